This design comes from an exercise in tuning for small area, a short achievable clock period and few clock cycles per item on the open sky130 flow, not from production work. At most, simulation tests tie the RTL to the original design; equivalence was not proved. Order is by start time. A run may have started before the one above it ended, and the first run may already hold edits. The series may have gaps, and a smaller design here may also do less where the tests do not look. For runs 2 and 3, only the layout was checked, not whether the RTL still works. Power and IR drop assume default switching activity.

$ cat flow/design.v
`default_nettype none
package pal_pkg;
  localparam int PAL_CAPACITY = 128;
  localparam int CMD_W = 2;
  localparam int POS_W = 8;
  localparam int VAL_W = 32;
  localparam int STS_W = 2;
  localparam int IDX_W = 7;
  localparam int LEN_W = 8;
  typedef enum logic [CMD_W-1:0] {
    CMD_INSERT = 2'd0,
    CMD_DELETE = 2'd1,
    CMD_LOCATE = 2'd2
  } pal_cmd_t;
  typedef enum logic [STS_W-1:0] {
    ST_OK       = 2'd0,
    ST_BAD      = 2'd1,
    ST_NOTFOUND = 2'd2
  } pal_status_t;
  typedef enum logic [1:0] {
    S_IDLE,
    S_SCAN,
    S_FINISH
  } pal_state_t;
endpackage
`default_nettype wire
`default_nettype none
import pal_pkg::*;
module pal_store #(
  parameter int CAPACITY = pal_pkg::PAL_CAPACITY,
  localparam int ADDR_W  = $clog2(CAPACITY)
) (
  input  wire logic                      clk,
  input  wire logic                      wr_en,
  input  wire logic [ADDR_W-1:0]         wr_addr,
  input  wire logic [pal_pkg::VAL_W-1:0] wr_data,
  input  wire logic                      rd_en,
  input  wire logic [ADDR_W-1:0]         rd_addr,
  output      logic [pal_pkg::VAL_W-1:0] rd_data
);
  logic [VAL_W-1:0] mem [CAPACITY];
  always_ff @(posedge clk) begin
    if (wr_en) begin
      mem[wr_addr] <= wr_data;
    end
  end
  always_ff @(posedge clk) begin
    if (rd_en) begin
      rd_data <= mem[rd_addr];
    end
  end
endmodule
`default_nettype wire
`default_nettype none
import pal_pkg::*;
module pal_seq #(
  parameter int CAPACITY = pal_pkg::PAL_CAPACITY,
  localparam int ADDR_W  = $clog2(CAPACITY),
  localparam int CNT_W   = $clog2(CAPACITY + 1)
) (
  input  wire logic                      clk,
  input  wire logic                      rst,
  input  wire logic                      req_valid,
  output      logic                      req_ready,
  input  wire logic [pal_pkg::CMD_W-1:0] req_command,
  input  wire logic [pal_pkg::POS_W-1:0] req_position,
  input  wire logic [pal_pkg::VAL_W-1:0] req_item_value,
  output      logic                      rsp_valid,
  input  wire logic                      rsp_ready,
  output      logic [pal_pkg::STS_W-1:0] rsp_status,
  output      logic [pal_pkg::VAL_W-1:0] rsp_removed_value,
  output      logic [pal_pkg::IDX_W-1:0] rsp_found_index,
  output      logic [pal_pkg::LEN_W-1:0] rsp_list_length,
  output      logic                      wr_en,
  output      logic [ADDR_W-1:0]         wr_addr,
  output      logic [pal_pkg::VAL_W-1:0] wr_data,
  output      logic                      rd_en,
  output      logic [ADDR_W-1:0]         rd_addr,
  input  wire logic [pal_pkg::VAL_W-1:0] rd_data
);
  localparam int CMP_W = ((CNT_W > POS_W) ? CNT_W : POS_W) + 1;
  pal_pkg::pal_state_t state, state_next;
  logic [CMD_W-1:0]  cmd;
  logic              ok;
  logic [ADDR_W-1:0] pidx;
  logic [VAL_W-1:0]  val;
  logic [CNT_W-1:0]  count;
  logic [ADDR_W-1:0] rd_ptr;
  logic [CNT_W-1:0]  rd_cnt;
  logic              dv;
  logic [ADDR_W-1:0] da;
  logic              found;
  logic [ADDR_W-1:0] fidx;
  logic [VAL_W-1:0]  removed;
  logic              out_valid;
  logic [STS_W-1:0]  out_status;
  logic [VAL_W-1:0]  out_removed;
  logic [IDX_W-1:0]  out_index;
  logic [LEN_W-1:0]  out_length;
  logic              accept;
  logic              out_free;
  logic              scan_done;
  logic [CMP_W-1:0]  posx;
  logic [CMP_W-1:0]  cntx;
  logic              ok_ins;
  logic              ok_del;
  logic [CNT_W-1:0]  count_next;
  logic [STS_W-1:0]  status_next;
  logic [VAL_W-1:0]  removed_next;
  logic [IDX_W-1:0]  index_next;
  assign accept   = req_valid && req_ready;
  assign out_free = !out_valid || rsp_ready;
  assign posx     = CMP_W'(req_position);
  assign cntx     = CMP_W'(count);
  assign ok_ins   = (req_position != '0) && (posx <= cntx + CMP_W'(1)) &&
                    (cntx < CMP_W'(CAPACITY));
  assign ok_del   = (req_position != '0) && (posx <= cntx);
  assign scan_done = (rd_cnt == '0 || found) && !dv;
  always_comb begin
    state_next = state;
    case (state)
      S_IDLE:   if (accept) state_next = S_SCAN;
      S_SCAN:   if (scan_done) state_next = S_FINISH;
      S_FINISH: if (out_free) state_next = S_IDLE;
      default:  state_next = S_IDLE;
    endcase
  end
  always_comb begin
    req_ready = (state == S_IDLE);
    rd_en     = (state == S_SCAN) && (rd_cnt != '0) && !found;
    rd_addr   = rd_ptr;
    wr_en     = 1'b0;
    wr_addr   = pidx;
    wr_data   = val;
    case (state)
      S_SCAN: begin
        if (dv) begin
          case (cmd)
            CMD_INSERT: begin
              wr_en   = 1'b1;
              wr_addr = da + ADDR_W'(1);
              wr_data = rd_data;
            end
            CMD_DELETE: begin
              wr_en   = (da != pidx);
              wr_addr = da - ADDR_W'(1);
              wr_data = rd_data;
            end
            default: wr_en = 1'b0;
          endcase
        end
      end
      S_FINISH: wr_en = (cmd == CMD_INSERT) && ok;
      default:  wr_en = 1'b0;
    endcase
  end
  always_comb begin
    count_next   = count;
    status_next  = ST_BAD;
    removed_next = '0;
    index_next   = '0;
    case (cmd)
      CMD_INSERT: begin
        if (ok) begin
          count_next  = count + CNT_W'(1);
          status_next = ST_OK;
        end
      end
      CMD_DELETE: begin
        if (ok) begin
          count_next   = count - CNT_W'(1);
          status_next  = ST_OK;
          removed_next = removed;
        end
      end
      CMD_LOCATE: begin
        if (found) begin
          status_next = ST_OK;
          index_next  = IDX_W'(fidx);
        end else begin
          status_next = ST_NOTFOUND;
        end
      end
      default: status_next = ST_BAD;
    endcase
  end
  always_ff @(posedge clk) begin
    if (rst) begin
      state     <= S_IDLE;
      count     <= '0;
      dv        <= 1'b0;
      found     <= 1'b0;
      out_valid <= 1'b0;
    end else begin
      state <= state_next;
      dv    <= rd_en;
      if (accept) begin
        found <= 1'b0;
      end else if (state == S_SCAN && dv && cmd == CMD_LOCATE && !found &&
                   rd_data == val) begin
        found <= 1'b1;
      end
      if (state == S_FINISH && out_free) begin
        count     <= count_next;
        out_valid <= 1'b1;
      end else if (rsp_ready) begin
        out_valid <= 1'b0;
      end
    end
  end
  always_ff @(posedge clk) begin
    da <= rd_ptr;
    if (accept) begin
      cmd  <= req_command;
      val  <= req_item_value;
      pidx <= ADDR_W'(posx - CMP_W'(1));
      case (req_command)
        CMD_INSERT: begin
          ok     <= ok_ins;
          rd_ptr <= ADDR_W'(cntx - CMP_W'(1));
          rd_cnt <= ok_ins ? CNT_W'(cntx - posx + CMP_W'(1)) : '0;
        end
        CMD_DELETE: begin
          ok     <= ok_del;
          rd_ptr <= ADDR_W'(posx - CMP_W'(1));
          rd_cnt <= ok_del ? CNT_W'(cntx - posx + CMP_W'(1)) : '0;
        end
        CMD_LOCATE: begin
          ok     <= 1'b1;
          rd_ptr <= '0;
          rd_cnt <= count;
        end
        default: begin
          ok     <= 1'b0;
          rd_ptr <= '0;
          rd_cnt <= '0;
        end
      endcase
    end else if (rd_en) begin
      rd_ptr <= (cmd == CMD_INSERT) ? rd_ptr - ADDR_W'(1) : rd_ptr + ADDR_W'(1);
      rd_cnt <= rd_cnt - CNT_W'(1);
    end
    if (state == S_SCAN && dv && cmd == CMD_DELETE && da == pidx) begin
      removed <= rd_data;
    end
    if (state == S_SCAN && dv && cmd == CMD_LOCATE && !found && rd_data == val) begin
      fidx <= da;
    end
    if (state == S_FINISH && out_free) begin
      out_status  <= status_next;
      out_removed <= removed_next;
      out_index   <= index_next;
      out_length  <= LEN_W'(count_next);
    end
  end
  assign rsp_valid         = out_valid;
  assign rsp_status        = out_status;
  assign rsp_removed_value = out_removed;
  assign rsp_found_index   = out_index;
  assign rsp_list_length   = out_length;
endmodule
`default_nettype wire
`default_nettype none
import pal_pkg::*;
module positional_array_list_unit #(
  parameter int CAPACITY = pal_pkg::PAL_CAPACITY
) (
  input  wire logic                      clk,
  input  wire logic                      rst,
  input  wire logic                      req_valid,
  output      logic                      req_ready,
  input  wire logic [pal_pkg::CMD_W-1:0] req_command,
  input  wire logic [pal_pkg::POS_W-1:0] req_position,
  input  wire logic [pal_pkg::VAL_W-1:0] req_item_value,
  output      logic                      rsp_valid,
  input  wire logic                      rsp_ready,
  output      logic [pal_pkg::STS_W-1:0] rsp_status,
  output      logic [pal_pkg::VAL_W-1:0] rsp_removed_value,
  output      logic [pal_pkg::IDX_W-1:0] rsp_found_index,
  output      logic [pal_pkg::LEN_W-1:0] rsp_list_length
);
  localparam int ADDR_W = $clog2(CAPACITY);
  logic              wr_en;
  logic [ADDR_W-1:0] wr_addr;
  logic [VAL_W-1:0]  wr_data;
  logic              rd_en;
  logic [ADDR_W-1:0] rd_addr;
  logic [VAL_W-1:0]  rd_data;
  pal_store #(.CAPACITY(CAPACITY)) u_store (
    .clk     (clk),
    .wr_en   (wr_en),
    .wr_addr (wr_addr),
    .wr_data (wr_data),
    .rd_en   (rd_en),
    .rd_addr (rd_addr),
    .rd_data (rd_data)
  );
  pal_seq #(.CAPACITY(CAPACITY)) u_seq (
    .clk               (clk),
    .rst               (rst),
    .req_valid         (req_valid),
    .req_ready         (req_ready),
    .req_command       (req_command),
    .req_position      (req_position),
    .req_item_value    (req_item_value),
    .rsp_valid         (rsp_valid),
    .rsp_ready         (rsp_ready),
    .rsp_status        (rsp_status),
    .rsp_removed_value (rsp_removed_value),
    .rsp_found_index   (rsp_found_index),
    .rsp_list_length   (rsp_list_length),
    .wr_en             (wr_en),
    .wr_addr           (wr_addr),
    .wr_data           (wr_data),
    .rd_en             (rd_en),
    .rd_addr           (rd_addr),
    .rd_data           (rd_data)
  );
endmodule
`default_nettype wire
$ cat flow/run.sh
#!/bin/bash
# synth_recipe.tcl (not shown) runs the flow's synth.tcl, then flattens the netlist and writes it again
# the make line also repeats each setting of config.mk as NAME=value (left out here)
make -C /OpenROAD-flow-scripts/flow DESIGN_CONFIG=/design/flow/config.mk WORK_HOME=/design/flow/orfs CLKGATE_MAP_FILE= SYNTH_SCRIPT=/design/flow/synth_recipe.tcl finish
$ cat flow/config.mk
export PLATFORM = sky130hd
export DESIGN_NAME = positional_array_list_unit
export DESIGN_NICKNAME = positional_array_list_unit
export VERILOG_FILES = /design/flow/design.v
export SDC_FILE = /design/flow/constraint.sdc
export NUM_CORES = 4
export LEC_CHECK = 0
export CAP_MARGIN = 20
export CORE_MARGIN = 2
export CORE_UTILIZATION = 30
export PLACE_DENSITY = 0.5
export SLEW_MARGIN = 20
$ cat flow/constraint.sdc
create_clock -name core_clock -period 5.5 [get_ports {clk}]
set_input_delay 1.1000 -clock core_clock [delete_from_list [all_inputs] [get_ports {clk}]]
set_output_delay 1.1000 -clock core_clock [all_outputs]
set_load 0.01 [all_outputs]
==> results of run 1 <==
worst max-delay path, stage by stage (launching register included):
cell	delay, ns
edfxtp_1	0.58
nor2_1	0.08
buf_4	0.19
fa_1	0.44
a21o_1	0.20
a21oi_1	0.25
xor2_1	0.33
a31oi_4	0.20
buf_4	0.31
or3_1	0.63
nor2_4	0.24
buf_4	0.47
report_power, final:
group          internal [mW]  switching (mW)  leakage [nW]
Sequential              38.8           0.855          38.6
Combinational           9.40            17.9          14.4
Clock                   16.3            12.7          6.74
logic make-up (layout without fill, tap and decap cells):
kind of cell / after synthesis / count (layout)
AOI/OAI and AO/OA: 848 / 848
xor gates and xnor gates: 91 / 91
adders and majority gates: 51 / 51
buffers and inverters: 494 / 1286
DFF: 4293 / 4293
muxes: 1284 / 1284
other: 0 / 13
and+or+nand+nor: 887 / 887
registers in the layout, summed over array words and instances, names as in the netlist:
signal and cells:
u_store.mem 4096, u_seq.out_removed 32, u_seq.removed 32, u_seq.val 32
u_store.rd_data 32, u_seq.count 8, u_seq.out_length 8, u_seq.rd_cnt 8
u_seq.da 7, u_seq.fidx 7, u_seq.out_index 7, u_seq.pidx 7
u_seq.rd_ptr 7, u_seq.cmd 2, u_seq.out_status 2, u_seq.state 2
u_seq.dv 1, u_seq.found 1, u_seq.ok 1, u_seq.out_valid 1
through the flow:
stage	hold WS (ns)	utilization	cells
3_3_place_gp	0.489	0.324	15200
4_1_cts	0.510	0.349	16000
5_1_grt	0.530	0.350	16000
3_5_place_dp	0.493	0.324	15200
6_report	0.517	0.350	16000
2_1_floorplan	0.343	-	7948
worst max-delay path by stage:
stage                       from                   end  slack [ns]  depth (start not counted)
floorplan           u_seq.cmd[0]   u_store.mem[101][0]        0.22                         11
global placement    u_seq.cmd[0]    u_store.mem[94][0]        1.11                         10
detailed placement  u_seq.cmd[1]    u_store.mem[94][6]        1.11                          9
CTS                 u_seq.cmd[1]   u_store.mem[94][30]        1.08                          9
global route        u_seq.cmd[1]   u_store.mem[29][18]        1.03                         11
finish              u_seq.cmd[1]  u_store.mem[111][18]        1.13                         11
layout make-up:
| cell class | count | area, sq um |
|---|---|---|
| inverter | 41 | 154 |
| clock buffer | 527 | 11300 |
| clock inverter | 267 | 2510 |
| sequential | 4293 | 129000 |
| fill | 50500 | 356000 |
| antenna | 13 | 32.5 |
| timing repair buffer | 451 | 4600 |
| multi-input combinational | 3161 | 35000 |
| tap | 7261 | 9080 |
cell usage after synthesis (28+ instances only):
cell type     n  area share
a211oi_1    228       0.010
a21oi_1      28     0.00085
a22oi_1     263       0.012
and3_1       38      0.0014
buf_2       159      0.0048
clkbuf_1    262      0.0060
edfxtp_1   4273        0.78
ha_1         47      0.0036
inv_1        38     0.00087
mux2i_1     516       0.031
mux4_2      768        0.11
nand2_1     474       0.011
nand3_1      46      0.0014
nor2_1      114      0.0026
nor3_1       89      0.0027
nor4_1       41      0.0016
o22ai_1     263       0.010
xnor2_1      64      0.0034
layer usage:
metal | routed length [um] | global-route usage | vias up
li1 | - | - | 34000
met1 | 202000 | 0.233 | 44100
met2 | 227000 | 0.273 | 2963
met3 | 30000 | 0.0211 | 613
met4 | 16700 | 0.0541 | 4
met5 | 27 | 0 | -
==> impl_summary.txt, run 1 <==
----------------------------------------------------
[Outcome]
  Result of the run ... complete, no violations

[Synthesis]
  Post-Syn Area per Cell ... 20.7 sq um
  Synthesis Warnings ... 2
  Mapped cell area ... 165000 sq um
  Multiplexer share of the synthesized area ... 0.136
  Sequential cell area fraction in the yosys report ... 0.782
  Simple logic cell fraction of the synthesized area ... 0.0241
  Number of synthesized register bits ... 4293
  Number of enable-type register cells in the synthesized netlist ... 4273
  Unique cell type count in the Yosys netlist ... 63
  Main synth FF type ... edfxtp_1
  Dominant combinational cell family by area after synthesis ... multiplexers
  Share of the synthesized netlist area taken by xor and xnor gates ... 0.00484
  Instance count of the mapped netlist ... 7948
  Proportion of synthesized flip-flops having asynchronous set or reset ... 0
  Compound-Gate Fraction of Synth Area ... 0.0360
  Share of synthesized cell area in full adder, half adder and majority cells ... 0.00406

[Clock tree]
  Buffers inserted by post-CTS timing repair ... 0
  Num CTS Buffers ... 436
  Level count of the clock H-tree ... 5
  CTS root buf ... clkbuf_16
  Clock tree from TritonCTS ... built
  Hold-fix buffers at CTS ... 0
  Post-cts sizing count ... 0
  Clock latency reported for the late side of the worst-skew pair ... 1.07 ns
  Clk pin slew, worst setup/hold paths ... 0.06 ns
  Clk buf depth ... 4
  Number of sinks driven by the clock tree ... 4293

[Layout]
  Finished Cell Area ... 191000 sq um
  Top library cells by usage in the layout, fill and taps aside ... edfxtp_1, mux4_2, mux2i_1, nand2_1, clkbuf_16
  Leading cell type in the layout, fill and taps excluded ... edfxtp_1
  Net total in the final layout ... 8481
  Synth-to-layout area growth ... 16.3%
  Fraction of layout cells with a size suffix above 1 ... 0.219

[Critical path]
  Top fanout value on the critical path ... 32
  Worst flop-to-flop path startpoint ... u_seq.cmd[1]
  Data arrival time of the critical path ... 4.98 ns
  Kind of launch point of the worst setup path ... register
  Type of the worst setup path ... register to register
  FF-to-FF path depth ... 11
  Destination of the worst register-to-register timing path ... u_store.mem[111][18]
  Flop2flop setup slack ... 1.13 ns
  Required time of the critical path ... 6.11 ns
  Type of destination of the critical path ... register

[Pwr]
  Total power ... 95.9 mW
  Peak supply drop ... 378 uV
  Leakage ... 59.8 nW
  Power density over the cells ... 501 nW/um^2

[Route]
  Residual DRC count ... 0
  Initial detailed-routing violation count ... 9407
  DRT Pass-1 Iters ... 7
  Via density per instance ... 5.10
  Remaining number of nets flagged by the antenna check after routing ... 0
  Routed wire length ... 476000 um
  Via count ... 81700
  Wire length per cell ... 29.7 um

[STA]
  Number of slew-limit violations in the final report ... 0
  Share of the clock period used by the worst path after layout ... 0.794
  Setup-violating endpoint count in the final report ... 0
  Final clock skew ... 0.100 ns
  Hold violation total from the final report ... 0
  Worst Tran Pin Value ... 1.18 ns
  Setup repair after global routing missed its margin ... false
  Worst max-slew margin expressed relative to the limit ... 0.215
  Highest clock rate ... 229 MHz
  Least setup slack across all paths after layout ... 1.13 ns
  Period minus WS final ... 4.37 ns
  Total negative slack ... 0 ns

[Place]
  Port Buf Inserts ... 96
  HPWL after detailed placement ... 287000 um
  Setup WS pre-CTS ... 1.11 ns
  Routability congestion estimate from global placement ... 0.857
  Area post-placement ... 178000 sq um

[Floorplan]
  Area of the die ... 555000 sq um
  Number of I/O pins ... 97
  Die height ... 745 um
  Area of the placeable core ... 548000 sq um
  Number of core rows ... 272
  Initial Util ... 0.301
  Floorplan die width ... 745 um

[Worst hold path]
  Hold worst-path end ... u_seq.fidx[2]
  Class of the worst hold path ... register to register
  Hold Crit Start ... u_seq.da[2]
  Number of cells traversed by the worst hold path ... 0

[GRT]
  Overall Global Routing Usage ... 0.167
  Number of antenna violations at the first check in global routing ... 36
  Vias in the first global route ... 82000
  Total congestion overflow ... 0
  Global-route wire length before repair ... 659000 um
  Maximum number of pins on one net before global-route repair ... 129

[Job]
  Number of maximum-capacitance violations ... 0

----------------------------------------------------
Testbench counts, summed over its fixed seeds: cycles 208,249, items 5,600.
==> run 2: changes to the inputs <==
==> flow/design.v (replaced) <==
`default_nettype none
package pal_pkg;
  localparam int PAL_CAPACITY = 128;
  localparam int CMD_W = 2;
  localparam int POS_W = 8;
  localparam int VAL_W = 32;
  localparam int STS_W = 2;
  localparam int IDX_W = 7;
  localparam int LEN_W = 8;
  typedef enum logic [CMD_W-1:0] {
    CMD_INSERT = 2'd0,
    CMD_DELETE = 2'd1,
    CMD_LOCATE = 2'd2
  } pal_cmd_t;
  typedef enum logic [STS_W-1:0] {
    ST_OK       = 2'd0,
    ST_BAD      = 2'd1,
    ST_NOTFOUND = 2'd2
  } pal_status_t;
  typedef enum logic [1:0] {
    S_IDLE,
    S_SCAN,
    S_FINISH
  } pal_state_t;
endpackage
`default_nettype wire
`default_nettype none
import pal_pkg::*;
module pal_store #(
  parameter int CAPACITY = pal_pkg::PAL_CAPACITY,
  parameter int GRP      = 8,
  localparam int ADDR_W  = $clog2(CAPACITY),
  localparam int CNT_W   = $clog2(CAPACITY + 1),
  localparam int NGRP    = CAPACITY / GRP,
  localparam int GIDX_W  = $clog2(GRP)
) (
  input  wire logic                      clk,
  input  wire logic                      ins,       
  input  wire logic                      del,       
  input  wire logic [ADDR_W-1:0]         pidx,      
  input  wire logic [pal_pkg::VAL_W-1:0] val,       
  input  wire logic [CNT_W-1:0]          len,       
  output      logic [NGRP-1:0]           gfound,    
  output      logic [NGRP*GIDX_W-1:0]    gidx,      
  output      logic [pal_pkg::VAL_W-1:0] rd_data    
);
  logic [VAL_W-1:0] ent [CAPACITY];
  logic [CAPACITY-1:0] eq;      
  logic [CAPACITY-1:0] gt;      
  logic [CAPACITY-1:0] match;   
  for (genvar i = 0; i < CAPACITY; i++) begin : g_ent
    logic s_up, s_ld, s_dn, s_hd;
    logic [VAL_W-1:0] lo, hi;
    assign eq[i] = (pidx == ADDR_W'(i));
    assign gt[i] = (pidx <  ADDR_W'(i));
    assign s_ld = ins & eq[i];
    assign s_up = ins & gt[i];
    assign s_dn = del & (eq[i] | gt[i]);
    assign s_hd = ~(s_ld | s_up | s_dn);
    if (i == 0) begin : g_lo0
      assign lo = '0;
    end else begin : g_lo
      assign lo = ent[i-1];
    end
    if (i == CAPACITY-1) begin : g_hi0
      assign hi = '0;
    end else begin : g_hi
      assign hi = ent[i+1];
    end
    always_ff @(posedge clk) begin
      ent[i] <= ({VAL_W{s_ld}} & val) | ({VAL_W{s_up}} & lo) |
                ({VAL_W{s_dn}} & hi)  | ({VAL_W{s_hd}} & ent[i]);
    end
    assign match[i] = (ent[i] == val) && (CNT_W'(i) < len);
  end
  always_comb begin
    rd_data = '0;
    for (int i = 0; i < CAPACITY; i++) begin
      rd_data = rd_data | (ent[i] & {VAL_W{eq[i]}});
    end
  end
  for (genvar g = 0; g < NGRP; g++) begin : g_grp
    logic [GIDX_W-1:0] idx;
    always_comb begin
      idx = '0;
      for (int k = GRP - 1; k >= 0; k--) begin
        if (match[g*GRP + k]) idx = GIDX_W'(k);
      end
    end
    assign gfound[g] = |match[g*GRP +: GRP];
    assign gidx[g*GIDX_W +: GIDX_W] = idx;
  end
endmodule
`default_nettype wire
`default_nettype none
import pal_pkg::*;
module pal_seq #(
  parameter int CAPACITY = pal_pkg::PAL_CAPACITY,
  parameter int GRP      = 8,
  localparam int ADDR_W  = $clog2(CAPACITY),
  localparam int CNT_W   = $clog2(CAPACITY + 1),
  localparam int NGRP    = CAPACITY / GRP,
  localparam int GIDX_W  = $clog2(GRP)
) (
  input  wire logic                      clk,
  input  wire logic                      rst,
  input  wire logic                      req_valid,
  output      logic                      req_ready,
  input  wire logic [pal_pkg::CMD_W-1:0] req_command,
  input  wire logic [pal_pkg::POS_W-1:0] req_position,
  input  wire logic [pal_pkg::VAL_W-1:0] req_item_value,
  output      logic                      rsp_valid,
  input  wire logic                      rsp_ready,
  output      logic [pal_pkg::STS_W-1:0] rsp_status,
  output      logic [pal_pkg::VAL_W-1:0] rsp_removed_value,
  output      logic [pal_pkg::IDX_W-1:0] rsp_found_index,
  output      logic [pal_pkg::LEN_W-1:0] rsp_list_length,
  output      logic                      st_ins,
  output      logic                      st_del,
  output      logic [ADDR_W-1:0]         st_pidx,
  output      logic [pal_pkg::VAL_W-1:0] st_val,
  output      logic [CNT_W-1:0]          st_len,
  input  wire logic [NGRP-1:0]           st_gfound,
  input  wire logic [NGRP*GIDX_W-1:0]    st_gidx,
  input  wire logic [pal_pkg::VAL_W-1:0] st_rd_data
);
  localparam int CMP_W = ((CNT_W > POS_W) ? CNT_W : POS_W) + 1;
  logic [CNT_W-1:0] count;
  logic              a_valid;
  logic [CMD_W-1:0]  a_cmd;
  logic              a_ins;
  logic              a_del;
  logic [ADDR_W-1:0] a_pidx;
  logic [VAL_W-1:0]  a_val;
  logic [CNT_W-1:0]  a_len;
  logic                   b_valid;
  logic [CMD_W-1:0]       b_cmd;
  logic                   b_ok;
  logic [CNT_W-1:0]       b_len;
  logic [VAL_W-1:0]       b_removed;
  logic [NGRP-1:0]        b_gfound;
  logic [NGRP*GIDX_W-1:0] b_gidx;
  logic [1:0]        q_cnt;
  logic              o_valid;
  logic [STS_W-1:0]  o_status,  s_status;
  logic [VAL_W-1:0]  o_removed, s_removed;
  logic [IDX_W-1:0]  o_index,   s_index;
  logic [LEN_W-1:0]  o_length,  s_length;
  logic              accept, exec, move_b, take;
  logic [CMP_W-1:0]  posx, cntx;
  logic              ok_ins, ok_del;
  logic [CNT_W-1:0]  count_next;
  logic              a_valid_next, b_valid_next;
  logic [1:0]        q_cnt_next;
  logic              found;
  logic [ADDR_W-1:0] fidx;
  logic [STS_W-1:0]  r_status;
  logic [IDX_W-1:0]  r_index;
  assign take   = o_valid && rsp_ready;
  assign move_b = b_valid && (q_cnt != 2'd2);
  assign exec   = a_valid && (!b_valid || move_b);
  assign accept = req_valid && req_ready;
  assign posx   = CMP_W'(req_position);
  assign cntx   = CMP_W'(count);
  assign ok_ins = (req_command == CMD_INSERT) && (req_position != '0) &&
                  (posx <= cntx + CMP_W'(1)) && (cntx < CMP_W'(CAPACITY));
  assign ok_del = (req_command == CMD_DELETE) && (req_position != '0) && (posx <= cntx);
  always_comb begin
    count_next = count;
    if (ok_ins) count_next = count + CNT_W'(1);
    if (ok_del) count_next = count - CNT_W'(1);
  end
  assign st_ins  = exec && a_ins;
  assign st_del  = exec && a_del;
  assign st_pidx = a_pidx;
  assign st_val  = a_val;
  assign st_len  = a_len;
  always_comb begin
    found = 1'b0;
    fidx  = '0;
    for (int g = NGRP - 1; g >= 0; g--) begin
      if (b_gfound[g]) begin
        found = 1'b1;
        fidx  = ADDR_W'(g * GRP) | ADDR_W'(b_gidx[g*GIDX_W +: GIDX_W]);
      end
    end
  end
  always_comb begin
    r_status = ST_BAD;
    r_index  = '0;
    case (b_cmd)
      CMD_INSERT: if (b_ok) r_status = ST_OK;
      CMD_DELETE: if (b_ok) r_status = ST_OK;
      CMD_LOCATE: begin
        if (found) begin
          r_status = ST_OK;
          r_index  = IDX_W'(fidx);
        end else begin
          r_status = ST_NOTFOUND;
        end
      end
      default: r_status = ST_BAD;
    endcase
  end
  always_comb begin
    a_valid_next = a_valid;
    if (exec)   a_valid_next = 1'b0;
    if (accept) a_valid_next = 1'b1;
    b_valid_next = b_valid;
    if (move_b) b_valid_next = 1'b0;
    if (exec)   b_valid_next = 1'b1;
    q_cnt_next = q_cnt;
    case ({move_b, take})
      2'b10:   q_cnt_next = q_cnt + 2'd1;
      2'b01:   q_cnt_next = q_cnt - 2'd1;
      default: q_cnt_next = q_cnt;
    endcase
  end
  always_ff @(posedge clk) begin
    if (rst) begin
      count     <= '0;
      a_valid   <= 1'b0;
      b_valid   <= 1'b0;
      q_cnt     <= 2'd0;
      o_valid   <= 1'b0;
      req_ready <= 1'b1;
    end else begin
      if (accept) count <= count_next;
      a_valid   <= a_valid_next;
      b_valid   <= b_valid_next;
      q_cnt     <= q_cnt_next;
      o_valid   <= (q_cnt_next != 2'd0);
      req_ready <= !a_valid_next || !b_valid_next || (q_cnt_next != 2'd2);
    end
  end
  always_ff @(posedge clk) begin
    if (accept) begin
      a_cmd  <= req_command;
      a_ins  <= ok_ins;
      a_del  <= ok_del;
      a_pidx <= ADDR_W'(posx - CMP_W'(1));
      a_val  <= req_item_value;
      a_len  <= count_next;
    end
  end
  always_ff @(posedge clk) begin
    if (exec) begin
      b_cmd     <= a_cmd;
      b_ok      <= a_ins | a_del;
      b_len     <= a_len;
      b_removed <= a_del ? st_rd_data : '0;
      b_gfound  <= st_gfound;
      b_gidx    <= st_gidx;
    end
  end
  always_ff @(posedge clk) begin
    if (q_cnt == 2'd0 || take) begin
      if (q_cnt == 2'd2) begin
        o_status  <= s_status;
        o_removed <= s_removed;
        o_index   <= s_index;
        o_length  <= s_length;
      end else begin
        o_status  <= r_status;
        o_removed <= b_removed;
        o_index   <= r_index;
        o_length  <= LEN_W'(b_len);
      end
    end
    if (q_cnt == 2'd1 && !take) begin
      s_status  <= r_status;
      s_removed <= b_removed;
      s_index   <= r_index;
      s_length  <= LEN_W'(b_len);
    end
  end
  assign rsp_valid         = o_valid;
  assign rsp_status        = o_status;
  assign rsp_removed_value = o_removed;
  assign rsp_found_index   = o_index;
  assign rsp_list_length   = o_length;
endmodule
`default_nettype wire
`default_nettype none
import pal_pkg::*;
module positional_array_list_unit #(
  parameter int CAPACITY = pal_pkg::PAL_CAPACITY
) (
  input  wire logic                      clk,
  input  wire logic                      rst,
  input  wire logic                      req_valid,
  output      logic                      req_ready,
  input  wire logic [pal_pkg::CMD_W-1:0] req_command,
  input  wire logic [pal_pkg::POS_W-1:0] req_position,
  input  wire logic [pal_pkg::VAL_W-1:0] req_item_value,
  output      logic                      rsp_valid,
  input  wire logic                      rsp_ready,
  output      logic [pal_pkg::STS_W-1:0] rsp_status,
  output      logic [pal_pkg::VAL_W-1:0] rsp_removed_value,
  output      logic [pal_pkg::IDX_W-1:0] rsp_found_index,
  output      logic [pal_pkg::LEN_W-1:0] rsp_list_length
);
  localparam int ADDR_W = $clog2(CAPACITY);
  localparam int CNT_W  = $clog2(CAPACITY + 1);
  localparam int GRP    = 8;
  localparam int NGRP   = CAPACITY / GRP;
  localparam int GIDX_W = $clog2(GRP);
  logic              st_ins;
  logic              st_del;
  logic [ADDR_W-1:0] st_pidx;
  logic [VAL_W-1:0]  st_val;
  logic [CNT_W-1:0]  st_len;
  logic [NGRP-1:0]        st_gfound;
  logic [NGRP*GIDX_W-1:0] st_gidx;
  logic [VAL_W-1:0]  st_rd_data;
  pal_store #(.CAPACITY(CAPACITY), .GRP(GRP)) u_store (
    .clk     (clk),
    .ins     (st_ins),
    .del     (st_del),
    .pidx    (st_pidx),
    .val     (st_val),
    .len     (st_len),
    .gfound  (st_gfound),
    .gidx    (st_gidx),
    .rd_data (st_rd_data)
  );
  pal_seq #(.CAPACITY(CAPACITY), .GRP(GRP)) u_seq (
    .clk               (clk),
    .rst               (rst),
    .req_valid         (req_valid),
    .req_ready         (req_ready),
    .req_command       (req_command),
    .req_position      (req_position),
    .req_item_value    (req_item_value),
    .rsp_valid         (rsp_valid),
    .rsp_ready         (rsp_ready),
    .rsp_status        (rsp_status),
    .rsp_removed_value (rsp_removed_value),
    .rsp_found_index   (rsp_found_index),
    .rsp_list_length   (rsp_list_length),
    .st_ins            (st_ins),
    .st_del            (st_del),
    .st_pidx           (st_pidx),
    .st_val            (st_val),
    .st_len            (st_len),
    .st_gfound         (st_gfound),
    .st_gidx           (st_gidx),
    .st_rd_data        (st_rd_data)
  );
endmodule
`default_nettype wire
--- a/flow/config.mk
+++ b/flow/config.mk
@@ -7,6 +7,6 @@
 export LEC_CHECK = 0
 export CAP_MARGIN = 20
 export CORE_MARGIN = 2
-export CORE_UTILIZATION = 30
-export PLACE_DENSITY = 0.5
+export CORE_UTILIZATION = 60
+export PLACE_DENSITY = 0.68
 export SLEW_MARGIN = 20
==> impl_summary.txt, run 2 <==
----------------------------------------------------
[Synthesis]
  Proportion of synthesized flip-flops having asynchronous set or reset ... 0 (unchanged)
  Most common cell in the netlist ... nand2_1
  Unique cell type count in the Yosys netlist ... 87 (+38%)
  Post-Syn Area per Cell ... 8.44 sq um (-59%)
  Dominant cells by area after synthesis ... dfxtp_1, a222oi_1, nand2_1, xor2_1, a22oi_1
  Mapped cell area ... 251000 sq um (+52%)
  Number of enable-type register cells in the synthesized netlist ... 256 (-94%)
  Sequential cell area fraction in the yosys report ... 0.359 (-0.423)
  Cell type with the highest aggregate area in the netlist ... dfxtp_1
  Main synth FF type ... dfxtp_1
  Number of synthesized register bits ... 4366 (+1.7%)
  Instance count of the mapped netlist ... 29700 (+270%)
  Yosys top cell area share ... 0.328 (-0.451)
  Synthesis Warnings ... 3 (+1)
  Most instantiated cells after synthesis ... nand2_1, dfxtp_1, a222oi_1

[Outcome]
  Result of the run ... aborted with a tool error
  Exit stage ... global routing (5_1_grt)
  Err ... [ERROR GRT-0116] Global routing finished with congestion. Check the congestion regions in the DRC Viewer.

[Clock tree]
  Num CTS Buffers ... 470 (+7.8%)
  Number of sinks driven by the clock tree ... 4366 (+1.7%)
  Buffers inserted by post-CTS timing repair ... 0 (unchanged)
  Clk buf depth ... 4 (unchanged)
  Level count of the clock H-tree ... 5 (unchanged)
  CTS root buf ... clkbuf_16
  Hold-fix buffers at CTS ... 0 (unchanged)

[Place]
  Routability congestion estimate from global placement ... 2.64 (+210%)
  Port Buf Inserts ... 96 (unchanged)
  HPWL after detailed placement ... 1910000 um (+560%)
  Post-placement cell count ... 34200 (+130%)
  Area post-placement ... 267000 sq um (+51%)

[Floorplan]
  Floorplan die width ... 650 um (-13%)
  Die height ... 650 um (-13%)
  Number of I/O pins ... 97 (unchanged)
  Number of core rows ... 237 (-13%)
  Initial Util ... 0.602 (+0.302)

[GRT]
  Overall Global Routing Usage ... 1.24
  Vias in the first global route ... 327000
  Total congestion overflow ... 87600
  Maximum number of pins on one net before global-route repair ... 71
  Global-route wire length before repair ... 3540000 um

----------------------------------------------------
[run 2: cell types whose count changed after synthesis, sizes merged, moves of 764 or more]
cell    previous run  this run
clkbuf           262      2483
a222oi             0      3314
xnor2             64      1358
xor2              27      2755
nor4              41       805
dfxtp             20      4110
nand2            474      7155
a22oi            263      2307
edfxtp          4273       256
mux4             768         0
[run 2: routing by layer]
layer | track usage | overflow
met4 | 1.15 | 8857
met2 | 1.50 | 45100
met3 | 1.08 | 9799
met5 | 0.994 | 1018
met1 | 1.18 | 22800
[run 2: worst max path at each step]
stage / slack [ns] / to / cells after the start / from
after floorplan: 0.62 / u_store.ent[68][1] / 14 / u_seq.q_cnt[0]
after CTS: 0.24 / u_seq.b_removed[17] / 9 / u_seq.a_pidx[6]
after global placement: -0.08 / u_seq.b_removed[17] / 9 / u_seq.a_pidx[6]
after detailed placement: -0.03 / u_seq.b_removed[17] / 9 / u_seq.a_pidx[6]
[run 2: cells by family after synthesis]
| logic type | Yosys count | synth area share |
|---|---|---|
| simple gates | 10100 | 0.174 |
| compound gates | 7674 | 0.266 |
| flops | 4366 | 0.359 |
| xor+xnor | 4113 | 0.144 |
| buf+inv | 3274 | 0.0509 |
| mux | 118 | 0.00502 |
| fa+ha+maj | 26 | 0.00129 |
[run 2: timing repair]
action                     CTS
cloned                       0
setup endpoints to repair    1
gates resized for setup      1
[run 2: power by group through the flow]
stage | logic [mW] | registers, mW | clock network (mW)
after CTS | 13.9 | 44.7 | 33.6
after detailed placement | 13.8 | 45.4 | 0
after global placement | 13.5 | 45.4 | 0
after floorplan | 7.74 | 37.9 | 0
[run 2: stage by stage]
step           hold slack [ns]  setup WS [ns]
3_5_place_dp             0.433        -0.0345
2_1_floorplan            0.400          0.621
3_3_place_gp             0.428        -0.0768
4_1_cts                  0.443          0.236
==> run 3: changes to the inputs <==
==> flow/design.v (replaced) <==
`default_nettype none
package pal_pkg;
  localparam int PAL_CAPACITY = 128;
  localparam int CMD_W = 2;
  localparam int POS_W = 8;
  localparam int VAL_W = 32;
  localparam int STS_W = 2;
  localparam int IDX_W = 7;
  localparam int LEN_W = 8;
  typedef enum logic [CMD_W-1:0] {
    CMD_INSERT = 2'd0,
    CMD_DELETE = 2'd1,
    CMD_LOCATE = 2'd2
  } pal_cmd_t;
  typedef enum logic [STS_W-1:0] {
    ST_OK       = 2'd0,
    ST_BAD      = 2'd1,
    ST_NOTFOUND = 2'd2
  } pal_status_t;
  typedef enum logic [1:0] {
    S_IDLE,
    S_SCAN,
    S_FINISH
  } pal_state_t;
endpackage
`default_nettype wire
`default_nettype none
import pal_pkg::*;
module pal_store #(
  parameter int CAPACITY = pal_pkg::PAL_CAPACITY,
  localparam int ADDR_W  = $clog2(CAPACITY)
) (
  input  wire logic                      clk,
  input  wire logic                      phase,     
  input  wire logic                      shift,     
  input  wire logic                      load,      
  input  wire logic [ADDR_W-1:0]         slot,      
  input  wire logic [ADDR_W-1:0]         x,         
  input  wire logic [ADDR_W-1:0]         y,
  input  wire logic                      r_wrap,    
  input  wire logic                      r_some,    
  input  wire logic                      r_all,     
  input  wire logic [pal_pkg::VAL_W-1:0] val,       
  output      logic [CAPACITY-1:0]       match,     
  output      logic [pal_pkg::VAL_W-1:0] rd_data    
);
  logic [VAL_W-1:0]    ent [CAPACITY];
  logic [VAL_W-1:0]    valp;    
  logic [VAL_W-1:0]    rd_raw;
  logic [CAPACITY-1:0] at;      
  assign valp = val ^ {VAL_W{phase}};
  for (genvar i = 0; i < CAPACITY; i++) begin : g_ent
    logic gt_x, le_y, in_r;
    logic s_up, s_ld, s_hd;
    assign gt_x = (ADDR_W'(i) > x);
    assign le_y = (ADDR_W'(i) <= y);
    assign in_r = r_all | (r_some & (r_wrap ? (gt_x | le_y) : (gt_x & le_y)));
    assign at[i] = (ADDR_W'(i) == slot);
    assign s_up = shift & in_r;
    assign s_ld = load & at[i];
    assign s_hd = ~(s_up | s_ld);
    always_ff @(posedge clk) begin
      ent[i] <= ~(({VAL_W{s_hd}} & ent[i]) |
                  ({VAL_W{s_up}} & ent[(i + CAPACITY - 1) % CAPACITY]) |
                  ({VAL_W{s_ld}} & valp));
    end
    assign match[i] = (ent[i] == valp) && in_r;
  end
  always_comb begin
    rd_raw = '0;
    for (int i = 0; i < CAPACITY; i++) begin
      rd_raw = rd_raw | (ent[i] & {VAL_W{at[i]}});
    end
    rd_data = rd_raw ^ {VAL_W{phase}};
  end
endmodule
`default_nettype wire
`default_nettype none
import pal_pkg::*;
module pal_seq #(
  parameter int CAPACITY = pal_pkg::PAL_CAPACITY,
  localparam int ADDR_W  = $clog2(CAPACITY),
  localparam int CNT_W   = $clog2(CAPACITY + 1)
) (
  input  wire logic                      clk,
  input  wire logic                      rst,
  input  wire logic                      req_valid,
  output      logic                      req_ready,
  input  wire logic [pal_pkg::CMD_W-1:0] req_command,
  input  wire logic [pal_pkg::POS_W-1:0] req_position,
  input  wire logic [pal_pkg::VAL_W-1:0] req_item_value,
  output      logic                      rsp_valid,
  input  wire logic                      rsp_ready,
  output      logic [pal_pkg::STS_W-1:0] rsp_status,
  output      logic [pal_pkg::VAL_W-1:0] rsp_removed_value,
  output      logic [pal_pkg::IDX_W-1:0] rsp_found_index,
  output      logic [pal_pkg::LEN_W-1:0] rsp_list_length,
  output      logic                      st_phase,
  output      logic                      st_shift,
  output      logic                      st_load,
  output      logic [ADDR_W-1:0]         st_slot,
  output      logic [ADDR_W-1:0]         st_x,
  output      logic [ADDR_W-1:0]         st_y,
  output      logic                      st_wrap,
  output      logic                      st_some,
  output      logic                      st_all,
  output      logic [pal_pkg::VAL_W-1:0] st_val,
  input  wire logic [CAPACITY-1:0]       st_match,
  input  wire logic [pal_pkg::VAL_W-1:0] st_rd_data
);
  localparam int CMP_W = ((CNT_W > POS_W) ? CNT_W : POS_W) + 1;
  logic [CNT_W-1:0]  count;
  logic [ADDR_W-1:0] head;
  logic              phase;
  logic              a_valid;
  logic [CMD_W-1:0]  a_cmd;
  logic              a_ins;
  logic              a_del;
  logic [ADDR_W-1:0] a_slot;
  logic [ADDR_W-1:0] a_x;
  logic [ADDR_W-1:0] a_y;
  logic              a_wrap;
  logic              a_some;
  logic              a_all;
  logic [VAL_W-1:0]  a_val;
  logic [CNT_W-1:0]  a_len;
  logic [ADDR_W-1:0] a_head;
  logic              b_valid;
  logic [CMD_W-1:0]  b_cmd;
  logic              b_ok;
  logic [CNT_W-1:0]  b_len;
  logic [ADDR_W-1:0] b_head;
  logic [VAL_W-1:0]  b_removed;
  logic [CAPACITY-1:0] b_match;
  logic [1:0]        q_cnt;
  logic              o_valid;
  logic [STS_W-1:0]  o_status,  s_status;
  logic [VAL_W-1:0]  o_removed, s_removed;
  logic [IDX_W-1:0]  o_index,   s_index;
  logic [LEN_W-1:0]  o_length,  s_length;
  logic              accept, exec, move_b, take;
  logic [CMP_W-1:0]  posx, cntx;
  logic              ok_ins, ok_del;
  logic [CNT_W-1:0]  count_next;
  logic [ADDR_W-1:0] pslot, eslot;
  logic [ADDR_W-1:0] rx, ry;
  logic              rsome, rall;
  logic              a_valid_next, b_valid_next;
  logic [1:0]        q_cnt_next;
  logic [CAPACITY-1:0] match_hi;
  logic              found, found_hi;
  logic [ADDR_W-1:0] fslot, fslot_hi, fslot_any;
  logic [STS_W-1:0]  r_status;
  logic [IDX_W-1:0]  r_index;
  assign take   = o_valid && rsp_ready;
  assign move_b = b_valid && (q_cnt != 2'd2);
  assign exec   = a_valid && (!b_valid || move_b);
  assign accept = req_valid && req_ready;
  assign posx   = CMP_W'(req_position);
  assign cntx   = CMP_W'(count);
  assign ok_ins = (req_command == CMD_INSERT) && (req_position != '0) &&
                  (posx <= cntx + CMP_W'(1)) && (cntx < CMP_W'(CAPACITY));
  assign ok_del = (req_command == CMD_DELETE) && (req_position != '0) && (posx <= cntx);
  always_comb begin
    count_next = count;
    if (ok_ins) count_next = count + CNT_W'(1);
    if (ok_del) count_next = count - CNT_W'(1);
  end
  assign pslot = head + ADDR_W'(req_position) - ADDR_W'(1);
  assign eslot = head + ADDR_W'(count);
  always_comb begin
    rx    = head - ADDR_W'(1);
    ry    = eslot - ADDR_W'(1);
    rsome = (count != '0);
    rall  = (cntx == CMP_W'(CAPACITY));
    case (req_command)
      CMD_INSERT: begin
        rx    = pslot;
        ry    = eslot;
        rsome = (posx <= cntx);
        rall  = 1'b0;
      end
      CMD_DELETE: begin
        rx    = head;
        ry    = pslot;
        rsome = (posx >= CMP_W'(2));
        rall  = 1'b0;
      end
      default: ;
    endcase
  end
  assign st_phase = phase;
  assign st_shift = exec && (a_ins || a_del);
  assign st_load  = exec && a_ins;
  assign st_slot  = a_slot;
  assign st_x     = a_x;
  assign st_y     = a_y;
  assign st_wrap  = a_wrap;
  assign st_some  = a_some;
  assign st_all   = a_all;
  assign st_val   = a_val;
  always_comb begin
    for (int i = 0; i < CAPACITY; i++) begin
      match_hi[i] = b_match[i] && (ADDR_W'(i) >= b_head);
    end
    found     = |b_match;
    found_hi  = |match_hi;
    fslot_hi  = '0;
    fslot_any = '0;
    for (int i = CAPACITY - 1; i >= 0; i--) begin
      if (match_hi[i]) fslot_hi  = ADDR_W'(i);
      if (b_match[i])  fslot_any = ADDR_W'(i);
    end
    fslot = found_hi ? fslot_hi : fslot_any;
  end
  always_comb begin
    r_status = ST_BAD;
    r_index  = '0;
    case (b_cmd)
      CMD_INSERT: if (b_ok) r_status = ST_OK;
      CMD_DELETE: if (b_ok) r_status = ST_OK;
      CMD_LOCATE: begin
        if (found) begin
          r_status = ST_OK;
          r_index  = IDX_W'(fslot - b_head);
        end else begin
          r_status = ST_NOTFOUND;
        end
      end
      default: r_status = ST_BAD;
    endcase
  end
  always_comb begin
    a_valid_next = a_valid;
    if (exec)   a_valid_next = 1'b0;
    if (accept) a_valid_next = 1'b1;
    b_valid_next = b_valid;
    if (move_b) b_valid_next = 1'b0;
    if (exec)   b_valid_next = 1'b1;
    q_cnt_next = q_cnt;
    case ({move_b, take})
      2'b10:   q_cnt_next = q_cnt + 2'd1;
      2'b01:   q_cnt_next = q_cnt - 2'd1;
      default: q_cnt_next = q_cnt;
    endcase
  end
  always_ff @(posedge clk) begin
    if (rst) begin
      count     <= '0;
      head      <= '0;
      phase     <= 1'b0;
      a_valid   <= 1'b0;
      b_valid   <= 1'b0;
      q_cnt     <= 2'd0;
      o_valid   <= 1'b0;
      req_ready <= 1'b1;
    end else begin
      phase     <= ~phase;
      if (accept) begin
        count <= count_next;
        if (ok_del) head <= head + ADDR_W'(1);
      end
      a_valid   <= a_valid_next;
      b_valid   <= b_valid_next;
      q_cnt     <= q_cnt_next;
      o_valid   <= (q_cnt_next != 2'd0);
      req_ready <= !a_valid_next || !b_valid_next || (q_cnt_next != 2'd2);
    end
  end
  always_ff @(posedge clk) begin
    if (accept) begin
      a_cmd  <= req_command;
      a_ins  <= ok_ins;
      a_del  <= ok_del;
      a_slot <= pslot;
      a_x    <= rx;
      a_y    <= ry;
      a_wrap <= (rx > ry);
      a_some <= rsome;
      a_all  <= rall;
      a_val  <= req_item_value;
      a_len  <= count_next;
      a_head <= head;
    end
  end
  always_ff @(posedge clk) begin
    if (exec) begin
      b_cmd     <= a_cmd;
      b_ok      <= a_ins | a_del;
      b_len     <= a_len;
      b_head    <= a_head;
      b_removed <= a_del ? st_rd_data : '0;
      b_match   <= st_match;
    end
  end
  always_ff @(posedge clk) begin
    if (q_cnt == 2'd0 || take) begin
      if (q_cnt == 2'd2) begin
        o_status  <= s_status;
        o_removed <= s_removed;
        o_index   <= s_index;
        o_length  <= s_length;
      end else begin
        o_status  <= r_status;
        o_removed <= b_removed;
        o_index   <= r_index;
        o_length  <= LEN_W'(b_len);
      end
    end
    if (q_cnt == 2'd1 && !take) begin
      s_status  <= r_status;
      s_removed <= b_removed;
      s_index   <= r_index;
      s_length  <= LEN_W'(b_len);
    end
  end
  assign rsp_valid         = o_valid;
  assign rsp_status        = o_status;
  assign rsp_removed_value = o_removed;
  assign rsp_found_index   = o_index;
  assign rsp_list_length   = o_length;
endmodule
`default_nettype wire
`default_nettype none
import pal_pkg::*;
module positional_array_list_unit #(
  parameter int CAPACITY = pal_pkg::PAL_CAPACITY
) (
  input  wire logic                      clk,
  input  wire logic                      rst,
  input  wire logic                      req_valid,
  output      logic                      req_ready,
  input  wire logic [pal_pkg::CMD_W-1:0] req_command,
  input  wire logic [pal_pkg::POS_W-1:0] req_position,
  input  wire logic [pal_pkg::VAL_W-1:0] req_item_value,
  output      logic                      rsp_valid,
  input  wire logic                      rsp_ready,
  output      logic [pal_pkg::STS_W-1:0] rsp_status,
  output      logic [pal_pkg::VAL_W-1:0] rsp_removed_value,
  output      logic [pal_pkg::IDX_W-1:0] rsp_found_index,
  output      logic [pal_pkg::LEN_W-1:0] rsp_list_length
);
  localparam int ADDR_W = $clog2(CAPACITY);
  logic                st_phase;
  logic                st_shift;
  logic                st_load;
  logic [ADDR_W-1:0]   st_slot;
  logic [ADDR_W-1:0]   st_x;
  logic [ADDR_W-1:0]   st_y;
  logic                st_wrap;
  logic                st_some;
  logic                st_all;
  logic [VAL_W-1:0]    st_val;
  logic [CAPACITY-1:0] st_match;
  logic [VAL_W-1:0]    st_rd_data;
  pal_store #(.CAPACITY(CAPACITY)) u_store (
    .clk     (clk),
    .phase   (st_phase),
    .shift   (st_shift),
    .load    (st_load),
    .slot    (st_slot),
    .x       (st_x),
    .y       (st_y),
    .r_wrap  (st_wrap),
    .r_some  (st_some),
    .r_all   (st_all),
    .val     (st_val),
    .match   (st_match),
    .rd_data (st_rd_data)
  );
  pal_seq #(.CAPACITY(CAPACITY)) u_seq (
    .clk               (clk),
    .rst               (rst),
    .req_valid         (req_valid),
    .req_ready         (req_ready),
    .req_command       (req_command),
    .req_position      (req_position),
    .req_item_value    (req_item_value),
    .rsp_valid         (rsp_valid),
    .rsp_ready         (rsp_ready),
    .rsp_status        (rsp_status),
    .rsp_removed_value (rsp_removed_value),
    .rsp_found_index   (rsp_found_index),
    .rsp_list_length   (rsp_list_length),
    .st_phase          (st_phase),
    .st_shift          (st_shift),
    .st_load           (st_load),
    .st_slot           (st_slot),
    .st_x              (st_x),
    .st_y              (st_y),
    .st_wrap           (st_wrap),
    .st_some           (st_some),
    .st_all            (st_all),
    .st_val            (st_val),
    .st_match          (st_match),
    .st_rd_data        (st_rd_data)
  );
endmodule
`default_nettype wire
--- a/flow/config.mk
+++ b/flow/config.mk
@@ -9,4 +9,5 @@
 export CORE_MARGIN = 2
 export CORE_UTILIZATION = 60
 export PLACE_DENSITY = 0.68
+export SETUP_SLACK_MARGIN = 2.0
 export SLEW_MARGIN = 20
==> impl_summary.txt, run 3 <==
----------------------------------------------------
[Synthesis]
  Synthesis Warnings ... 3 (unchanged)
  Number of synthesized register bits ... 4469 (+2.4%)
  Most instantiated cells after synthesis ... nor2_1, dfxtp_1, a221oi_1
  Yosys top cell area share ... 0.349 (+0.0206)
  Instance count of the mapped netlist ... 26800 (-9.9%)
  Most common cell in the netlist ... nor2_1
  Post-Syn Area per Cell ... 8.83 sq um (+4.6%)
  Mapped cell area ... 236000 sq um (-5.7%)
  Number of enable-type register cells in the synthesized netlist ... 351 (+37%)
  Sequential cell area fraction in the yosys report ... 0.393 (+0.0346)
  Proportion of synthesized flip-flops having asynchronous set or reset ... 0 (unchanged)
  Cell type with the highest aggregate area in the netlist ... dfxtp_1
  Main synth FF type ... dfxtp_1
  Dominant cells by area after synthesis ... dfxtp_1, a221oi_1, xnor2_1, nor2_1, a22oi_1
  Unique cell type count in the Yosys netlist ... 96 (+10%)

[Place]
  Port Buf Inserts ... 96 (unchanged)
  HPWL after detailed placement ... 1690000 um (-11%)
  Post-placement cell count ... 30800 (-10%)
  Routability congestion estimate from global placement ... 2.45 (-7.2%)
  Setup WS pre-CTS ... -0.489 ns (-0.455 ns)

[Clock tree]
  Level count of the clock H-tree ... 5 (unchanged)
  Number of sinks driven by the clock tree ... 4469 (+2.4%)
  Clk buf depth ... 4 (unchanged)
  CTS root buf ... clkbuf_16
  Num CTS Buffers ... 465 (-1.1%)

[Outcome]
  Result of the run ... aborted with a tool error
  Exit stage ... global routing (5_1_grt)
  Err ... [ERROR GRT-0116] Global routing finished with congestion. Check the congestion regions in the DRC Viewer.

[GRT]
  Vias in the first global route ... 290000
  Global-route wire length before repair ... 3160000 um
  Maximum number of pins on one net before global-route repair ... 86
  Overall Global Routing Usage ... 1.18
  Total congestion overflow ... 71000

[Floorplan]
  Initial Util ... 0.603 (about the same)
  Number of core rows ... 230 (-3.0%)
  Number of I/O pins ... 97 (unchanged)
  Die height ... 632 um (-2.9%)
  Floorplan die width ... 632 um (-2.9%)

----------------------------------------------------
run 3: per-stage QoR:
| stage | instance area, sq um | total power [mW] |
|---|---|---|
| after global placement | 249000 | 156 |
| after detailed placement | 249000 | 157 |
| after floorplan | 237000 | 97.9 |
| after CTS | 272000 | 191 |
run 3: worst max path at each step:
stage                               to            start  slack (ns)  cells after the start
global placement    u_seq.b_removed[2]  u_seq.a_slot[4]       -0.45                     13
CTS                   u_seq.o_index[5]  u_seq.b_head[4]        0.83                     20
detailed placement  u_seq.b_removed[2]  u_seq.a_slot[4]       -0.49                     13
floorplan             u_seq.o_index[6]  u_seq.b_head[1]        1.56                     21
run 3: power by group through the flow:
stage                     sequential, mW  clock (mW)  combinational, mW
after floorplan                     64.8           0               33.1
after global placement               113           0               42.8
after detailed placement             113           0               44.0
after CTS                            112        33.6               45.0
run 3: cells by family after synthesis:
group,count (synthesis),synth area share
fa+ha+maj,127,0.00610
simple gates,7853,0.149
buf+inv,2825,0.0490
mux,52,0.00246
compound gates,7267,0.246
flops,4469,0.393
xor+xnor,4173,0.155
run 3: repair_timing:
| item | CTS |
|---|---|
| hold buffers | 0 |
| endpoints found under the setup margin | 4011 |
| cloned | 27 |
| setup buffers | 357 |
| gates resized for setup | 489 |
| pin swaps | 204 |
run 3: layer usage:
| layer | GRT usage | overflow |
|---|---|---|
| met2 | 1.41 | 36600 |
| met5 | 0.910 | 607 |
| met1 | 1.13 | 18600 |
| met3 | 1.02 | 7666 |
| met4 | 1.11 | 7440 |
==> run 4: changes to the inputs <==
--- a/flow/design.v
+++ b/flow/design.v
@@ -28,7 +28,12 @@
 import pal_pkg::*;
 module pal_store #(
   parameter int CAPACITY = pal_pkg::PAL_CAPACITY,
-  localparam int ADDR_W  = $clog2(CAPACITY)
+  parameter int GRP      = 8,
+  localparam int ADDR_W  = $clog2(CAPACITY),
+  localparam int NGRP    = CAPACITY / GRP,
+  localparam int GIDX_W  = $clog2(GRP),
+  localparam int LO_W    = 4,
+  localparam int HI_W    = ADDR_W - LO_W
 ) (
   input  wire logic                      clk,
   input  wire logic                      phase,     
@@ -41,21 +46,44 @@
   input  wire logic                      r_some,    
   input  wire logic                      r_all,     
   input  wire logic [pal_pkg::VAL_W-1:0] val,       
-  output      logic [CAPACITY-1:0]       match,     
-  output      logic [pal_pkg::VAL_W-1:0] rd_data    
+  output      logic [NGRP-1:0]           g_any,     
+  output      logic [NGRP*GIDX_W-1:0]    g_idx,     
+  output      logic [NGRP-1:0]           g_any_hi,  
+  output      logic [NGRP*GIDX_W-1:0]    g_idx_hi,
+  output      logic [pal_pkg::VAL_W-1:0] rd_raw     
 );
   logic [VAL_W-1:0]    ent [CAPACITY];
   logic [VAL_W-1:0]    valp;    
-  logic [VAL_W-1:0]    rd_raw;
-  logic [CAPACITY-1:0] at;      
   assign valp = val ^ {VAL_W{phase}};
+  logic [(1<<HI_W)-1:0] x_hgt, x_heq, y_hgt, y_heq, s_heq;
+  logic [(1<<LO_W)-1:0] x_lgt, y_lgt, s_leq;
+  always_comb begin
+    for (int h = 0; h < (1 << HI_W); h++) begin
+      x_hgt[h] = (HI_W'(h) >  x[ADDR_W-1:LO_W]);
+      x_heq[h] = (HI_W'(h) == x[ADDR_W-1:LO_W]);
+      y_hgt[h] = (HI_W'(h) >  y[ADDR_W-1:LO_W]);
+      y_heq[h] = (HI_W'(h) == y[ADDR_W-1:LO_W]);
+      s_heq[h] = (HI_W'(h) == slot[ADDR_W-1:LO_W]);
+    end
+    for (int l = 0; l < (1 << LO_W); l++) begin
+      x_lgt[l] = (LO_W'(l) >  x[LO_W-1:0]);
+      y_lgt[l] = (LO_W'(l) >  y[LO_W-1:0]);
+      s_leq[l] = (LO_W'(l) == slot[LO_W-1:0]);
+    end
+  end
+  logic [CAPACITY-1:0] at;       
+  logic [CAPACITY-1:0] gt_x;     
+  logic [CAPACITY-1:0] m;        
+  logic [CAPACITY-1:0] m_hi;     
   for (genvar i = 0; i < CAPACITY; i++) begin : g_ent
-    logic gt_x, le_y, in_r;
+    localparam int IH = i >> LO_W;
+    localparam int IL = i % (1 << LO_W);
+    logic le_y, in_r;
     logic s_up, s_ld, s_hd;
-    assign gt_x = (ADDR_W'(i) > x);
-    assign le_y = (ADDR_W'(i) <= y);
-    assign in_r = r_all | (r_some & (r_wrap ? (gt_x | le_y) : (gt_x & le_y)));
-    assign at[i] = (ADDR_W'(i) == slot);
+    assign gt_x[i] = x_hgt[IH] | (x_heq[IH] & x_lgt[IL]);
+    assign le_y    = ~(y_hgt[IH] | (y_heq[IH] & y_lgt[IL]));
+    assign at[i]   = s_heq[IH] & s_leq[IL];
+    assign in_r    = r_all | (r_some & (r_wrap ? (gt_x[i] | le_y) : (gt_x[i] & le_y)));
     assign s_up = shift & in_r;
     assign s_ld = load & at[i];
     assign s_hd = ~(s_up | s_ld);
@@ -64,14 +92,29 @@
                   ({VAL_W{s_up}} & ent[(i + CAPACITY - 1) % CAPACITY]) |
                   ({VAL_W{s_ld}} & valp));
     end
-    assign match[i] = (ent[i] == valp) && in_r;
+    assign m[i]    = (ent[i] == valp) && in_r;
+    assign m_hi[i] = m[i] && gt_x[i];
   end
   always_comb begin
     rd_raw = '0;
     for (int i = 0; i < CAPACITY; i++) begin
       rd_raw = rd_raw | (ent[i] & {VAL_W{at[i]}});
     end
-    rd_data = rd_raw ^ {VAL_W{phase}};
+  end
+  for (genvar g = 0; g < NGRP; g++) begin : g_grp
+    logic [GIDX_W-1:0] idx, idx_hi;
+    always_comb begin
+      idx    = '0;
+      idx_hi = '0;
+      for (int k = GRP - 1; k >= 0; k--) begin
+        if (m[g*GRP + k])    idx    = GIDX_W'(k);
+        if (m_hi[g*GRP + k]) idx_hi = GIDX_W'(k);
+      end
+    end
+    assign g_any[g]    = |m[g*GRP +: GRP];
+    assign g_any_hi[g] = |m_hi[g*GRP +: GRP];
+    assign g_idx[g*GIDX_W +: GIDX_W]    = idx;
+    assign g_idx_hi[g*GIDX_W +: GIDX_W] = idx_hi;
   end
 endmodule
 `default_nettype wire
@@ -79,8 +122,12 @@
 import pal_pkg::*;
 module pal_seq #(
   parameter int CAPACITY = pal_pkg::PAL_CAPACITY,
+  parameter int GRP      = 8,
   localparam int ADDR_W  = $clog2(CAPACITY),
-  localparam int CNT_W   = $clog2(CAPACITY + 1)
+  localparam int CNT_W   = $clog2(CAPACITY + 1),
+  localparam int NGRP    = CAPACITY / GRP,
+  localparam int GIDX_W  = $clog2(GRP),
+  localparam int GNUM_W  = ADDR_W - GIDX_W
 ) (
   input  wire logic                      clk,
   input  wire logic                      rst,
@@ -105,13 +152,20 @@
   output      logic                      st_some,
   output      logic                      st_all,
   output      logic [pal_pkg::VAL_W-1:0] st_val,
-  input  wire logic [CAPACITY-1:0]       st_match,
-  input  wire logic [pal_pkg::VAL_W-1:0] st_rd_data
+  input  wire logic [NGRP-1:0]           st_g_any,
+  input  wire logic [NGRP*GIDX_W-1:0]    st_g_idx,
+  input  wire logic [NGRP-1:0]           st_g_any_hi,
+  input  wire logic [NGRP*GIDX_W-1:0]    st_g_idx_hi,
+  input  wire logic [pal_pkg::VAL_W-1:0] st_rd_raw
 );
   localparam int CMP_W = ((CNT_W > POS_W) ? CNT_W : POS_W) + 1;
   logic [CNT_W-1:0]  count;
   logic [ADDR_W-1:0] head;
   logic              phase;
+  logic              p_valid;
+  logic [CMD_W-1:0]  p_cmd;
+  logic [POS_W-1:0]  p_pos;
+  logic [VAL_W-1:0]  p_val;
   logic              a_valid;
   logic [CMD_W-1:0]  a_cmd;
   logic              a_ins;
@@ -125,55 +179,60 @@
   logic [VAL_W-1:0]  a_val;
   logic [CNT_W-1:0]  a_len;
   logic [ADDR_W-1:0] a_head;
-  logic              b_valid;
-  logic [CMD_W-1:0]  b_cmd;
-  logic              b_ok;
-  logic [CNT_W-1:0]  b_len;
-  logic [ADDR_W-1:0] b_head;
-  logic [VAL_W-1:0]  b_removed;
-  logic [CAPACITY-1:0] b_match;
+  logic                   b_valid;
+  logic [CMD_W-1:0]       b_cmd;
+  logic                   b_ok;
+  logic                   b_del;
+  logic                   b_phase;
+  logic [CNT_W-1:0]       b_len;
+  logic [ADDR_W-1:0]      b_head;
+  logic [VAL_W-1:0]       b_rd;
+  logic [NGRP-1:0]        b_any, b_any_hi;
+  logic [NGRP*GIDX_W-1:0] b_idx, b_idx_hi;
   logic [1:0]        q_cnt;
   logic              o_valid;
   logic [STS_W-1:0]  o_status,  s_status;
   logic [VAL_W-1:0]  o_removed, s_removed;
   logic [IDX_W-1:0]  o_index,   s_index;
   logic [LEN_W-1:0]  o_length,  s_length;
-  logic              accept, exec, move_b, take;
+  logic              accept, move_p, exec, move_b, take;
   logic [CMP_W-1:0]  posx, cntx;
   logic              ok_ins, ok_del;
   logic [CNT_W-1:0]  count_next;
   logic [ADDR_W-1:0] pslot, eslot;
   logic [ADDR_W-1:0] rx, ry;
   logic              rsome, rall;
-  logic              a_valid_next, b_valid_next;
+  logic              p_valid_next, a_valid_next, b_valid_next;
   logic [1:0]        q_cnt_next;
-  logic [CAPACITY-1:0] match_hi;
   logic              found, found_hi;
-  logic [ADDR_W-1:0] fslot, fslot_hi, fslot_any;
+  logic [GNUM_W-1:0] fg_hi, fg_any;
+  logic [ADDR_W-1:0] fslot;
   logic [STS_W-1:0]  r_status;
+  logic [VAL_W-1:0]  r_removed;
   logic [IDX_W-1:0]  r_index;
   assign take   = o_valid && rsp_ready;
   assign move_b = b_valid && (q_cnt != 2'd2);
   assign exec   = a_valid && (!b_valid || move_b);
+  assign move_p = p_valid && (!a_valid || exec);
   assign accept = req_valid && req_ready;
-  assign posx   = CMP_W'(req_position);
+  assign posx   = CMP_W'(p_pos);
   assign cntx   = CMP_W'(count);
-  assign ok_ins = (req_command == CMD_INSERT) && (req_position != '0) &&
+  assign ok_ins = (p_cmd == CMD_INSERT) && (p_pos != '0) &&
                   (posx <= cntx + CMP_W'(1)) && (cntx < CMP_W'(CAPACITY));
-  assign ok_del = (req_command == CMD_DELETE) && (req_position != '0) && (posx <= cntx);
+  assign ok_del = (p_cmd == CMD_DELETE) && (p_pos != '0) && (posx <= cntx);
   always_comb begin
     count_next = count;
     if (ok_ins) count_next = count + CNT_W'(1);
     if (ok_del) count_next = count - CNT_W'(1);
   end
-  assign pslot = head + ADDR_W'(req_position) - ADDR_W'(1);
+  assign pslot = head + ADDR_W'(p_pos) - ADDR_W'(1);
   assign eslot = head + ADDR_W'(count);
   always_comb begin
     rx    = head - ADDR_W'(1);
     ry    = eslot - ADDR_W'(1);
     rsome = (count != '0);
     rall  = (cntx == CMP_W'(CAPACITY));
-    case (req_command)
+    case (p_cmd)
       CMD_INSERT: begin
         rx    = pslot;
         ry    = eslot;
@@ -200,22 +259,21 @@
   assign st_all   = a_all;
   assign st_val   = a_val;
   always_comb begin
-    for (int i = 0; i < CAPACITY; i++) begin
-      match_hi[i] = b_match[i] && (ADDR_W'(i) >= b_head);
-    end
-    found     = |b_match;
-    found_hi  = |match_hi;
-    fslot_hi  = '0;
-    fslot_any = '0;
-    for (int i = CAPACITY - 1; i >= 0; i--) begin
-      if (match_hi[i]) fslot_hi  = ADDR_W'(i);
-      if (b_match[i])  fslot_any = ADDR_W'(i);
+    found    = |b_any;
+    found_hi = |b_any_hi;
+    fg_hi    = '0;
+    fg_any   = '0;
+    for (int g = NGRP - 1; g >= 0; g--) begin
+      if (b_any_hi[g]) fg_hi  = GNUM_W'(g);
+      if (b_any[g])    fg_any = GNUM_W'(g);
     end
-    fslot = found_hi ? fslot_hi : fslot_any;
+    if (found_hi) fslot = {fg_hi,  b_idx_hi[fg_hi*GIDX_W +: GIDX_W]};
+    else          fslot = {fg_any, b_idx[fg_any*GIDX_W +: GIDX_W]};
   end
   always_comb begin
-    r_status = ST_BAD;
-    r_index  = '0;
+    r_status  = ST_BAD;
+    r_index   = '0;
+    r_removed = b_del ? (b_rd ^ {VAL_W{b_phase}}) : '0;
     case (b_cmd)
       CMD_INSERT: if (b_ok) r_status = ST_OK;
       CMD_DELETE: if (b_ok) r_status = ST_OK;
@@ -231,9 +289,12 @@
     endcase
   end
   always_comb begin
+    p_valid_next = p_valid;
+    if (move_p) p_valid_next = 1'b0;
+    if (accept) p_valid_next = 1'b1;
     a_valid_next = a_valid;
     if (exec)   a_valid_next = 1'b0;
-    if (accept) a_valid_next = 1'b1;
+    if (move_p) a_valid_next = 1'b1;
     b_valid_next = b_valid;
     if (move_b) b_valid_next = 1'b0;
     if (exec)   b_valid_next = 1'b1;
@@ -249,6 +310,7 @@
       count     <= '0;
       head      <= '0;
       phase     <= 1'b0;
+      p_valid   <= 1'b0;
       a_valid   <= 1'b0;
       b_valid   <= 1'b0;
       q_cnt     <= 2'd0;
@@ -256,20 +318,29 @@
       req_ready <= 1'b1;
     end else begin
       phase     <= ~phase;
-      if (accept) begin
+      if (move_p) begin
         count <= count_next;
         if (ok_del) head <= head + ADDR_W'(1);
       end
+      p_valid   <= p_valid_next;
       a_valid   <= a_valid_next;
       b_valid   <= b_valid_next;
       q_cnt     <= q_cnt_next;
       o_valid   <= (q_cnt_next != 2'd0);
-      req_ready <= !a_valid_next || !b_valid_next || (q_cnt_next != 2'd2);
+      req_ready <= !p_valid_next || !a_valid_next || !b_valid_next ||
+                   (q_cnt_next != 2'd2);
     end
   end
   always_ff @(posedge clk) begin
     if (accept) begin
-      a_cmd  <= req_command;
+      p_cmd <= req_command;
+      p_pos <= req_position;
+      p_val <= req_item_value;
+    end
+  end
+  always_ff @(posedge clk) begin
+    if (move_p) begin
+      a_cmd  <= p_cmd;
       a_ins  <= ok_ins;
       a_del  <= ok_del;
       a_slot <= pslot;
@@ -278,19 +349,24 @@
       a_wrap <= (rx > ry);
       a_some <= rsome;
       a_all  <= rall;
-      a_val  <= req_item_value;
+      a_val  <= p_val;
       a_len  <= count_next;
       a_head <= head;
     end
   end
   always_ff @(posedge clk) begin
     if (exec) begin
-      b_cmd     <= a_cmd;
-      b_ok      <= a_ins | a_del;
-      b_len     <= a_len;
-      b_head    <= a_head;
-      b_removed <= a_del ? st_rd_data : '0;
-      b_match   <= st_match;
+      b_cmd    <= a_cmd;
+      b_ok     <= a_ins | a_del;
+      b_del    <= a_del;
+      b_phase  <= phase;
+      b_len    <= a_len;
+      b_head   <= a_head;
+      b_rd     <= st_rd_raw;
+      b_any    <= st_g_any;
+      b_idx    <= st_g_idx;
+      b_any_hi <= st_g_any_hi;
+      b_idx_hi <= st_g_idx_hi;
     end
   end
   always_ff @(posedge clk) begin
@@ -302,14 +378,14 @@
         o_length  <= s_length;
       end else begin
         o_status  <= r_status;
-        o_removed <= b_removed;
+        o_removed <= r_removed;
         o_index   <= r_index;
         o_length  <= LEN_W'(b_len);
       end
     end
     if (q_cnt == 2'd1 && !take) begin
       s_status  <= r_status;
-      s_removed <= b_removed;
+      s_removed <= r_removed;
       s_index   <= r_index;
       s_length  <= LEN_W'(b_len);
     end
@@ -341,6 +417,9 @@
   output      logic [pal_pkg::LEN_W-1:0] rsp_list_length
 );
   localparam int ADDR_W = $clog2(CAPACITY);
+  localparam int GRP    = 8;
+  localparam int NGRP   = CAPACITY / GRP;
+  localparam int GIDX_W = $clog2(GRP);
   logic                st_phase;
   logic                st_shift;
   logic                st_load;
@@ -351,9 +430,10 @@
   logic                st_some;
   logic                st_all;
   logic [VAL_W-1:0]    st_val;
-  logic [CAPACITY-1:0] st_match;
-  logic [VAL_W-1:0]    st_rd_data;
-  pal_store #(.CAPACITY(CAPACITY)) u_store (
+  logic [NGRP-1:0]        st_g_any, st_g_any_hi;
+  logic [NGRP*GIDX_W-1:0] st_g_idx, st_g_idx_hi;
+  logic [VAL_W-1:0]       st_rd_raw;
+  pal_store #(.CAPACITY(CAPACITY), .GRP(GRP)) u_store (
     .clk     (clk),
     .phase   (st_phase),
     .shift   (st_shift),
@@ -365,10 +445,13 @@
     .r_some  (st_some),
     .r_all   (st_all),
     .val     (st_val),
-    .match   (st_match),
-    .rd_data (st_rd_data)
+    .g_any    (st_g_any),
+    .g_idx    (st_g_idx),
+    .g_any_hi (st_g_any_hi),
+    .g_idx_hi (st_g_idx_hi),
+    .rd_raw   (st_rd_raw)
   );
-  pal_seq #(.CAPACITY(CAPACITY)) u_seq (
+  pal_seq #(.CAPACITY(CAPACITY), .GRP(GRP)) u_seq (
     .clk               (clk),
     .rst               (rst),
     .req_valid         (req_valid),
@@ -392,8 +475,11 @@
     .st_some           (st_some),
     .st_all            (st_all),
     .st_val            (st_val),
-    .st_match          (st_match),
-    .st_rd_data        (st_rd_data)
+    .st_g_any          (st_g_any),
+    .st_g_idx          (st_g_idx),
+    .st_g_any_hi       (st_g_any_hi),
+    .st_g_idx_hi       (st_g_idx_hi),
+    .st_rd_raw         (st_rd_raw)
   );
 endmodule
 `default_nettype wire
--- a/flow/config.mk
+++ b/flow/config.mk
@@ -7,7 +7,6 @@
 export LEC_CHECK = 0
 export CAP_MARGIN = 20
 export CORE_MARGIN = 2
-export CORE_UTILIZATION = 60
-export PLACE_DENSITY = 0.68
-export SETUP_SLACK_MARGIN = 2.0
+export CORE_UTILIZATION = 45
+export PLACE_DENSITY = 0.55
 export SLEW_MARGIN = 20
==> impl_summary.txt, run 4 <==
----------------------------------------------------
[Outcome]
  Result of the run ... aborted with a tool error
  Exit stage ... global routing (5_1_grt)
  Err ... [ERROR GRT-0116] Global routing finished with congestion. Check the congestion regions in the DRC Viewer.

[Floorplan]
  Floorplan die width ... 747 um (+18%)
  Number of I/O pins ... 97 (unchanged)
  Die height ... 747 um (+18%)
  Number of core rows ... 272 (+18%)
  Initial Util ... 0.452 (-0.151)

[Place]
  HPWL after detailed placement ... 2260000 um (+34%)
  Routability congestion estimate from global placement ... 1.99 (-19%)
  Setup WS pre-CTS ... 0.399 ns (+0.888 ns)
  Port Buf Inserts ... 96 (unchanged)
  Area post-placement ... 274000 sq um (+10%)
  Post-placement cell count ... 35200 (+14%)

[Synthesis]
  Most common cell in the netlist ... a221oi_1
  Dominant cells by area after synthesis ... dfxtp_1, a221oi_1, xor2_1, nor2_1, xnor2_1
  Yosys top cell area share ... 0.332 (-0.0164)
  Cell type with the highest aggregate area in the netlist ... dfxtp_1
  Sequential cell area fraction in the yosys report ... 0.380 (-0.0132)
  Unique cell type count in the Yosys netlist ... 93 (-3.1%)
  Main synth FF type ... dfxtp_1
  Most instantiated cells after synthesis ... a221oi_1, nor2_1, dfxtp_1
  Mapped cell area ... 248000 sq um (+5.0%)
  Instance count of the mapped netlist ... 28000 (+4.4%)
  Post-Syn Area per Cell ... 8.88 sq um (+0.53%)
  Number of enable-type register cells in the synthesized netlist ... 395 (+13%)
  Proportion of synthesized flip-flops having asynchronous set or reset ... 0 (unchanged)
  Synthesis Warnings ... 3 (unchanged)
  Number of synthesized register bits ... 4514 (+1.0%)

[GRT]
  Vias in the first global route ... 347000
  Maximum number of pins on one net before global-route repair ... 113
  Global-route wire length before repair ... 4180000 um
  Total congestion overflow ... 69300
  Overall Global Routing Usage ... 1.10

[Clock tree]
  CTS root buf ... clkbuf_16
  Number of sinks driven by the clock tree ... 4514 (+1.0%)
  Buffers inserted by post-CTS timing repair ... 0 (-100%)
  Level count of the clock H-tree ... 6 (+1)
  Num CTS Buffers ... 524 (+13%)
  Clk buf depth ... 4 (unchanged)
  Hold-fix buffers at CTS ... 0 (unchanged)
  Post-cts sizing count ... 0 (-100%)

----------------------------------------------------
[run 4: routing by layer]
metal,GRT overflow,global-route usage
met1,14200,1.05
met2,37800,1.30
met3,7930,0.984
met4,8426,1.04
met5,870,0.872
[run 4: cell families after synthesis]
family	Yosys count	share of synthesized area
buf+inv	2887	0.0494
fa+ha+maj	103	0.00484
flops	4514	0.380
simple gates	8704	0.162
xor+xnor	4197	0.150
compound gates	7439	0.249
mux	106	0.00469
[run 4: worst min-delay path by stage]
stage	slack, ns	startpoint	cells past startpoint	to
after floorplan	0.40	u_seq.p_val[0]	0	u_seq.a_val[0]
after global placement	0.40	u_seq.a_head[6]	0	u_seq.b_head[6]
after detailed placement	0.40	u_seq.p_val[20]	0	u_seq.a_val[20]
after CTS	0.41	u_seq.p_val[17]	0	u_seq.a_val[17]
[run 4: power groups by stage]
stage                     clock (mW)  sequential, mW  combinational [mW]
after global placement             0            88.9                46.9
after detailed placement           0            88.9                47.7
after CTS                       36.8            88.3                48.0
after floorplan                    0            56.2                23.8
Testbench counts for the RTL of run 4, summed over its fixed seeds: cycles 5,632, items 5,600.
==> run 5: changes to the inputs <==
--- a/flow/config.mk
+++ b/flow/config.mk
@@ -9,4 +9,5 @@
 export CORE_MARGIN = 2
 export CORE_UTILIZATION = 45
 export PLACE_DENSITY = 0.55
+export SETUP_SLACK_MARGIN = 2.0
 export SLEW_MARGIN = 20
==> impl_summary.txt, run 5 <==
----------------------------------------------------
[Outcome]
  Result of the run ... aborted with a tool error
  Exit stage ... global routing (5_1_grt)
  Err ... [ERROR GRT-0116] Global routing finished with congestion. Check the congestion regions in the DRC Viewer.

[GRT]
  Overall Global Routing Usage ... 1.15
  Maximum number of pins on one net before global-route repair ... 89
  Global-route wire length before repair ... 4350000 um
  Vias in the first global route ... 361000
  Total congestion overflow ... 86100

[Synthesis]
  Mapped cell area ... 248000 sq um (unchanged)
  Post-Syn Area per Cell ... 8.88 sq um (unchanged)
  Most common cell in the netlist ... a221oi_1
  Dominant cells by area after synthesis ... dfxtp_1, a221oi_1, xor2_1, nor2_1, xnor2_1
  Yosys top cell area share ... 0.332 (unchanged)
  Synthesis Warnings ... 3 (unchanged)
  Main synth FF type ... dfxtp_1
  Unique cell type count in the Yosys netlist ... 93 (unchanged)
  Most instantiated cells after synthesis ... a221oi_1, nor2_1, dfxtp_1
  Number of synthesized register bits ... 4514 (unchanged)
  Number of enable-type register cells in the synthesized netlist ... 395 (unchanged)
  Instance count of the mapped netlist ... 28000 (unchanged)
  Proportion of synthesized flip-flops having asynchronous set or reset ... 0 (unchanged)
  Cell type with the highest aggregate area in the netlist ... dfxtp_1
  Sequential cell area fraction in the yosys report ... 0.380 (unchanged)

[Floorplan]
  Number of core rows ... 272 (unchanged)
  Number of I/O pins ... 97 (unchanged)
  Die height ... 747 um (unchanged)
  Floorplan die width ... 747 um (unchanged)
  Initial Util ... 0.452 (unchanged)

[Clock tree]
  Level count of the clock H-tree ... 6 (unchanged)
  Number of sinks driven by the clock tree ... 4514 (unchanged)
  Num CTS Buffers ... 531 (+1.3%)
  Hold-fix buffers at CTS ... 0 (unchanged)
  CTS root buf ... clkbuf_16
  Clk buf depth ... 4 (unchanged)

[Place]
  HPWL after detailed placement ... 2260000 um (about the same)
  Port Buf Inserts ... 96 (unchanged)
  Routability congestion estimate from global placement ... 2.02 (+1.6%)
  Setup WS pre-CTS ... 0.366 ns (-0.0322 ns)
  Area post-placement ... 275000 sq um (+0.14%)

----------------------------------------------------
-- run 5: cell counts after synthesis --
No cell type changed its count.
-- run 5: per-layer routing --
layer	GRT usage	overflow
met5	0.902	963
met4	1.07	9268
met2	1.39	47500
met3	1.02	10100
met1	1.09	18300
-- run 5: what timing repair did --
action | CTS
setup buffers | 1060
gates resized for setup | 1815
gates cloned | 141
endpoints found under the setup margin | 3693
pin swaps | 501
-- run 5: worst max path at each step --
stage | endpoint | slack (ns) | cells after the start
3_5_place_dp | u_seq.b_rd[0] | 0.37 | 10
2_1_floorplan | u_seq.o_index[5] | 1.64 | 18
4_1_cts | u_seq.b_idx_hi[11] | 1.47 | 17
3_3_place_gp | u_seq.b_idx_hi[16] | -0.45 | 9
-- run 5: cell families after synthesis --
kind of cell	count (synthesis)	synth area share
simple gates	8704	0.162
compound gates	7439	0.249
flops	4514	0.380
xor+xnor	4197	0.150
buf+inv	2887	0.0494
mux	106	0.00469
fa+ha+maj	103	0.00484
-- run 5: power groups by stage --
stage	Sequential (mW)	Combinational (mW)	Clock (mW)
detailed placement	89.6	47.5	0
floorplan	56.4	24.1	0
CTS	89.2	51.0	37.4
global placement	89.6	46.6	0
-- run 5: stage by stage --
step                      TNS, ns  cells  power, mW
after floorplan                 0  28000       80.6
after CTS                       0  37300        178
after detailed placement        0  35100        137
after global placement      -1.39  35100        136
==> run 6: changes to the inputs <==
--- a/flow/design.v
+++ b/flow/design.v
@@ -33,19 +33,38 @@
   localparam int NGRP    = CAPACITY / GRP,
   localparam int GIDX_W  = $clog2(GRP),
   localparam int LO_W    = 4,
-  localparam int HI_W    = ADDR_W - LO_W
+  localparam int HI_W    = ADDR_W - LO_W,
+  localparam int NHI     = 1 << HI_W,
+  localparam int NLO     = 1 << LO_W
 ) (
   input  wire logic                      clk,
-  input  wire logic                      phase,     
   input  wire logic                      shift,     
   input  wire logic                      load,      
-  input  wire logic [ADDR_W-1:0]         slot,      
-  input  wire logic [ADDR_W-1:0]         x,         
-  input  wire logic [ADDR_W-1:0]         y,
+  input  wire logic [NHI-1:0]            x_hgt,     
+  input  wire logic [NHI-1:0]            x_heq,
+  input  wire logic [NLO-1:0]            x_lgt,
+  input  wire logic [NHI-1:0]            y_hgt,     
+  input  wire logic [NHI-1:0]            y_heq,
+  input  wire logic [NLO-1:0]            y_lgt,
+  input  wire logic [NHI-1:0]            s_heq,     
+  input  wire logic [NLO-1:0]            s_leq,
   input  wire logic                      r_wrap,    
   input  wire logic                      r_some,    
   input  wire logic                      r_all,     
-  input  wire logic [pal_pkg::VAL_W-1:0] val,       
+  input  wire logic                      n_shift,
+  input  wire logic                      n_load,
+  input  wire logic [NHI-1:0]            nx_hgt,
+  input  wire logic [NHI-1:0]            nx_heq,
+  input  wire logic [NLO-1:0]            nx_lgt,
+  input  wire logic [NHI-1:0]            ny_hgt,
+  input  wire logic [NHI-1:0]            ny_heq,
+  input  wire logic [NLO-1:0]            ny_lgt,
+  input  wire logic [NHI-1:0]            ns_heq,
+  input  wire logic [NLO-1:0]            ns_leq,
+  input  wire logic                      nr_wrap,
+  input  wire logic                      nr_some,
+  input  wire logic                      nr_all,
+  input  wire logic [pal_pkg::VAL_W-1:0] valp,      
   output      logic [NGRP-1:0]           g_any,     
   output      logic [NGRP*GIDX_W-1:0]    g_idx,     
   output      logic [NGRP-1:0]           g_any_hi,  
@@ -53,40 +72,27 @@
   output      logic [pal_pkg::VAL_W-1:0] rd_raw     
 );
   logic [VAL_W-1:0]    ent [CAPACITY];
-  logic [VAL_W-1:0]    valp;    
-  assign valp = val ^ {VAL_W{phase}};
-  logic [(1<<HI_W)-1:0] x_hgt, x_heq, y_hgt, y_heq, s_heq;
-  logic [(1<<LO_W)-1:0] x_lgt, y_lgt, s_leq;
-  always_comb begin
-    for (int h = 0; h < (1 << HI_W); h++) begin
-      x_hgt[h] = (HI_W'(h) >  x[ADDR_W-1:LO_W]);
-      x_heq[h] = (HI_W'(h) == x[ADDR_W-1:LO_W]);
-      y_hgt[h] = (HI_W'(h) >  y[ADDR_W-1:LO_W]);
-      y_heq[h] = (HI_W'(h) == y[ADDR_W-1:LO_W]);
-      s_heq[h] = (HI_W'(h) == slot[ADDR_W-1:LO_W]);
-    end
-    for (int l = 0; l < (1 << LO_W); l++) begin
-      x_lgt[l] = (LO_W'(l) >  x[LO_W-1:0]);
-      y_lgt[l] = (LO_W'(l) >  y[LO_W-1:0]);
-      s_leq[l] = (LO_W'(l) == slot[LO_W-1:0]);
-    end
-  end
   logic [CAPACITY-1:0] at;       
   logic [CAPACITY-1:0] gt_x;     
   logic [CAPACITY-1:0] m;        
   logic [CAPACITY-1:0] m_hi;     
   for (genvar i = 0; i < CAPACITY; i++) begin : g_ent
     localparam int IH = i >> LO_W;
-    localparam int IL = i % (1 << LO_W);
+    localparam int IL = i % NLO;
     logic le_y, in_r;
+    logic h_gt_x, h_le_y, h_at, h_in_r;
     logic s_up, s_ld, s_hd;
     assign gt_x[i] = x_hgt[IH] | (x_heq[IH] & x_lgt[IL]);
     assign le_y    = ~(y_hgt[IH] | (y_heq[IH] & y_lgt[IL]));
     assign at[i]   = s_heq[IH] & s_leq[IL];
     assign in_r    = r_all | (r_some & (r_wrap ? (gt_x[i] | le_y) : (gt_x[i] & le_y)));
+    assign h_gt_x = ~nx_hgt[IH] | (~nx_heq[IH] & ~nx_lgt[IL]);
+    assign h_le_y = ~(~ny_hgt[IH] | (~ny_heq[IH] & ~ny_lgt[IL]));
+    assign h_at   = ~ns_heq[IH] & ~ns_leq[IL];
+    assign h_in_r = ~nr_all | (~nr_some & (~nr_wrap ? (h_gt_x | h_le_y) : (h_gt_x & h_le_y)));
     assign s_up = shift & in_r;
     assign s_ld = load & at[i];
-    assign s_hd = ~(s_up | s_ld);
+    assign s_hd = ~((~n_shift & h_in_r) | (~n_load & h_at));
     always_ff @(posedge clk) begin
       ent[i] <= ~(({VAL_W{s_hd}} & ent[i]) |
                   ({VAL_W{s_up}} & ent[(i + CAPACITY - 1) % CAPACITY]) |
@@ -127,7 +133,11 @@
   localparam int CNT_W   = $clog2(CAPACITY + 1),
   localparam int NGRP    = CAPACITY / GRP,
   localparam int GIDX_W  = $clog2(GRP),
-  localparam int GNUM_W  = ADDR_W - GIDX_W
+  localparam int GNUM_W  = ADDR_W - GIDX_W,
+  localparam int LO_W    = 4,
+  localparam int HI_W    = ADDR_W - LO_W,
+  localparam int NHI     = 1 << HI_W,
+  localparam int NLO     = 1 << LO_W
 ) (
   input  wire logic                      clk,
   input  wire logic                      rst,
@@ -142,16 +152,33 @@
   output      logic [pal_pkg::VAL_W-1:0] rsp_removed_value,
   output      logic [pal_pkg::IDX_W-1:0] rsp_found_index,
   output      logic [pal_pkg::LEN_W-1:0] rsp_list_length,
-  output      logic                      st_phase,
   output      logic                      st_shift,
   output      logic                      st_load,
-  output      logic [ADDR_W-1:0]         st_slot,
-  output      logic [ADDR_W-1:0]         st_x,
-  output      logic [ADDR_W-1:0]         st_y,
+  output      logic [NHI-1:0]            st_x_hgt,
+  output      logic [NHI-1:0]            st_x_heq,
+  output      logic [NLO-1:0]            st_x_lgt,
+  output      logic [NHI-1:0]            st_y_hgt,
+  output      logic [NHI-1:0]            st_y_heq,
+  output      logic [NLO-1:0]            st_y_lgt,
+  output      logic [NHI-1:0]            st_s_heq,
+  output      logic [NLO-1:0]            st_s_leq,
   output      logic                      st_wrap,
   output      logic                      st_some,
   output      logic                      st_all,
-  output      logic [pal_pkg::VAL_W-1:0] st_val,
+  output      logic                      st_n_shift,
+  output      logic                      st_n_load,
+  output      logic [NHI-1:0]            st_nx_hgt,
+  output      logic [NHI-1:0]            st_nx_heq,
+  output      logic [NLO-1:0]            st_nx_lgt,
+  output      logic [NHI-1:0]            st_ny_hgt,
+  output      logic [NHI-1:0]            st_ny_heq,
+  output      logic [NLO-1:0]            st_ny_lgt,
+  output      logic [NHI-1:0]            st_ns_heq,
+  output      logic [NLO-1:0]            st_ns_leq,
+  output      logic                      st_nr_wrap,
+  output      logic                      st_nr_some,
+  output      logic                      st_nr_all,
+  output      logic [pal_pkg::VAL_W-1:0] st_valp,
   input  wire logic [NGRP-1:0]           st_g_any,
   input  wire logic [NGRP*GIDX_W-1:0]    st_g_idx,
   input  wire logic [NGRP-1:0]           st_g_any_hi,
@@ -170,13 +197,21 @@
   logic [CMD_W-1:0]  a_cmd;
   logic              a_ins;
   logic              a_del;
-  logic [ADDR_W-1:0] a_slot;
-  logic [ADDR_W-1:0] a_x;
-  logic [ADDR_W-1:0] a_y;
+  logic              go_shift;
+  logic              go_load;
+  logic [NHI-1:0]    a_x_hgt, a_x_heq, a_y_hgt, a_y_heq, a_s_heq;
+  logic [NLO-1:0]    a_x_lgt, a_y_lgt, a_s_leq;
   logic              a_wrap;
   logic              a_some;
   logic              a_all;
-  logic [VAL_W-1:0]  a_val;
+  logic [VAL_W-1:0]  a_valp;    
+  logic              n_shift;
+  logic              n_load;
+  logic [NHI-1:0]    n_x_hgt, n_x_heq, n_y_hgt, n_y_heq, n_s_heq;
+  logic [NLO-1:0]    n_x_lgt, n_y_lgt, n_s_leq;
+  logic              n_wrap;
+  logic              n_some;
+  logic              n_all;
   logic [CNT_W-1:0]  a_len;
   logic [ADDR_W-1:0] a_head;
   logic                   b_valid;
@@ -189,29 +224,40 @@
   logic [VAL_W-1:0]       b_rd;
   logic [NGRP-1:0]        b_any, b_any_hi;
   logic [NGRP*GIDX_W-1:0] b_idx, b_idx_hi;
+  logic              c_valid;
+  logic [CMD_W-1:0]  c_cmd;
+  logic              c_ok;
+  logic              c_found;
+  logic [ADDR_W-1:0] c_fslot;
+  logic [ADDR_W-1:0] c_head;
+  logic [CNT_W-1:0]  c_len;
+  logic [VAL_W-1:0]  c_removed;
   logic [1:0]        q_cnt;
   logic              o_valid;
   logic [STS_W-1:0]  o_status,  s_status;
   logic [VAL_W-1:0]  o_removed, s_removed;
   logic [IDX_W-1:0]  o_index,   s_index;
   logic [LEN_W-1:0]  o_length,  s_length;
-  logic              accept, move_p, exec, move_b, take;
+  logic              accept, move_p, exec, move_b, move_c, take;
   logic [CMP_W-1:0]  posx, cntx;
   logic              ok_ins, ok_del;
   logic [CNT_W-1:0]  count_next;
+  logic [ADDR_W:0]   psum, esum;
   logic [ADDR_W-1:0] pslot, eslot;
+  logic              pcarry, ecarry;
   logic [ADDR_W-1:0] rx, ry;
-  logic              rsome, rall;
-  logic              p_valid_next, a_valid_next, b_valid_next;
+  logic              rsome, rall, rwrap;
+  logic              p_valid_next, a_valid_next, b_valid_next, c_valid_next;
   logic [1:0]        q_cnt_next;
+  logic              exec_next;
   logic              found, found_hi;
   logic [GNUM_W-1:0] fg_hi, fg_any;
   logic [ADDR_W-1:0] fslot;
   logic [STS_W-1:0]  r_status;
-  logic [VAL_W-1:0]  r_removed;
   logic [IDX_W-1:0]  r_index;
   assign take   = o_valid && rsp_ready;
-  assign move_b = b_valid && (q_cnt != 2'd2);
+  assign move_c = c_valid && (q_cnt != 2'd2);
+  assign move_b = b_valid && (!c_valid || move_c);
   assign exec   = a_valid && (!b_valid || move_b);
   assign move_p = p_valid && (!a_valid || exec);
   assign accept = req_valid && req_ready;
@@ -225,39 +271,63 @@
     if (ok_ins) count_next = count + CNT_W'(1);
     if (ok_del) count_next = count - CNT_W'(1);
   end
-  assign pslot = head + ADDR_W'(p_pos) - ADDR_W'(1);
-  assign eslot = head + ADDR_W'(count);
+  assign psum   = {1'b0, head} + (ADDR_W+1)'(p_pos) - (ADDR_W+1)'(1);
+  assign esum   = {1'b0, head} + (ADDR_W+1)'(count);
+  assign pslot  = psum[ADDR_W-1:0];
+  assign pcarry = psum[ADDR_W];
+  assign eslot  = esum[ADDR_W-1:0];
+  assign ecarry = esum[ADDR_W];
   always_comb begin
     rx    = head - ADDR_W'(1);
     ry    = eslot - ADDR_W'(1);
     rsome = (count != '0);
     rall  = (cntx == CMP_W'(CAPACITY));
+    rwrap = (head == '0) || (ecarry && (eslot != '0));
     case (p_cmd)
       CMD_INSERT: begin
         rx    = pslot;
         ry    = eslot;
         rsome = (posx <= cntx);
         rall  = 1'b0;
+        rwrap = ecarry && !pcarry;
       end
       CMD_DELETE: begin
         rx    = head;
         ry    = pslot;
         rsome = (posx >= CMP_W'(2));
         rall  = 1'b0;
+        rwrap = pcarry;
       end
       default: ;
     endcase
   end
-  assign st_phase = phase;
-  assign st_shift = exec && (a_ins || a_del);
-  assign st_load  = exec && a_ins;
-  assign st_slot  = a_slot;
-  assign st_x     = a_x;
-  assign st_y     = a_y;
+  assign st_shift = go_shift;
+  assign st_load  = go_load;
+  assign st_x_hgt = a_x_hgt;
+  assign st_x_heq = a_x_heq;
+  assign st_x_lgt = a_x_lgt;
+  assign st_y_hgt = a_y_hgt;
+  assign st_y_heq = a_y_heq;
+  assign st_y_lgt = a_y_lgt;
+  assign st_s_heq = a_s_heq;
+  assign st_s_leq = a_s_leq;
   assign st_wrap  = a_wrap;
   assign st_some  = a_some;
   assign st_all   = a_all;
-  assign st_val   = a_val;
+  assign st_valp  = a_valp;
+  assign st_n_shift = n_shift;
+  assign st_n_load  = n_load;
+  assign st_nx_hgt  = n_x_hgt;
+  assign st_nx_heq  = n_x_heq;
+  assign st_nx_lgt  = n_x_lgt;
+  assign st_ny_hgt  = n_y_hgt;
+  assign st_ny_heq  = n_y_heq;
+  assign st_ny_lgt  = n_y_lgt;
+  assign st_ns_heq  = n_s_heq;
+  assign st_ns_leq  = n_s_leq;
+  assign st_nr_wrap = n_wrap;
+  assign st_nr_some = n_some;
+  assign st_nr_all  = n_all;
   always_comb begin
     found    = |b_any;
     found_hi = |b_any_hi;
@@ -271,16 +341,15 @@
     else          fslot = {fg_any, b_idx[fg_any*GIDX_W +: GIDX_W]};
   end
   always_comb begin
-    r_status  = ST_BAD;
-    r_index   = '0;
-    r_removed = b_del ? (b_rd ^ {VAL_W{b_phase}}) : '0;
-    case (b_cmd)
-      CMD_INSERT: if (b_ok) r_status = ST_OK;
-      CMD_DELETE: if (b_ok) r_status = ST_OK;
+    r_status = ST_BAD;
+    r_index  = '0;
+    case (c_cmd)
+      CMD_INSERT: if (c_ok) r_status = ST_OK;
+      CMD_DELETE: if (c_ok) r_status = ST_OK;
       CMD_LOCATE: begin
-        if (found) begin
+        if (c_found) begin
           r_status = ST_OK;
-          r_index  = IDX_W'(fslot - b_head);
+          r_index  = IDX_W'(c_fslot - c_head);
         end else begin
           r_status = ST_NOTFOUND;
         end
@@ -289,21 +358,18 @@
     endcase
   end
   always_comb begin
-    p_valid_next = p_valid;
-    if (move_p) p_valid_next = 1'b0;
-    if (accept) p_valid_next = 1'b1;
-    a_valid_next = a_valid;
-    if (exec)   a_valid_next = 1'b0;
-    if (move_p) a_valid_next = 1'b1;
-    b_valid_next = b_valid;
-    if (move_b) b_valid_next = 1'b0;
-    if (exec)   b_valid_next = 1'b1;
+    p_valid_next = (p_valid && !move_p) || accept;
+    a_valid_next = (a_valid && !exec) || move_p;
+    b_valid_next = (b_valid && !move_b) || exec;
+    c_valid_next = (c_valid && !move_c) || move_b;
     q_cnt_next = q_cnt;
-    case ({move_b, take})
+    case ({move_c, take})
       2'b10:   q_cnt_next = q_cnt + 2'd1;
       2'b01:   q_cnt_next = q_cnt - 2'd1;
       default: q_cnt_next = q_cnt;
     endcase
+    exec_next = a_valid_next &&
+                (!b_valid_next || !c_valid_next || (q_cnt_next != 2'd2));
   end
   always_ff @(posedge clk) begin
     if (rst) begin
@@ -313,8 +379,13 @@
       p_valid   <= 1'b0;
       a_valid   <= 1'b0;
       b_valid   <= 1'b0;
+      c_valid   <= 1'b0;
       q_cnt     <= 2'd0;
       o_valid   <= 1'b0;
+      go_shift  <= 1'b0;
+      go_load   <= 1'b0;
+      n_shift   <= 1'b1;
+      n_load    <= 1'b1;
       req_ready <= 1'b1;
     end else begin
       phase     <= ~phase;
@@ -325,10 +396,15 @@
       p_valid   <= p_valid_next;
       a_valid   <= a_valid_next;
       b_valid   <= b_valid_next;
+      c_valid   <= c_valid_next;
       q_cnt     <= q_cnt_next;
       o_valid   <= (q_cnt_next != 2'd0);
+      go_shift  <= exec_next && (move_p ? (ok_ins || ok_del) : (a_ins || a_del));
+      go_load   <= exec_next && (move_p ? ok_ins : a_ins);
+      n_shift   <= !(exec_next && (move_p ? (ok_ins || ok_del) : (a_ins || a_del)));
+      n_load    <= !(exec_next && (move_p ? ok_ins : a_ins));
       req_ready <= !p_valid_next || !a_valid_next || !b_valid_next ||
-                   (q_cnt_next != 2'd2);
+                   !c_valid_next || (q_cnt_next != 2'd2);
     end
   end
   always_ff @(posedge clk) begin
@@ -343,16 +419,40 @@
       a_cmd  <= p_cmd;
       a_ins  <= ok_ins;
       a_del  <= ok_del;
-      a_slot <= pslot;
-      a_x    <= rx;
-      a_y    <= ry;
-      a_wrap <= (rx > ry);
+      for (int h = 0; h < NHI; h++) begin
+        a_x_hgt[h] <= (HI_W'(h) >  rx[ADDR_W-1:LO_W]);
+        a_x_heq[h] <= (HI_W'(h) == rx[ADDR_W-1:LO_W]);
+        a_y_hgt[h] <= (HI_W'(h) >  ry[ADDR_W-1:LO_W]);
+        a_y_heq[h] <= (HI_W'(h) == ry[ADDR_W-1:LO_W]);
+        a_s_heq[h] <= (HI_W'(h) == pslot[ADDR_W-1:LO_W]);
+      end
+      for (int l = 0; l < NLO; l++) begin
+        a_x_lgt[l] <= (LO_W'(l) >  rx[LO_W-1:0]);
+        a_y_lgt[l] <= (LO_W'(l) >  ry[LO_W-1:0]);
+        a_s_leq[l] <= (LO_W'(l) == pslot[LO_W-1:0]);
+      end
+      for (int h = 0; h < NHI; h++) begin
+        n_x_hgt[h] <= !(HI_W'(h) >  rx[ADDR_W-1:LO_W]);
+        n_x_heq[h] <= !(HI_W'(h) == rx[ADDR_W-1:LO_W]);
+        n_y_hgt[h] <= !(HI_W'(h) >  ry[ADDR_W-1:LO_W]);
+        n_y_heq[h] <= !(HI_W'(h) == ry[ADDR_W-1:LO_W]);
+        n_s_heq[h] <= !(HI_W'(h) == pslot[ADDR_W-1:LO_W]);
+      end
+      for (int l = 0; l < NLO; l++) begin
+        n_x_lgt[l] <= !(LO_W'(l) >  rx[LO_W-1:0]);
+        n_y_lgt[l] <= !(LO_W'(l) >  ry[LO_W-1:0]);
+        n_s_leq[l] <= !(LO_W'(l) == pslot[LO_W-1:0]);
+      end
+      a_wrap <= rwrap;
       a_some <= rsome;
       a_all  <= rall;
-      a_val  <= p_val;
+      n_wrap <= !rwrap;
+      n_some <= !rsome;
+      n_all  <= !rall;
       a_len  <= count_next;
       a_head <= head;
     end
+    a_valp <= move_p ? (p_val ^ {VAL_W{~phase}}) : ~a_valp;
   end
   always_ff @(posedge clk) begin
     if (exec) begin
@@ -370,6 +470,17 @@
     end
   end
   always_ff @(posedge clk) begin
+    if (move_b) begin
+      c_cmd     <= b_cmd;
+      c_ok      <= b_ok;
+      c_found   <= found;
+      c_fslot   <= fslot;
+      c_head    <= b_head;
+      c_len     <= b_len;
+      c_removed <= b_del ? (b_rd ^ {VAL_W{b_phase}}) : '0;
+    end
+  end
+  always_ff @(posedge clk) begin
     if (q_cnt == 2'd0 || take) begin
       if (q_cnt == 2'd2) begin
         o_status  <= s_status;
@@ -378,16 +489,16 @@
         o_length  <= s_length;
       end else begin
         o_status  <= r_status;
-        o_removed <= r_removed;
+        o_removed <= c_removed;
         o_index   <= r_index;
-        o_length  <= LEN_W'(b_len);
+        o_length  <= LEN_W'(c_len);
       end
     end
     if (q_cnt == 2'd1 && !take) begin
       s_status  <= r_status;
-      s_removed <= r_removed;
+      s_removed <= c_removed;
       s_index   <= r_index;
-      s_length  <= LEN_W'(b_len);
+      s_length  <= LEN_W'(c_len);
     end
   end
   assign rsp_valid         = o_valid;
@@ -420,31 +531,52 @@
   localparam int GRP    = 8;
   localparam int NGRP   = CAPACITY / GRP;
   localparam int GIDX_W = $clog2(GRP);
-  logic                st_phase;
+  localparam int NHI    = 8;
+  localparam int NLO    = 16;
   logic                st_shift;
   logic                st_load;
-  logic [ADDR_W-1:0]   st_slot;
-  logic [ADDR_W-1:0]   st_x;
-  logic [ADDR_W-1:0]   st_y;
+  logic [NHI-1:0]      st_x_hgt, st_x_heq, st_y_hgt, st_y_heq, st_s_heq;
+  logic [NLO-1:0]      st_x_lgt, st_y_lgt, st_s_leq;
+  logic                st_n_shift, st_n_load;
+  logic [NHI-1:0]      st_nx_hgt, st_nx_heq, st_ny_hgt, st_ny_heq, st_ns_heq;
+  logic [NLO-1:0]      st_nx_lgt, st_ny_lgt, st_ns_leq;
+  logic                st_nr_wrap, st_nr_some, st_nr_all;
   logic                st_wrap;
   logic                st_some;
   logic                st_all;
-  logic [VAL_W-1:0]    st_val;
+  logic [VAL_W-1:0]    st_valp;
   logic [NGRP-1:0]        st_g_any, st_g_any_hi;
   logic [NGRP*GIDX_W-1:0] st_g_idx, st_g_idx_hi;
   logic [VAL_W-1:0]       st_rd_raw;
   pal_store #(.CAPACITY(CAPACITY), .GRP(GRP)) u_store (
     .clk     (clk),
-    .phase   (st_phase),
     .shift   (st_shift),
     .load    (st_load),
-    .slot    (st_slot),
-    .x       (st_x),
-    .y       (st_y),
+    .x_hgt   (st_x_hgt),
+    .x_heq   (st_x_heq),
+    .x_lgt   (st_x_lgt),
+    .y_hgt   (st_y_hgt),
+    .y_heq   (st_y_heq),
+    .y_lgt   (st_y_lgt),
+    .s_heq   (st_s_heq),
+    .s_leq   (st_s_leq),
     .r_wrap  (st_wrap),
     .r_some  (st_some),
     .r_all   (st_all),
-    .val     (st_val),
+    .n_shift (st_n_shift),
+    .n_load  (st_n_load),
+    .nx_hgt  (st_nx_hgt),
+    .nx_heq  (st_nx_heq),
+    .nx_lgt  (st_nx_lgt),
+    .ny_hgt  (st_ny_hgt),
+    .ny_heq  (st_ny_heq),
+    .ny_lgt  (st_ny_lgt),
+    .ns_heq  (st_ns_heq),
+    .ns_leq  (st_ns_leq),
+    .nr_wrap (st_nr_wrap),
+    .nr_some (st_nr_some),
+    .nr_all  (st_nr_all),
+    .valp    (st_valp),
     .g_any    (st_g_any),
     .g_idx    (st_g_idx),
     .g_any_hi (st_g_any_hi),
@@ -465,16 +597,33 @@
     .rsp_removed_value (rsp_removed_value),
     .rsp_found_index   (rsp_found_index),
     .rsp_list_length   (rsp_list_length),
-    .st_phase          (st_phase),
     .st_shift          (st_shift),
     .st_load           (st_load),
-    .st_slot           (st_slot),
-    .st_x              (st_x),
-    .st_y              (st_y),
+    .st_x_hgt          (st_x_hgt),
+    .st_x_heq          (st_x_heq),
+    .st_x_lgt          (st_x_lgt),
+    .st_y_hgt          (st_y_hgt),
+    .st_y_heq          (st_y_heq),
+    .st_y_lgt          (st_y_lgt),
+    .st_s_heq          (st_s_heq),
+    .st_s_leq          (st_s_leq),
     .st_wrap           (st_wrap),
     .st_some           (st_some),
     .st_all            (st_all),
-    .st_val            (st_val),
+    .st_n_shift        (st_n_shift),
+    .st_n_load         (st_n_load),
+    .st_nx_hgt         (st_nx_hgt),
+    .st_nx_heq         (st_nx_heq),
+    .st_nx_lgt         (st_nx_lgt),
+    .st_ny_hgt         (st_ny_hgt),
+    .st_ny_heq         (st_ny_heq),
+    .st_ny_lgt         (st_ny_lgt),
+    .st_ns_heq         (st_ns_heq),
+    .st_ns_leq         (st_ns_leq),
+    .st_nr_wrap        (st_nr_wrap),
+    .st_nr_some        (st_nr_some),
+    .st_nr_all         (st_nr_all),
+    .st_valp           (st_valp),
     .st_g_any          (st_g_any),
     .st_g_idx          (st_g_idx),
     .st_g_any_hi       (st_g_any_hi),
--- a/flow/config.mk
+++ b/flow/config.mk
@@ -7,7 +7,7 @@
 export LEC_CHECK = 0
 export CAP_MARGIN = 20
 export CORE_MARGIN = 2
-export CORE_UTILIZATION = 45
-export PLACE_DENSITY = 0.55
-export SETUP_SLACK_MARGIN = 2.0
+export CORE_UTILIZATION = 34
+export PLACE_DENSITY = 0.44
+export SETUP_SLACK_MARGIN = 2.5
 export SLEW_MARGIN = 20
==> impl_summary.txt, run 6 <==
----------------------------------------------------
[GRT]
  Overall Global Routing Usage ... 1.01
  Vias in the first global route ... 365000
  Total congestion overflow ... 54700
  Maximum number of pins on one net before global-route repair ... 129
  Global-route wire length before repair ... 4900000 um

[Synthesis]
  Synthesis Warnings ... 3 (unchanged)
  Dominant cells by area after synthesis ... dfxtp_1, a222oi_1, xor2_1, edfxtp_1, clkbuf_1
  Proportion of synthesized flip-flops having asynchronous set or reset ... 0 (unchanged)
  Number of synthesized register bits ... 4727 (+4.7%)
  Post-Syn Area per Cell ... 10.3 sq um (+16%)
  Main synth FF type ... dfxtp_1
  Yosys top cell area share ... 0.344 (+0.0116)
  Unique cell type count in the Yosys netlist ... 86 (-7.5%)
  Mapped cell area ... 242000 sq um (-2.5%)
  Cell type with the highest aggregate area in the netlist ... dfxtp_1
  Most common cell in the netlist ... dfxtp_1
  Most instantiated cells after synthesis ... dfxtp_1, xor2_1, a222oi_1
  Number of enable-type register cells in the synthesized netlist ... 570 (+44%)
  Sequential cell area fraction in the yosys report ... 0.415 (+0.0346)
  Instance count of the mapped netlist ... 23600 (-16%)

[Place]
  HPWL after detailed placement ... 2570000 um (+14%)
  Port Buf Inserts ... 96 (unchanged)
  Area post-placement ... 266000 sq um (-3.2%)
  Routability congestion estimate from global placement ... 1.81 (-10%)

[Outcome]
  Err ... [ERROR GRT-0116] Global routing finished with congestion. Check the congestion regions in the DRC Viewer.
  Result of the run ... aborted with a tool error
  Exit stage ... global routing (5_1_grt)

[Clock tree]
  CTS root buf ... clkbuf_16
  Clk buf depth ... 4 (unchanged)
  Hold-fix buffers at CTS ... 0 (unchanged)
  Number of sinks driven by the clock tree ... 4727 (+4.7%)
  Num CTS Buffers ... 566 (+6.6%)
  Level count of the clock H-tree ... 6 (unchanged)

[Floorplan]
  Number of I/O pins ... 97 (unchanged)
  Initial Util ... 0.341 (-0.111)
  Number of core rows ... 309 (+14%)
  Floorplan die width ... 848 um (+14%)
  Die height ... 848 um (+14%)

----------------------------------------------------
## run 6: cell count changes after synthesis, moves of 201 or more
cell,before,now
nand2_1,657,349
a222oi_1,0,4096
nand4_1,1156,533
nand3_1,337,136
xnor2_1,1680,93
xor2_1,2481,4106
nor2_1,4791,426
a221oi_1,4874,804
clkbuf_1,2160,2478
## run 6: how the worst max path moves through the flow
stage | start | end | slack [ns] | cells past startpoint
after global placement | u_seq.a_s_leq[15] | u_seq.b_rd[9] | -0.88 | 9
after floorplan | u_seq.q_cnt[0] | u_seq.b_any[0] | 1.70 | 4
after detailed placement | u_seq.a_s_leq[4] | u_seq.b_rd[5] | 0.28 | 8
after CTS | u_seq.a_valp[2] | u_seq.b_idx_hi[30] | 1.62 | 9
## run 6: through the flow
step | total power [mW] | worst slack [ns] | TNS [ns] | std cells
after floorplan | 91.3 | 1.70 | 0 | 23600
after global placement | 173 | -0.884 | -3.30 | 32700
after detailed placement | 173 | 0.285 | 0 | 32700
after CTS | 219 | 1.62 | 0 | 34700
## run 6: power by group through the flow
| stage | Combinational (mW) | Sequential (mW) | Clock, mW |
|---|---|---|---|
| CTS | 76.2 | 102 | 40.3 |
| detailed placement | 69.6 | 103 | 0 |
| global placement | 70.2 | 103 | 0 |
| floorplan | 30.9 | 60.4 | 0 |
## run 6: layer usage
| metal | overflow | track usage |
|---|---|---|
| met3 | 6231 | 0.917 |
| met1 | 9766 | 0.975 |
| met5 | 590 | 0.799 |
| met2 | 30400 | 1.16 |
| met4 | 7734 | 0.957 |
## run 6: repair_timing
action,4_1_cts
setup endpoints to repair,3289
resized for setup,2491
pin swaps,533
gates cloned,72
setup buffers,920
## run 6: kinds of logic after synthesis
logic type | count (synthesis) | synth area share
other | 2 | 0.0000310
AOI/OAI and AO/OA | 7862 | 0.287
DFF | 4727 | 0.415
xor gates and xnor gates | 4199 | 0.152
adders and majority gates | 60 | 0.00316
buffers and inverters | 3316 | 0.0613
and+or+nand+nor | 3324 | 0.0772
muxes | 100 | 0.00504
Testbench counts for the RTL of run 6, summed over its fixed seeds: cycles 5,640, items 5,600.
==> run 7: changes to the inputs <==
--- a/flow/config.mk
+++ b/flow/config.mk
@@ -7,7 +7,7 @@
 export LEC_CHECK = 0
 export CAP_MARGIN = 20
 export CORE_MARGIN = 2
-export CORE_UTILIZATION = 34
-export PLACE_DENSITY = 0.44
+export CORE_UTILIZATION = 27
+export PLACE_DENSITY = 0.36
 export SETUP_SLACK_MARGIN = 2.5
 export SLEW_MARGIN = 20
==> impl_summary.txt, run 7 <==
----------------------------------------------------
[Synthesis]
  Cell type with the highest aggregate area in the netlist ... dfxtp_1
  Most common cell in the netlist ... dfxtp_1
  Number of enable-type register cells in the synthesized netlist ... 570 (unchanged)
  Unique cell type count in the Yosys netlist ... 86 (unchanged)
  Sequential cell area fraction in the yosys report ... 0.415 (unchanged)
  Main synth FF type ... dfxtp_1
  Post-Syn Area per Cell ... 10.3 sq um (unchanged)
  Synthesis Warnings ... 3 (unchanged)
  Proportion of synthesized flip-flops having asynchronous set or reset ... 0 (unchanged)
  Dominant cells by area after synthesis ... dfxtp_1, a222oi_1, xor2_1, edfxtp_1, clkbuf_1
  Most instantiated cells after synthesis ... dfxtp_1, xor2_1, a222oi_1
  Mapped cell area ... 242000 sq um (unchanged)
  Instance count of the mapped netlist ... 23600 (unchanged)
  Number of synthesized register bits ... 4727 (unchanged)
  Yosys top cell area share ... 0.344 (unchanged)

[Outcome]
  Err ... [ERROR GRT-0116] Global routing finished with congestion. Check the congestion regions in the DRC Viewer.
  Exit stage ... global routing (5_1_grt)
  Result of the run ... aborted with a tool error

[Clock tree]
  Number of sinks driven by the clock tree ... 4727 (unchanged)
  CTS root buf ... clkbuf_16
  Level count of the clock H-tree ... 6 (unchanged)
  Hold-fix buffers at CTS ... 0 (unchanged)
  Num CTS Buffers ... 586 (+3.5%)
  Clk buf depth ... 4 (unchanged)

[Place]
  Port Buf Inserts ... 96 (unchanged)
  Routability congestion estimate from global placement ... 1.42 (-22%)
  HPWL after detailed placement ... 3180000 um (+24%)

[Floorplan]
  Die height ... 951 um (+12%)
  Floorplan die width ... 951 um (+12%)
  Initial Util ... 0.271 (-0.0705)
  Number of core rows ... 347 (+12%)
  Number of I/O pins ... 97 (unchanged)

[GRT]
  Vias in the first global route ... 374000
  Maximum number of pins on one net before global-route repair ... 114
  Global-route wire length before repair ... 5480000 um
  Overall Global Routing Usage ... 0.902
  Total congestion overflow ... 18400

----------------------------------------------------
[run 7: cell counts after synthesis]
No cell type changed its count.
[run 7: worst min-delay path by stage]
stage	start	slack (ns)	cells after the start	endpoint
after floorplan	u_seq.a_cmd[0]	0.40	0	u_seq.b_cmd[0]
after global placement	u_seq.a_len[3]	0.40	0	u_seq.b_len[3]
after CTS	req_item_value[27]	0.36	1	u_seq.p_val[27]
after detailed placement	u_seq.b_head[6]	0.40	0	u_seq.c_head[6]
[run 7: what timing repair did]
action	4_1_cts
resized for setup	779
setup buffers	441
endpoints found under the setup margin	3869
cloned	25
pin swaps	143
endpoints found under the hold margin	0
[run 7: logic make-up after synthesis]
family	synth area share
adders and majority gates	0.00316
and+or+nand+nor	0.0772
xor gates and xnor gates	0.152
AOI/OAI and AO/OA	0.287
other	0.0000310
DFF	0.415
muxes	0.00504
buffers and inverters	0.0613
[run 7: per-stage QoR]
| step | cell area [sq um] | worst slack [ns] | cells |
|---|---|---|---|
| 2_1_floorplan | 242000 | 1.70 | 23600 |
| 3_3_place_gp | 277000 | -1.51 | 35900 |
| 3_5_place_dp | 278000 | -0.0662 | 35900 |
| 4_1_cts | 308000 | 1.47 | 37500 |
[run 7: power groups by stage]
stage          sequential, mW  clock [mW]  combinational [mW]
2_1_floorplan            60.4           0                30.9
3_3_place_gp              103           0                87.8
3_5_place_dp              103           0                87.7
4_1_cts                   102        42.3                91.1
[run 7: routing by layer]
metal	global-route usage	GRT overflow
met1	0.909	698
met2	0.994	12400
met3	0.835	795
met4	0.839	4474
met5	0.727	78
==> run 8: changes to the inputs <==
--- a/flow/design.v
+++ b/flow/design.v
@@ -64,7 +64,8 @@
   input  wire logic                      nr_wrap,
   input  wire logic                      nr_some,
   input  wire logic                      nr_all,
-  input  wire logic [pal_pkg::VAL_W-1:0] valp,      
+  input  wire logic [pal_pkg::VAL_W-1:0] valp,
+  input  wire logic [pal_pkg::VAL_W-1:0] valp_n,
   output      logic [NGRP-1:0]           g_any,     
   output      logic [NGRP*GIDX_W-1:0]    g_idx,     
   output      logic [NGRP-1:0]           g_any_hi,  
@@ -73,6 +74,7 @@
 );
   logic [VAL_W-1:0]    ent [CAPACITY];
   logic [CAPACITY-1:0] at;       
+  logic [CAPACITY-1:0] at_rd;    
   logic [CAPACITY-1:0] gt_x;     
   logic [CAPACITY-1:0] m;        
   logic [CAPACITY-1:0] m_hi;     
@@ -93,18 +95,23 @@
     assign s_up = shift & in_r;
     assign s_ld = load & at[i];
     assign s_hd = ~((~n_shift & h_in_r) | (~n_load & h_at));
+    if (i < CAPACITY / 2) begin : g_rd_lo
+      assign at_rd[i] = at[i];
+    end else begin : g_rd_hi
+      assign at_rd[i] = h_at;
+    end
     always_ff @(posedge clk) begin
       ent[i] <= ~(({VAL_W{s_hd}} & ent[i]) |
                   ({VAL_W{s_up}} & ent[(i + CAPACITY - 1) % CAPACITY]) |
                   ({VAL_W{s_ld}} & valp));
     end
-    assign m[i]    = (ent[i] == valp) && in_r;
+    assign m[i]    = (ent[i] == ~valp_n) && in_r;
     assign m_hi[i] = m[i] && gt_x[i];
   end
   always_comb begin
     rd_raw = '0;
     for (int i = 0; i < CAPACITY; i++) begin
-      rd_raw = rd_raw | (ent[i] & {VAL_W{at[i]}});
+      rd_raw = rd_raw | (ent[i] & {VAL_W{at_rd[i]}});
     end
   end
   for (genvar g = 0; g < NGRP; g++) begin : g_grp
@@ -179,6 +186,7 @@
   output      logic                      st_nr_some,
   output      logic                      st_nr_all,
   output      logic [pal_pkg::VAL_W-1:0] st_valp,
+  output      logic [pal_pkg::VAL_W-1:0] st_valp_n,
   input  wire logic [NGRP-1:0]           st_g_any,
   input  wire logic [NGRP*GIDX_W-1:0]    st_g_idx,
   input  wire logic [NGRP-1:0]           st_g_any_hi,
@@ -205,6 +213,7 @@
   logic              a_some;
   logic              a_all;
   logic [VAL_W-1:0]  a_valp;    
+  logic [VAL_W-1:0]  a_valp_n;  
   logic              n_shift;
   logic              n_load;
   logic [NHI-1:0]    n_x_hgt, n_x_heq, n_y_hgt, n_y_heq, n_s_heq;
@@ -314,7 +323,8 @@
   assign st_wrap  = a_wrap;
   assign st_some  = a_some;
   assign st_all   = a_all;
-  assign st_valp  = a_valp;
+  assign st_valp   = a_valp;
+  assign st_valp_n = a_valp_n;
   assign st_n_shift = n_shift;
   assign st_n_load  = n_load;
   assign st_nx_hgt  = n_x_hgt;
@@ -452,7 +462,8 @@
       a_len  <= count_next;
       a_head <= head;
     end
-    a_valp <= move_p ? (p_val ^ {VAL_W{~phase}}) : ~a_valp;
+    a_valp   <= move_p ? (p_val ^ {VAL_W{~phase}}) : ~a_valp;
+    a_valp_n <= move_p ? (p_val ^ {VAL_W{phase}})  : ~a_valp_n;
   end
   always_ff @(posedge clk) begin
     if (exec) begin
@@ -528,7 +539,7 @@
   output      logic [pal_pkg::LEN_W-1:0] rsp_list_length
 );
   localparam int ADDR_W = $clog2(CAPACITY);
-  localparam int GRP    = 8;
+  localparam int GRP    = 4;
   localparam int NGRP   = CAPACITY / GRP;
   localparam int GIDX_W = $clog2(GRP);
   localparam int NHI    = 8;
@@ -544,7 +555,7 @@
   logic                st_wrap;
   logic                st_some;
   logic                st_all;
-  logic [VAL_W-1:0]    st_valp;
+  logic [VAL_W-1:0]    st_valp, st_valp_n;
   logic [NGRP-1:0]        st_g_any, st_g_any_hi;
   logic [NGRP*GIDX_W-1:0] st_g_idx, st_g_idx_hi;
   logic [VAL_W-1:0]       st_rd_raw;
@@ -577,6 +588,7 @@
     .nr_some (st_nr_some),
     .nr_all  (st_nr_all),
     .valp    (st_valp),
+    .valp_n  (st_valp_n),
     .g_any    (st_g_any),
     .g_idx    (st_g_idx),
     .g_any_hi (st_g_any_hi),
@@ -624,6 +636,7 @@
     .st_nr_some        (st_nr_some),
     .st_nr_all         (st_nr_all),
     .st_valp           (st_valp),
+    .st_valp_n         (st_valp_n),
     .st_g_any          (st_g_any),
     .st_g_idx          (st_g_idx),
     .st_g_any_hi       (st_g_any_hi),
--- a/flow/config.mk
+++ b/flow/config.mk
@@ -6,8 +6,9 @@
 export NUM_CORES = 4
 export LEC_CHECK = 0
 export CAP_MARGIN = 20
+export CELL_PAD_IN_SITES_GLOBAL_PLACEMENT = 2
 export CORE_MARGIN = 2
-export CORE_UTILIZATION = 27
-export PLACE_DENSITY = 0.36
-export SETUP_SLACK_MARGIN = 2.5
+export CORE_UTILIZATION = 20
+export PLACE_DENSITY = 0.28
+export SETUP_SLACK_MARGIN = 2.0
 export SLEW_MARGIN = 20
==> impl_summary.txt, run 8 <==
----------------------------------------------------
[Synthesis]
  Number of synthesized register bits ... 4823 (+2.0%)
  Sequential cell area fraction in the yosys report ... 0.427 (+0.0121)
  Mapped cell area ... 241000 sq um (-0.36%)
  Synthesis Warnings ... 3 (unchanged)
  Most instantiated cells after synthesis ... dfxtp_1, xnor2_1, a222oi_1
  Number of enable-type register cells in the synthesized netlist ... 634 (+11%)
  Cell type with the highest aggregate area in the netlist ... dfxtp_1
  Main synth FF type ... dfxtp_1
  Post-Syn Area per Cell ... 10.3 sq um (about the same)
  Unique cell type count in the Yosys netlist ... 80 (-7.0%)
  Dominant cells by area after synthesis ... dfxtp_1, a222oi_1, xnor2_1, edfxtp_1, clkbuf_1
  Most common cell in the netlist ... dfxtp_1
  Yosys top cell area share ... 0.348 (+0.00389)
  Instance count of the mapped netlist ... 23500 (-0.30%)
  Proportion of synthesized flip-flops having asynchronous set or reset ... 0 (unchanged)

[Floorplan]
  Initial Util ... 0.200 (-0.0705)
  Die height ... 1100 um (+16%)
  Number of core rows ... 403 (+16%)
  Number of I/O pins ... 97 (unchanged)
  Floorplan die width ... 1100 um (+16%)

[Clock tree]
  Level count of the clock H-tree ... 6 (unchanged)
  Num CTS Buffers ... 642 (+9.6%)
  Number of sinks driven by the clock tree ... 4823 (+2.0%)
  Hold-fix buffers at CTS ... 0 (unchanged)
  CTS root buf ... clkbuf_16
  Clk buf depth ... 5 (+1)

[Outcome]
  Err ... [ERROR GRT-0116] Global routing finished with congestion. Check the congestion regions in the DRC Viewer.
  Exit stage ... global routing (5_1_grt)
  Result of the run ... aborted with a tool error

[Place]
  Routability congestion estimate from global placement ... 1.27 (-10%)
  Port Buf Inserts ... 96 (unchanged)
  Post-placement cell count ... 40600 (+13%)
  HPWL after detailed placement ... 3720000 um (+17%)

[GRT]
  Vias in the first global route ... 346000
  Total congestion overflow ... 1656
  Global-route wire length before repair ... 5930000 um
  Overall Global Routing Usage ... 0.771
  Maximum number of pins on one net before global-route repair ... 86

----------------------------------------------------
==> run 8: cell types whose count changed after synthesis, sizes merged, moves of 69 or more <==
| cell | previous run | this run |
|---|---|---|
| a22oi | 521 | 970 |
| o22a | 138 | 1 |
| nand2 | 349 | 421 |
| a22o | 844 | 578 |
| and2 | 186 | 112 |
| o32a | 0 | 129 |
| xor2 | 4106 | 37 |
| maj3 | 3 | 123 |
| a21oi | 597 | 475 |
| buf | 672 | 508 |
| nor3 | 173 | 273 |
| a221oi | 805 | 579 |
| xnor2 | 93 | 4165 |
| o21ba | 69 | 0 |
==> run 8: cell families after synthesis <==
logic type	count (synthesis)	share of synthesized area
adder cells (fa/ha/maj)	180	0.00816
AO/OA/AOI/OAI	7547	0.277
buffers and inverters	3236	0.0527
flip-flops	4823	0.427
AND/OR/NAND/NOR	3429	0.0780
other	2	0.0000311
multiplexers	100	0.00510
XOR/XNOR	4202	0.153
==> run 8: stage by stage <==
step	cell area, sq um	setup WS (ns)	power, mW	TNS, ns	util
floorplan	241000	0.236	93.4	0	-
global placement	290000	-1.92	205	-4.48	0.241
detailed placement	291000	-0.178	204	-0.178	0.242
CTS	319000	1.12	250	0	0.265
==> run 8: routing by layer <==
layer | overflow | global-route usage
met1 | 9 | 0.794
met2 | 951 | 0.875
met5 | 2 | 0.492
met3 | 26 | 0.663
met4 | 668 | 0.723
==> run 8: how the worst max path moves through the flow <==
stage	to	depth (start not counted)	from
global placement	u_seq.b_rd[24]	9	u_seq.a_s_leq[1]
floorplan	u_seq.b_any[0]	5	u_seq.q_cnt[0]
detailed placement	u_seq.b_rd[2]	9	u_seq.n_s_leq[11]
CTS	u_seq.b_rd[11]	11	u_seq.a_s_leq[6]
==> run 8: timing repair <==
item,in CTS
endpoints found under the hold margin,0
setup buffers,276
gates cloned,15
pin swaps,158
endpoints found under the setup margin,2051
gates resized for setup,596
==> run 8: power groups by stage <==
stage	logic, mW	registers, mW	clock network (mW)
2_1_floorplan	32.8	60.7	0
3_3_place_gp	99.4	105	0
3_5_place_dp	99.0	105	0
4_1_cts	101	104	45.5
Testbench counts for the RTL of run 8, summed over its fixed seeds: cycles 5,640, items 5,600.
==> run 9: changes to the inputs <==
--- a/flow/config.mk
+++ b/flow/config.mk
@@ -6,9 +6,9 @@
 export NUM_CORES = 4
 export LEC_CHECK = 0
 export CAP_MARGIN = 20
-export CELL_PAD_IN_SITES_GLOBAL_PLACEMENT = 2
+export CELL_PAD_IN_SITES_GLOBAL_PLACEMENT = 1
 export CORE_MARGIN = 2
-export CORE_UTILIZATION = 20
-export PLACE_DENSITY = 0.28
+export CORE_UTILIZATION = 24
+export PLACE_DENSITY = 0.32
 export SETUP_SLACK_MARGIN = 2.0
 export SLEW_MARGIN = 20
==> impl_summary.txt, run 9 <==
----------------------------------------------------
[Place]
  Routability congestion estimate from global placement ... 1.37 (+7.7%)
  HPWL after detailed placement ... 3340000 um (-10%)
  Port Buf Inserts ... 96 (unchanged)

[Synthesis]
  Instance count of the mapped netlist ... 23500 (unchanged)
  Number of enable-type register cells in the synthesized netlist ... 634 (unchanged)
  Unique cell type count in the Yosys netlist ... 80 (unchanged)
  Proportion of synthesized flip-flops having asynchronous set or reset ... 0 (unchanged)
  Main synth FF type ... dfxtp_1
  Dominant cells by area after synthesis ... dfxtp_1, a222oi_1, xnor2_1, edfxtp_1, clkbuf_1
  Post-Syn Area per Cell ... 10.3 sq um (unchanged)
  Mapped cell area ... 241000 sq um (unchanged)
  Yosys top cell area share ... 0.348 (unchanged)
  Most common cell in the netlist ... dfxtp_1
  Synthesis Warnings ... 3 (unchanged)
  Most instantiated cells after synthesis ... dfxtp_1, xnor2_1, a222oi_1
  Number of synthesized register bits ... 4823 (unchanged)
  Sequential cell area fraction in the yosys report ... 0.427 (unchanged)
  Cell type with the highest aggregate area in the netlist ... dfxtp_1

[GRT]
  Maximum number of pins on one net before global-route repair ... 117
  Global-route wire length before repair ... 5240000 um
  Total congestion overflow ... 10100
  Overall Global Routing Usage ... 0.813
  Vias in the first global route ... 328000

[Outcome]
  Err ... [ERROR GRT-0116] Global routing finished with congestion. Check the congestion regions in the DRC Viewer.
  Exit stage ... global routing (5_1_grt)
  Result of the run ... aborted with a tool error

[Floorplan]
  Initial Util ... 0.240 (+0.0400)
  Floorplan die width ... 1010 um (-8.7%)
  Number of core rows ... 368 (-8.7%)
  Die height ... 1010 um (-8.7%)
  Number of I/O pins ... 97 (unchanged)

[Clock tree]
  Number of sinks driven by the clock tree ... 4823 (unchanged)
  Num CTS Buffers ... 621 (-3.3%)
  Clk buf depth ... 5 (unchanged)
  CTS root buf ... clkbuf_16
  Level count of the clock H-tree ... 6 (unchanged)

----------------------------------------------------
[run 9: cell counts after synthesis]
No cell type changed its count.
[run 9: logic make-up after synthesis]
kind of cell | Yosys count | share of synthesized area
buf+inv | 3236 | 0.0527
compound gates | 7547 | 0.277
xor+xnor | 4202 | 0.153
mux | 100 | 0.00510
flops | 4823 | 0.427
other cells | 2 | 0.0000311
fa+ha+maj | 180 | 0.00816
simple gates | 3429 | 0.0780
[run 9: power groups by stage]
stage	Clock [mW]	Combinational [mW]	Sequential (mW)
2_1_floorplan	0	32.8	60.7
3_3_place_gp	0	90.0	102
3_5_place_dp	0	89.8	102
4_1_cts	44.1	91.9	101
[run 9: routing by layer]
layer,overflow,track usage
met5,4,0.548
met1,65,0.825
met3,98,0.673
met2,7255,0.936
met4,2642,0.804
[run 9: worst min-delay path by stage]
stage	start	endpoint	slack, ns	cells past startpoint
floorplan	u_seq.a_cmd[0]	u_seq.b_cmd[0]	0.40	0
global placement	u_seq.a_cmd[0]	u_seq.b_cmd[0]	0.40	0
detailed placement	u_seq.b_head[0]	u_seq.c_head[0]	0.40	0
CTS	req_item_value[14]	u_seq.p_val[14]	0.37	1
[run 9: what timing repair did]
| action | 4_1_cts |
|---|---|
| hold buffers | 0 |
| gates resized for setup | 469 |
| pin swaps | 113 |
| setup buffers | 322 |
| cloned | 6 |
| setup endpoints to repair | 1308 |
[run 9: stage by stage]
step	instance area [sq um]	hold WS [ns]	instances	setup WS, ns	power [mW]
3_5_place_dp	282000	0.405	37300	-0.0518	192
4_1_cts	309000	0.372	38800	1.39	237
3_3_place_gp	281000	0.401	37300	-1.16	192
2_1_floorplan	241000	0.400	23500	0.236	93.4
==> run 10: changes to the inputs <==
==> flow/design.v: back to that of run 1 <==
--- a/flow/config.mk
+++ b/flow/config.mk
@@ -6,9 +6,8 @@
 export NUM_CORES = 4
 export LEC_CHECK = 0
 export CAP_MARGIN = 20
-export CELL_PAD_IN_SITES_GLOBAL_PLACEMENT = 1
 export CORE_MARGIN = 2
-export CORE_UTILIZATION = 24
-export PLACE_DENSITY = 0.32
+export CORE_UTILIZATION = 30
+export PLACE_DENSITY = 0.5
 export SETUP_SLACK_MARGIN = 2.0
 export SLEW_MARGIN = 20
==> impl_summary.txt, run 10 <==
----------------------------------------------------
[Route]
  Routed wire length ... 481000 um
  Initial detailed-routing violation count ... 9911
  Via density per instance ... 5.10
  Remaining number of nets flagged by the antenna check after routing ... 0
  Via count ... 82300
  DRT Pass-1 Iters ... 5
  Residual DRC count ... 0
  Wire length per cell ... 29.8 um

[Clock tree]
  Clock tree from TritonCTS ... built
  Number of sinks driven by the clock tree ... 4293 (-11%)
  Level count of the clock H-tree ... 5 (-1)
  CTS root buf ... clkbuf_16
  Num CTS Buffers ... 444 (-29%)
  Clk buf depth ... 4 (-1)
  Hold-fix buffers at CTS ... 0 (unchanged)
  Clock latency reported for the late side of the worst-skew pair ... 1.04 ns
  Clk pin slew, worst setup/hold paths ... 0.06 ns

[Pwr]
  Total power ... 96.8 mW
  Peak supply drop ... 453 uV
  Power density over the cells ... 497 nW/um^2
  Leakage ... 61.6 nW

[Layout]
  Biggest register ... u_store.mem
  Top library cells by usage in the layout, fill and taps aside ... edfxtp_1, mux4_2, mux2i_1, clkbuf_16, nand2_1
  Max reg flops ... 4096
  Multi-input gate area in the final layout ... 35900 sq um
  Fill cell count ... 50300
  Net total in the final layout ... 8591
  FF+latch area ... 129000 sq um
  Synth-to-layout area growth ... 18.3%
  Leading cell type in the layout, fill and taps excluded ... edfxtp_1
  Fraction of layout cells with a size suffix above 1 ... 0.235
  Share of the core filled with cells ... 0.356

[Synthesis]
  Yosys top cell area share ... 0.779 (+0.432)
  Most instantiated cells after synthesis ... edfxtp_1, mux4_2, mux2i_1
  Sequential cell area fraction in the yosys report ... 0.782 (+0.355)
  Main synth FF type ... edfxtp_1
  Proportion of synthesized flip-flops having asynchronous set or reset ... 0 (unchanged)
  Cell type with the highest aggregate area in the netlist ... edfxtp_1
  Dominant cells by area after synthesis ... edfxtp_1, mux4_2, mux2i_1, a22oi_1, nand2_1
  Post-Syn Area per Cell ... 20.7 sq um (+100%)
  Unique cell type count in the Yosys netlist ... 63 (-21%)
  Instance count of the mapped netlist ... 7948 (-66%)
  Number of synthesized register bits ... 4293 (-11%)
  Most common cell in the netlist ... edfxtp_1
  Synthesis Warnings ... 2 (-1)
  Mapped cell area ... 165000 sq um (-32%)
  Number of enable-type register cells in the synthesized netlist ... 4273 (+570%)

[Critical path]
  Data arrival time of the critical path ... 4.25 ns
  Destination of the worst register-to-register timing path ... u_store.rd_data[27]
  Required time of the critical path ... 6.25 ns
  Kind of launch point of the worst setup path ... register
  CP endpoint ... u_store.rd_data[27]
  Flop2flop setup slack ... 2.00 ns
  Type of destination of the critical path ... register
  Top fanout value on the critical path ... 77
  Worst flop-to-flop path startpoint ... u_seq.rd_ptr[0]
  FF-to-FF path depth ... 7
  Type of the worst setup path ... register to register
  Launch point of the critical path ... u_seq.rd_ptr[0]

[STA]
  Number of slew-limit violations in the final report ... 0
  Setup-violating endpoint count in the final report ... 0
  Share of the clock period used by the worst path after layout ... 0.636
  Hold violation total from the final report ... 0
  Total negative slack ... 0 ns
  Worst max-slew margin expressed relative to the limit ... 0.198
  Highest clock rate ... 286 MHz
  Setup repair after global routing missed its margin ... true
  Worst Tran Pin Value ... 1.20 ns
  Period minus WS final ... 3.50 ns
  Final clock skew ... 0.0999 ns

[Floorplan]
  Area of the placeable core ... 548000 sq um
  Floorplan die width ... 745 um (-26%)
  Die height ... 745 um (-26%)
  Number of core rows ... 272 (-26%)
  Initial Util ... 0.301 (+0.0603)
  Area of the die ... 555000 sq um
  Number of I/O pins ... 97 (unchanged)

[Job]
  Number of maximum-capacitance violations ... 0

[GRT]
  Number of antenna violations at the first check in global routing ... 34
  Overall Global Routing Usage ... 0.169
  Global-route wire length before repair ... 664000 um
  Total congestion overflow ... 0
  Vias in the first global route ... 82800
  Maximum number of pins on one net before global-route repair ... 129

[Place]
  HPWL after detailed placement ... 278000 um (-92%)
  Routability congestion estimate from global placement ... 0.847 (-38%)
  Port Buf Inserts ... 96 (unchanged)

[Outcome]
  Result of the run ... complete, no violations

[Worst hold path]
  Class of the worst hold path ... register to register

----------------------------------------------------
run 10: how the worst min path moves through the flow:
stage	from	end	slack (ns)	depth (start not counted)
floorplan	u_seq.rd_ptr[0]	u_seq.da[0]	0.34	0
global placement	u_seq.da[6]	u_seq.fidx[6]	0.48	0
detailed placement	u_seq.da[6]	u_seq.fidx[6]	0.49	0
CTS	u_seq.rd_ptr[5]	u_seq.da[5]	0.45	0
global route	u_seq.rd_ptr[5]	u_seq.da[5]	0.48	0
finish	u_seq.rd_ptr[5]	u_seq.da[5]	0.45	0
run 10: critical path, cell delays in order, from the launching register on:
cell and delay (ns):
edfxtp_1 0.45, buf_12 0.31, buf_16 0.46, mux4_2 0.62, a22oi_1 0.32, nand2_1 0.30, nand2_1 0.49, nor4_1 0.10
run 10: power breakdown:
group	internal (mW)	leakage [nW]	switching, mW	total (mW)
clock network	16.5	6.83	12.5	29.0
logic	9.94	16.1	18.2	28.2
registers	38.9	38.6	0.727	39.6
run 10: cell type report:
cell class,instances,area share
flip-flops and latches,4293,0.661
clock inverters,268,0.0122
inverters,41,0.000816
multi-input cells,3164,0.184
well taps,7261,0.0467
diodes,13,0.000167
clock buffers,542,0.0594
repair buffers,550,0.0354
run 10: repair_timing:
item	4_1_cts	5_1_grt
endpoints found under the setup margin	4122	3055
cloned	10	3
pin swaps	31	10
gates resized for setup	216	104
setup buffers	71	19
run 10: kinds of logic after synthesis:
kind of cell	Yosys count	share of synthesized area
AOI/OAI and AO/OA	848	0.0360
muxes	1284	0.136
xor gates and xnor gates	91	0.00484
adders and majority gates	51	0.00406
DFF	4293	0.782
buffers and inverters	494	0.0128
and+or+nand+nor	887	0.0241
run 10: per-stage QoR:
step | setup WS [ns] | cells | hold slack [ns] | area [sq um]
2_1_floorplan | 1.33 | 7948 | 0.343 | 166000
5_1_grt | 1.93 | 16100 | 0.475 | 195000
3_3_place_gp | 1.10 | 15200 | 0.483 | 178000
4_1_cts | 1.97 | 16100 | 0.445 | 194000
6_report | 2.00 | 16100 | 0.455 | 195000
3_5_place_dp | 1.06 | 15200 | 0.493 | 178000
run 10: per-layer routing:
metal	wire length (um)	vias to the layer above	GRT usage
li1	-	34300	-
met1	197000	44500	0.224
met2	237000	2851	0.285
met3	29500	638	0.0241
met4	17000	2	0.0549
met5	8	-	0
Testbench counts for the RTL of run 10, summed over its fixed seeds: cycles 208,249, items 5,600.

-- re-timing with driven ports --
No port has a modelled driver above. Below, the same layouts with a new extraction and two added sets of constraints. Step 1 (the two cells are an assumption about what drives the block):
set clk [get_ports {clk}]
set_driving_cell -lib_cell sky130_fd_sc_hd__clkbuf_16 $clk
set_driving_cell -lib_cell sky130_fd_sc_hd__buf_2 [delete_from_list [all_inputs] $clk]
Step 2 moves the port delays by t, midway between the first and last clock arrival at a register: inputs arrive t later, outputs are due t later. That takes back most of the time a late clock gives input paths. Three values: ideal ports, drivers, drivers and shift; two values: the first two.
run | t, ns | setup slack, ns | worst setup path after step 2 | worst slew at a driven data input, ns | cell pins on the clock port's net
run 1 | 1.127 | 1.131 / 1.131 / 1.131 | register to register | 0.09 | 1
run 10 | 1.105 | 2.002 / 2.002 / 1.469 | input to register | 0.12 | 1
After both steps setup and hold are still met in every run listed. The setup slack of run 10, which loses most, moves by 0.000 ns with the drivers and by -0.533 ns with both steps.
